Background: an optimization exercise with open tools, aiming at small area. Do not read the settings as production practice. The RTL was checked by simulation tests, not by an equivalence proof against the original design. The runs stand in the order in which they began. Some may have run side by side, so a run need not build on the results above it, and the first need not be the original design. The series may have gaps, and a smaller design here may also do less where the tests do not look. Power is estimated from default activity; no workload was simulated.

**run.sh**
```bash
#!/bin/bash
# synth_recipe.tcl (not shown) runs the flow's synth.tcl, then flattens the netlist and writes it again
# the make line also repeats each setting of config.mk as NAME=value (left out here)
make -C /OpenROAD-flow-scripts/flow DESIGN_CONFIG=/design/flow/config.mk WORK_HOME=/design/flow/orfs CLKGATE_MAP_FILE= SYNTH_SCRIPT=/design/flow/synth_recipe.tcl finish
```
**config.mk**
```make
export PLATFORM = sky130hd
export DESIGN_NAME = wb_commit_stage
export DESIGN_NICKNAME = wb_commit_stage
export VERILOG_FILES = /design/flow/design.v
export SDC_FILE = /design/flow/constraint.sdc
export NUM_CORES = 4
export LEC_CHECK = 0
export CAP_MARGIN = 20
export CORE_MARGIN = 2
export CORE_UTILIZATION = 40
export SLEW_MARGIN = 20
```
**constraint.sdc**
```tcl
create_clock -name core_clock -period 6.0 [get_ports {clk}]
set_input_delay 1.2000 -clock core_clock [delete_from_list [all_inputs] [get_ports {clk}]]
set_output_delay 1.2000 -clock core_clock [all_outputs]
set_load 0.01 [all_outputs]
```
**design.v**
```verilog
module wb_commit_stage #(
  parameter int NLANE = 2,
  parameter int XLEN  = 64,
  parameter int DEPTH = 8
) (
  input  logic                    clk,
  input  logic                    rst,
  input  logic                    in_valid,
  output logic                    in_ready,
  input  logic [NLANE-1:0]        in_lane_valid,
  input  logic [NLANE-1:0]        in_wb_en,
  input  logic [5*NLANE-1:0]      in_wd,
  input  logic [XLEN*NLANE-1:0]   in_data,
  input  logic [XLEN*NLANE-1:0]   in_pc,
  input  logic [32*NLANE-1:0]     in_instr,
  output logic [NLANE-1:0]        rf_we,
  output logic [5*NLANE-1:0]      rf_wa,
  output logic [XLEN*NLANE-1:0]   rf_wdata,
  output logic                    commit_valid,
  input  logic                    commit_ready,
  output logic                    commit_is_wb,
  output logic [4:0]              commit_wd,
  output logic [XLEN-1:0]         commit_data,
  output logic [XLEN-1:0]         commit_pc,
  output logic [31:0]             commit_instr,
  output logic [$clog2(DEPTH):0]  commit_count
);
  localparam int PW = (DEPTH > 1) ? $clog2(DEPTH) : 1;
  localparam int CW = $clog2(DEPTH) + 1;
  typedef struct packed {
    logic            isWb;
    logic [4:0]      wd;
    logic [XLEN-1:0] data;
    logic [XLEN-1:0] pc;
    logic [31:0]     instr;
  } rec_t;
  localparam int RW = 1 + 5 + XLEN + XLEN + 32;   
  logic [RW-1:0]  mem [DEPTH];
  logic [RW-1:0]  laneRec [NLANE];
  logic [PW-1:0]  pushOff [NLANE];
  logic [PW-1:0]  rdPtr, wrPtr;
  logic [CW-1:0]  count, countNext, pushCnt;
  logic [NLANE-1:0] qual, weNext;
  logic           accept, popDo;
  assign accept = in_valid && in_ready;
  assign popDo  = (count != '0) && commit_ready;
  always_comb begin
    pushCnt = '0;
    qual    = '0;
    weNext  = '0;
    for (int i = 0; i < NLANE; i++) begin
      pushOff[i] = pushCnt[PW-1:0];
      if (in_lane_valid[i]) pushCnt = pushCnt + CW'(1);
      qual[i] = in_lane_valid[i] && in_wb_en[i] && (in_wd[5*i +: 5] != 5'd0);
      laneRec[i] = {in_wb_en[i] && (in_wd[5*i +: 5] != 5'd0),
                    in_wd[5*i +: 5],
                    in_data[XLEN*i +: XLEN],
                    in_pc[XLEN*i +: XLEN],
                    in_instr[32*i +: 32]};
    end
    for (int i = 0; i < NLANE; i++) begin
      weNext[i] = qual[i];
      for (int j = i + 1; j < NLANE; j++) begin
        if (qual[j] && (in_wd[5*j +: 5] == in_wd[5*i +: 5])) weNext[i] = 1'b0;
      end
    end
  end
  assign countNext = count + (accept ? pushCnt : CW'(0)) - CW'(popDo);
  always_ff @(posedge clk or posedge rst) begin
    if (rst) begin
      rdPtr    <= '0;
      wrPtr    <= '0;
      count    <= '0;
      in_ready <= 1'b0;
      rf_we    <= '0;
      rf_wa    <= '0;
      rf_wdata <= '0;
    end else begin
      count    <= countNext;
      rdPtr    <= rdPtr + PW'(popDo);
      wrPtr    <= wrPtr + (accept ? pushCnt[PW-1:0] : PW'(0));
      in_ready <= (DEPTH - int'(countNext)) >= NLANE;
      rf_we    <= accept ? weNext : '0;
      if (accept) begin
        rf_wa    <= in_wd;
        rf_wdata <= in_data;
      end
    end
  end
  always_ff @(posedge clk) begin
    if (accept) begin
      for (int i = 0; i < NLANE; i++) begin
        if (in_lane_valid[i]) mem[wrPtr + pushOff[i]] <= laneRec[i];
      end
    end
  end
  rec_t head;
  assign head         = commit_valid ? mem[rdPtr] : '0;
  assign commit_valid = (count != '0);
  assign commit_is_wb = head.isWb;
  assign commit_wd    = head.wd;
  assign commit_data  = head.data;
  assign commit_pc    = head.pc;
  assign commit_instr = head.instr;
  assign commit_count = count;
endmodule
```
==> impl_metrics.csv, run 1 <==
group,metric,value,unit
synthesis,ys.flop_type,"edfxtp_1",
timing,rsz0062_at_grt,"false",
drt,antenna_left,0,
floorplan,die_h,431,um
final_layout,drive_gt1_frac,0.395,
pwr,seqPwrFrac,0.362,
floorplan,start_util,0.404,
pwr,p_leak,31.2,nW
setup_path,worst-r2r-cell-count,14,
timing,finalHoldViolations,0,
place,gp_congestion,0.799,
floorplan,dieArea,0.186,mm^2
place,io_buffers,649,
cts,hold_buffers,0,
place,placedCellCount,7103,
drt,num_vias,41161,
cts,clockRootBuffer,"clkbuf_16",
pwr,power_density,439,mW/mm^2
setup_path,worstPathRequired,4800,ps
drt,dr.pass1.iters,5,
synthesis,ys.warnings.count,3,
cts,cts.clk_slew.worst_paths,60,ps
synthesis,ys_seq_area_frac,0.597,
global_routing,grt.total_usage,0.224,
floorplan,die_w,431,um
setup_path,rr_endpoint,"in_ready",
timing,slew_headroom,0.273,
pwr,peakVddDrop,346,uV
final_layout,final_util,0.485,
setup_path,crit_path_end_kind,"output pin",
final_layout,syn_to_final_growth,20.1,%
setup_path,worstSetupStartpointType,"flop",
global_routing,grt_pass1_vias,44040,
timing,finalSetupViolCount,0,
place,hpwl,122000,um
cts,cts_resized,0,
timing,skew,26.4,ps
setup_path,crit_path_max_fanout,19,
final_layout,final_cells,7421,
synthesis,syn_area_per_cell,17.0,um^2
pwr,combPwrFrac,0.382,
floorplan,boundaryPins,650,
timing,finalMaxSlewViolations,0,
cts,h-tree-depth,4,
global_routing,overflow,0,
final_layout,mostFrequentLayoutCells,"edfxtp_1 (1328), mux2_2 (1064), clkdlybuf4s50_1 (649)",
place,placed_cell_area,0.0825,mm^2
timing,period_share,0.847,
drt,finalWirelength,210000,um
setup_path,reg2reg_from,"count[2]",
synthesis,mappedNetlistNets,4642,
drt,drc_errors,0,
cts,clock_path_buffers,3,
global_routing,grt_antenna_before_repair,27,
min_path,worstHoldStart,"rf_wa[7]",
pwr,intPower,26.1,mW
cts,clock_sinks,1479,
min_path,hold_end,"rf_wa[7]",
cts,clock_latency,800,ps
pwr,swShare,0.322,
synthesis,async_reset_ff_frac,0.102,
timing,worst_pin_slew,1090,ps
setup_path,r2r_slack,2330,ps
synthesis,syn_inst,4290,
synthesis,synthesis.area,0.0731,mm^2
cts,cts_made_buffers,166,
setup_path,critPathKind,"flop to output pin",
cts,postCtsSetupBuffers,0,
run,cap_viol_max_count,0,
floorplan,rows,156,
final_layout,nets,5253,
timing,period_needed,5080,ps
synthesis,ys_ff_latch,1479,
global_routing,grt_pass1_wl,308000,um
synthesis,synthDistinctLibCells,44,
setup_path,critPathArrivalTime,3880,ps
setup_path,crit_start,"rdPtr[0]",
pwr,power_switching,12.4,mW
min_path,hold_class,"flop to flop",
min_path,min_path_cells,2,
pwr,clkPwrFrac,0.256,
drt,drtIter0Drc,2870,
drt,drt-vias-per-instance,5.55,
global_routing,grt_max_degree,139,
final_layout,design_area,0.0878,mm^2
cts,cts_tree,"done",
floorplan,design.core.area,0.181,mm^2
drt,wire_per_inst,28.3,um
timing,max_freq,197,MHz
synthesis,synth-edff-count,1328,
final_layout,layout_commonest_cell,"edfxtp_1",
outcome,outcome,"complete, no violations",
-- cell families after synthesis --
kind of cell             count (synthesis)  synth area share
multiplexers                          1822             0.342
flip-flops                            1479             0.597
AND/OR/NAND/NOR                        623            0.0332
buffers and inverters                  319            0.0220
AO/OA/AOI/OAI                           21           0.00181
adder cells (fa/ha/maj)                 14           0.00260
XOR/XNOR                                12           0.00144
-- critical path: stages, from the launching register on --
cell and delay (ps):
dfrtp_4 790, buf_4 480, buf_4 400, mux4_2 550
mux2i_1 200, nor2_1 70, clkdlybuf4s50_1 540
-- sequential cells by signal, summed over array words and instances (netlist names) --
signal / flops
mem: 1328
rf_wdata: 128
rf_wa: 10
count: 4
rdPtr: 3
wrPtr: 3
rf_we: 2
in_ready: 1
-- synthesized netlist by cell type (7+ instances only) --
| master | instances | area share |
|---|---|---|
| edfxtp_1 | 1328 | 0.55 |
| mux2_2 | 1064 | 0.16 |
| nand2_1 | 425 | 0.022 |
| mux4_2 | 332 | 0.10 |
| mux2_4 | 248 | 0.051 |
| mux2i_1 | 170 | 0.023 |
| nor2_1 | 168 | 0.0086 |
| dfrtp_1 | 151 | 0.052 |
| buf_2 | 129 | 0.0088 |
| clkbuf_1 | 113 | 0.0058 |
| buf_6 | 30 | 0.0046 |
| buf_1 | 23 | 0.0012 |
| inv_1 | 17 | 0.00087 |
| ha_1 | 12 | 0.0021 |
| o21ai_0 | 10 | 0.00068 |
| mux2_1 | 8 | 0.0012 |
| xnor2_1 | 7 | 0.00084 |
-- worst max-delay path by stage --
stage	to	slack, ps	cells past startpoint
after floorplan	mem[2][0]	-590	5
after global placement	mem[7][25]	1340	7
after detailed placement	mem[7][45]	1380	7
after CTS	commit_data[15]	730	6
after global routing	commit_data[15]	670	6
final	commit_data[15]	920	6
-- per-layer routing --
layer	track usage	routed length (um)	vias up
li1	-	-	18036
met3	0.0304	7990	295
met4	0.0784	6320	2
met5	0	7	-
met2	0.398	110000	970
met1	0.279	85400	21858
-- cell type report --
cell class | count | area, um^2
Clock buffer | 225 | 4580
Antenna cell | 18 | 45.0
Sequential cell | 1479 | 43700
Tap cell | 2370 | 2970
Clock inverter | 75 | 622
Fill cell | 15350 | 93400
Timing Repair Buffer | 745 | 7860
Inverter | 17 | 68.8
Multi-Input combinational cell | 2492 | 28000
-- power groups by stage --
stage          Sequential, mW  Combinational, mW  Clock (mW)
6_report                 13.9               14.7        9.86
3_3_place_gp             14.1               15.0           0
3_5_place_dp             14.2               15.0           0
2_1_floorplan            14.1               8.46           0
5_1_grt                  14.1               15.7        10.5
4_1_cts                  14.0               15.1        10.1
-- per-stage QoR --
stage | power, mW | setup TNS [ps] | hold slack [ps] | worst slack, ps
global placement | 29.1 | 0 | 459 | 1340
finish | 38.5 | 0 | 472 | 919
detailed placement | 29.2 | 0 | 462 | 1380
floorplan | 22.6 | -456580 | 477 | -594
global route | 40.2 | 0 | 487 | 670
CTS | 39.1 | 0 | 477 | 732
==> run 2: changes to the inputs <==
==> design.v (replaced) <==
module wb_commit_stage #(
  parameter int NLANE = 2,
  parameter int XLEN  = 64,
  parameter int DEPTH = 8
) (
  input  logic                    clk,
  input  logic                    rst,
  input  logic                    in_valid,
  output logic                    in_ready,
  input  logic [NLANE-1:0]        in_lane_valid,
  input  logic [NLANE-1:0]        in_wb_en,
  input  logic [5*NLANE-1:0]      in_wd,
  input  logic [XLEN*NLANE-1:0]   in_data,
  input  logic [XLEN*NLANE-1:0]   in_pc,
  input  logic [32*NLANE-1:0]     in_instr,
  output logic [NLANE-1:0]        rf_we,
  output logic [5*NLANE-1:0]      rf_wa,
  output logic [XLEN*NLANE-1:0]   rf_wdata,
  output logic                    commit_valid,
  input  logic                    commit_ready,
  output logic                    commit_is_wb,
  output logic [4:0]              commit_wd,
  output logic [XLEN-1:0]         commit_data,
  output logic [XLEN-1:0]         commit_pc,
  output logic [31:0]             commit_instr,
  output logic [$clog2(DEPTH):0]  commit_count
);
  localparam int CW  = $clog2(DEPTH) + 1;
  localparam int MD  = DEPTH - 2;             
  localparam int MPW = $clog2(MD);
  localparam int MCW = $clog2(MD + 1);
  localparam int RW  = 1 + 5 + XLEN + XLEN + 32;   
  logic [RW-1:0]  stg0, stg1;
  logic           sv0, sv1;
  logic [RW-1:0]  mem [MD];
  logic [MPW-1:0] rdPtr, wrPtr, wrPtr1;
  logic [MCW-1:0] mcnt;
  logic accept, mEmpty, popDo, popM, s0k, s1k;
  logic [1:0] nmv;
  logic [MCW-1:0] mcntNext;
  logic [CW-1:0]  countNext;
  logic [1:0] qual;
  logic [RW-1:0] bank [2];
  function automatic logic [MPW-1:0] ptrAdd(input logic [MPW-1:0] p, input logic [1:0] n);
    logic [MPW:0] s;
    s = {1'b0, p} + {{(MPW-1){1'b0}}, n};
    if (s >= MD) s = s - MD;
    ptrAdd = s[MPW-1:0];
  endfunction
  assign accept = in_valid && in_ready;
  assign mEmpty = (mcnt == '0);
  assign commit_valid = !mEmpty || sv0 || sv1;
  assign popDo  = commit_valid && commit_ready;
  assign popM   = popDo && !mEmpty;
  assign s0k    = sv0 && !(popDo && mEmpty);
  assign s1k    = sv1 && !(popDo && mEmpty && !sv0);
  assign nmv    = accept ? (2'(s0k) + 2'(s1k)) : 2'd0;
  assign mcntNext  = mcnt - MCW'(popM) + MCW'(nmv);
  assign countNext = CW'(mcntNext) + (accept ? CW'(in_lane_valid[0]) + CW'(in_lane_valid[1])
                                             : CW'(s0k) + CW'(s1k));
  assign wrPtr1 = ptrAdd(wrPtr, 2'd1);
  assign qual[0] = in_lane_valid[0] && in_wb_en[0] && (in_wd[4:0] != 5'd0);
  assign qual[1] = in_lane_valid[1] && in_wb_en[1] && (in_wd[9:5] != 5'd0);
  always_ff @(posedge clk or posedge rst) begin
    if (rst) begin
      rdPtr    <= '0;
      wrPtr    <= '0;
      mcnt     <= '0;
      sv0      <= 1'b0;
      sv1      <= 1'b0;
      in_ready <= 1'b0;
      rf_we    <= '0;
    end else begin
      mcnt     <= mcntNext;
      if (popM) rdPtr <= ptrAdd(rdPtr, 2'd1);
      wrPtr    <= ptrAdd(wrPtr, nmv);
      sv0      <= accept ? in_lane_valid[0] : s0k;
      sv1      <= accept ? in_lane_valid[1] : s1k;
      in_ready <= (DEPTH - int'(countNext)) >= NLANE;
      rf_we    <= accept ? {qual[1], qual[0] && !(qual[1] && in_wd[9:5] == in_wd[4:0])} : 2'b00;
    end
  end
  always_ff @(posedge clk) begin
    if (accept) begin
      stg0 <= {in_wb_en[0] && (in_wd[4:0] != 5'd0), in_wd[4:0],
               in_data[XLEN-1:0], in_pc[XLEN-1:0], in_instr[31:0]};
      stg1 <= {in_wb_en[1] && (in_wd[9:5] != 5'd0), in_wd[9:5],
               in_data[2*XLEN-1:XLEN], in_pc[2*XLEN-1:XLEN], in_instr[63:32]};
    end
  end
  assign bank[0] = (!wrPtr[0] && s0k) ? stg0 : stg1;
  assign bank[1] = ( wrPtr[0] && s0k) ? stg0 : stg1;
  always_ff @(posedge clk) begin
    for (int e = 0; e < MD; e++) begin
      if (accept && ((MPW'(e) == wrPtr && (s0k || s1k)) || (MPW'(e) == wrPtr1 && s0k && s1k)))
        mem[e] <= bank[e % 2];
    end
  end
  logic [RW-1:0] head;
  assign head = !mEmpty ? mem[rdPtr] : (sv0 ? stg0 : stg1);
  assign {commit_is_wb, commit_wd, commit_data, commit_pc, commit_instr} = head;
  assign commit_count = CW'(mcnt) + CW'(sv0) + CW'(sv1);
  assign rf_wa    = {stg1[RW-2 -: 5], stg0[RW-2 -: 5]};
  assign rf_wdata = {stg1[RW-7 -: XLEN], stg0[RW-7 -: XLEN]};
endmodule
==> impl_metrics.csv, run 2 <==
group,metric,value,unit
outcome,outcome,"complete, no violations",
timing,finalMaxSlewViolations,0,
cts,cts.clk_slew.worst_paths,70,ps
setup_path,worst-path-buf-inv,3,
pwr,power_density,538,mW/mm^2
cts,clock_sinks,1342,
global_routing,overflow,0,
place,hpwl,86500,um
setup_path,r2r_slack,1460,ps
global_routing,grt_antenna_before_repair,10,
synthesis,synth-edff-count,1328,
cts,hold_buffers,0,
drt,dr.pass1.iters,9,
synthesis,yosys.area.top_type_share,0.710,
cts,clock_path_buffers,3,
synthesis,syn_area_per_cell,17.6,um^2
final_layout,layout_commonest_cell,"edfxtp_1",
floorplan,die_h,379,um
pwr,p_leak,23.7,nW
cts,clock_latency,770,ps
global_routing,grt_pass1_vias,33168,
drt,num_vias,32128,
synthesis,yosysMostFrequentCell,"edfxtp_1",
synthesis,synth_top_cell_by_area,"edfxtp_1",
synthesis,mappedNetlistNets,3560,
setup_path,slowest_delay,660,ps
synthesis,synthDistinctLibCells,45,
setup_path,critPathArrivalTime,4480,ps
final_layout,syn_to_final_growth,22.4,%
timing,skew,39.2,ps
run,cap_viol_max_count,0,
pwr,finalPower,37.0,mW
drt,wire_per_inst,27.3,um
place,placed_cell_area,0.0640,mm^2
final_layout,drive_gt1_frac,0.167,
timing,max_freq,176,MHz
timing,fin_ws,316,ps
synthesis,ys_seq_area_frac,0.716,
final_layout,mostFrequentLayoutCells,"edfxtp_1 (1328), clkdlybuf4s50_1 (649), mux2_4 (236)",
synthesis,yosys-top-cells-area,"edfxtp_1 (71%), mux2_4 (6.3%), mux2i_1 (3.0%), a222oi_1 (3.0%), o211a_1 (3.0%)",
timing,rsz0062_at_grt,"false",
drt,drc_errors,0,
global_routing,grt_max_degree,163,
synthesis,synthesis.area,0.0562,mm^2
floorplan,die_w,379,um
setup_path,worstPathRequired,4800,ps
drt,drtIter0Drc,3346,
synthesis,async_reset_ff_frac,0.0104,
final_layout,largest_reg_flops,996,
floorplan,start_util,0.403,
setup_path,critPathKind,"flop to output pin",
place,gp_congestion,0.747,
synthesis,syn_inst,3195,
cts,cts_made_buffers,144,
floorplan,design.core.area,0.140,mm^2
final_layout,fillerInstances,11628,
setup_path,cpMostUsedCell,"buf_4",
timing,worst_pin_slew,1120,ps
drt,drt-vias-per-instance,5.66,
pwr,peakVddDrop,562,uV
setup_path,crit_path_end_kind,"output pin",
cts,postCtsSetupBuffers,0,
timing,period_needed,5680,ps
cts,clockRootBuffer,"clkbuf_16",
cts,cts_tree,"done",
timing,finalSetupViolCount,0,
setup_path,worstPathCellList,"ha_1, ha_4, a2111o_2, buf_4, buf_4, o21ai_0, o22ai_1, clkdlybuf4s50_1",
cts,cts_resized,0,
synthesis,ys.flop_type,"edfxtp_1",
drt,finalWirelength,155000,um
global_routing,grt.total_usage,0.211,
place,io_buffers,649,
floorplan,dieArea,0.144,mm^2
place,pre_cts_slack,310,ps
synthesis,synth_common_cells,"edfxtp_1 (1328), mux2_4 (236), clkbuf_1 (182)",
floorplan,boundaryPins,650,
min_path,hold_class,"flop to flop",
timing,period_share,0.947,
synthesis,ys_ff_latch,1342,
drt,antenna_left,0,
synthesis,ys.warnings.count,3,
floorplan,rows,137,
setup_path,crit_family,"buffers and inverters",
setup_path,crit_path_max_fanout,28,
timing,finalHoldViolations,0,
global_routing,grt_pass1_wl,223000,um
final_layout,nets,4048,
cts,h-tree-depth,4,
setup_path,worstSetupStartpointType,"flop",
setup_path,crit_path_top_delay_cell,"a2111o_2",
timing,slew_headroom,0.254,
final_layout,design_area,0.0688,mm^2
==> run 2: cell types whose count changed after synthesis, sizes merged, moves of 9 or more <==
cell	delta
o211a	+166
a222oi	+166
a22oi	+166
mux4	-332
dfrtp	-137
mux2	-988
o22ai	+167
nor2	-164
ha	+11
nand2	-409
o21ai	+167
clkbuf	+68
inv	+9
buf	+15
==> run 2: stage by stage <==
stage                     setup TNS (ps)  std cells  utilization  hold WS (ps)
after floorplan                  -740590       3195            -           533
after global placement                 0       5413        0.459           602
after detailed placement               0       5413        0.459           606
after CTS                              0       5673        0.493           618
after global routing                   0       5674        0.493           651
final                                  0       5676        0.493           616
==> run 2: per-layer routing <==
layer | routed length, um | track usage | vias up
met5 | 122 | 0 | -
met4 | 2980 | 0.0535 | 18
met3 | 10500 | 0.0443 | 200
met2 | 76200 | 0.351 | 1225
met1 | 65400 | 0.281 | 16573
li1 | - | - | 14112
==> run 2: area by class of cell <==
cell class              instances  area (um^2)  area share
well taps                    1876         2350      0.0341
clock inverters                78          942      0.0137
flip-flops and latches       1342        40200       0.585
inverters                      26          105     0.00153
diodes                          3         7.51    0.000109
multi-input cells            1442        13800       0.200
repair buffers                727         7540       0.110
clock buffers                 182         3840      0.0558
==> run 2: kinds of logic after synthesis <==
logic type / after synthesis / share of synthesized area
AND/OR/NAND/NOR: 45 / 0.00430
adder cells (fa/ha/maj): 27 / 0.00655
XOR/XNOR: 12 / 0.00187
flip-flops: 1342 / 0.716
multiplexers: 499 / 0.112
AO/OA/AOI/OAI: 859 / 0.118
buffers and inverters: 411 / 0.0415
==> run 2: path summary, 6_finish.rpt <==
path,start,endpoint,depth (start not counted)
worst max-delay path,rdPtr[0],commit_data[52],8
worst min-delay path,mcnt[0],mcnt[0],1
worst max register to register,mcnt[2],in_ready,16
worst min register to register,mcnt[0],mcnt[0],1
max in group asynchronous,rst,rdPtr[2],2
min in group asynchronous,rst,sv1,2
==> run 2: report_power, final <==
group          switching (mW)  leakage, nW  internal, mW
logic                    8.45         9.00          6.82
registers               0.511         12.4          12.3
clock network            3.75         2.28          5.19
total                    12.7         23.7          24.3
==> run 3: changes to the inputs <==
--- a/config.mk
+++ b/config.mk
@@ -7,5 +7,8 @@
 export LEC_CHECK = 0
 export CAP_MARGIN = 20
 export CORE_MARGIN = 2
-export CORE_UTILIZATION = 40
+export CORE_UTILIZATION = 65
+export CTS_BUF_LIST = sky130_fd_sc_hd__clkbuf_4 sky130_fd_sc_hd__clkbuf_8
+export CTS_CLUSTER_SIZE = 30
+export PLACE_DENSITY = 0.75
 export SLEW_MARGIN = 20
==> impl_metrics.csv, run 3 <==
group,metric,value,unit
final_layout,final_util,0.783,
synthesis,synthMuxAreaShare,0.112,
floorplan,start_util,0.658,
place,io_buffers,649,
cts,cts_made_buffers,207,
cts,postCtsSetupBuffers,0,
synthesis,synth-edff-count,1328,
synthesis,synth_xor_area_frac,0.00187,
timing,hold_ws,623,ps
synthesis,mappedNetlistNets,3560,
timing,finalSetupViolCount,0,
global_routing,grt.total_usage,0.331,
place,gp_congestion,0.828,
pwr,intPower,22.8,mW
floorplan,boundaryPins,650,
pwr,p_leak,23.4,nW
cts,clock_latency,870,ps
drt,num_vias,33683,
synthesis,synth_fa_ha_area_frac,0.00655,
final_layout,nets,4101,
global_routing,grt_pass1_wl,219000,um
synthesis,synth_compound_area_frac,0.118,
final_layout,largest_reg_flops,996,
drt,wire_per_inst,29.6,um
cts,cts_tree,"done",
place,placedCellCount,4670,
drt,antenna_left,0,
final_layout,design_area,0.0669,mm^2
pwr,swShare,0.353,
setup_path,worstPathRequired,4800,ps
timing,rsz0062_at_grt,"false",
setup_path,critPathKind,"flop to output pin",
setup_path,worstSetupStartpointType,"flop",
final_layout,mostFrequentLayoutCells,"edfxtp_1 (1328), clkdlybuf4s50_1 (649), mux2_4 (236)",
timing,finalMaxSlewViolations,0,
run,cap_viol_max_count,0,
synthesis,yosysMostFrequentCell,"edfxtp_1",
setup_path,crit_family,"compound AO/OA/AOI/OAI gates",
setup_path,worstPathCellList,"and2_4, a2111o_2, buf_4, o21ai_1, o22ai_1, clkdlybuf4s50_1",
synthesis,yosys-top-cells-area,"edfxtp_1 (71%), mux2_4 (6.3%), mux2i_1 (3.0%), a222oi_1 (3.0%), o211a_1 (3.0%)",
floorplan,dieArea,0.0888,mm^2
min_path,hold_class,"flop to flop",
drt,dr.pass1.iters,10,
floorplan,die_h,298,um
pwr,finalPower,35.2,mW
drt,drt-vias-per-instance,6.67,
synthesis,syn_inst,3195,
drt,finalWirelength,149000,um
synthesis,synthesis.area,0.0562,mm^2
pwr,power_switching,12.4,mW
setup_path,crit_path_top_delay_cell,"dfrtp_4",
synthesis,yosys.area.top_type_share,0.710,
setup_path,slowest_delay,840,ps
global_routing,overflow,0,
synthesis,synth_simple_gate_area_frac,0.00430,
timing,slew_headroom,0.173,
drt,drtIter0Drc,4111,
floorplan,design.core.area,0.0854,mm^2
synthesis,ys.flop_type,"edfxtp_1",
synthesis,synthDistinctLibCells,45,
cts,clock_sinks,1342,
synthesis,ys_seq_area_frac,0.716,
outcome,outcome,"complete, no violations",
place,hpwl,84700,um
timing,period_share,0.981,
cts,hold_buffers,0,
setup_path,crit_path_max_fanout,43,
synthesis,ys.warnings.count,3,
timing,skew,30.9,ps
pwr,power_density,526,mW/mm^2
cts,h-tree-depth,4,
floorplan,rows,107,
timing,period_needed,5880,ps
timing,max_freq,170,MHz
final_layout,layout_commonest_cell,"edfxtp_1",
synthesis,async_reset_ff_frac,0.0104,
timing,tns,0,ps
pwr,clkPwrFrac,0.203,
pwr,combPwrFrac,0.432,
pwr,seqPwrFrac,0.366,
global_routing,grt_max_degree,212,
setup_path,critPathArrivalTime,4680,ps
cts,clockRootBuffer,"clkbuf_8",
timing,worst_pin_slew,1240,ps
global_routing,grt_pass1_vias,35243,
synthesis,ys_ff_latch,1342,
global_routing,grt_antenna_before_repair,7,
synthesis,synth_comb_area_leader,"compound AO/OA/AOI/OAI gates",
setup_path,crit_path_end_kind,"output pin",
place,pre_cts_slack,266,ps
cts,clock_path_buffers,3,
synthesis,synth_top_cell_by_area,"edfxtp_1",
synthesis,syn_area_per_cell,17.6,um^2
place,placed_cell_area,0.0630,mm^2
pwr,peakVddDrop,598,uV
cts,cts_resized,0,
drt,drc_errors,0,
timing,fin_ws,116,ps
final_layout,syn_to_final_growth,19.0,%
final_layout,drive_gt1_frac,0.188,
cts,cts.clk_slew.worst_paths,60,ps
setup_path,worst-path-buf-inv,2,
floorplan,die_w,298,um
timing,finalHoldViolations,0,
synthesis,synth_common_cells,"edfxtp_1 (1328), mux2_4 (236), clkbuf_1 (182)",
final_layout,final_cells,5049,
==> run 3: final cells by class <==
| cell class | count | area [um^2] |
|---|---|---|
| Inverter | 26 | 105 |
| Clock buffer | 281 | 3420 |
| Tap cell | 1144 | 1430 |
| Antenna cell | 4 | 10.0 |
| Timing Repair Buffer | 717 | 7470 |
| Multi-Input combinational cell | 1442 | 13800 |
| Sequential cell | 1342 | 40200 |
| Clock inverter | 93 | 429 |
| Fill cell | 4869 | 18600 |
==> run 3: power groups by stage <==
stage               combinational (mW)  sequential, mW  clock (mW)
floorplan                         8.30            13.0           0
global placement                  14.8            13.0           0
detailed placement                15.0            13.1           0
CTS                               15.1            12.9        7.21
global route                      15.9            13.0        7.58
finish                            15.2            12.9        7.13
==> run 3: worst paths after layout <==
kind / slack (ps) / from / depth (start not counted) / endpoint
setup / recovery: 120 / rdPtr[2] / 6 / commit_pc[59]
max in group asynchronous: 4770 / rst / 2 / rdPtr[2]
min in group asynchronous: 730 / rst / 2 / rf_we[1]
hold / removal: 620 / stg1[72] / 1 / mem[2][72]
hold reg to reg: 620 / stg1[72] / 1 / mem[2][72]
setup reg to reg: 1430 / mcnt[2] / 16 / in_ready
==> run 3: per-layer routing <==
metal,vias to the layer above,track usage,part of all wire
li1,14238,-,-
met1,17019,0.430,0.37
met2,2109,0.547,0.49
met3,311,0.0637,0.099
met4,6,0.149,0.038
met5,-,0,0.00027
==> run 3: logic make-up after synthesis <==
| family | Yosys count |
|---|---|
| adder cells (fa/ha/maj) | 27 |
| AO/OA/AOI/OAI | 859 |
| AND/OR/NAND/NOR | 45 |
| buffers and inverters | 411 |
| XOR/XNOR | 12 |
| flip-flops | 1342 |
| multiplexers | 499 |
==> run 4: changes to the inputs <==
--- a/design.v
+++ b/design.v
@@ -41,6 +41,10 @@
   logic [CW-1:0]  countNext;
   logic [1:0] qual;
   logic [RW-1:0] bank [2];
+  logic [1:0]    selS0, selS1;
+  logic [MD+1:0] hsel, hselNext;
+  logic [MPW-1:0] rdPtrNext;
+  logic          sv0Next, sv1Next;
   function automatic logic [MPW-1:0] ptrAdd(input logic [MPW-1:0] p, input logic [1:0] n);
     logic [MPW:0] s;
     s = {1'b0, p} + {{(MPW-1){1'b0}}, n};
@@ -59,6 +63,14 @@
   assign countNext = CW'(mcntNext) + (accept ? CW'(in_lane_valid[0]) + CW'(in_lane_valid[1])
                                              : CW'(s0k) + CW'(s1k));
   assign wrPtr1 = ptrAdd(wrPtr, 2'd1);
+  assign rdPtrNext = popM ? ptrAdd(rdPtr, 2'd1) : rdPtr;
+  assign sv0Next = accept ? in_lane_valid[0] : s0k;
+  assign sv1Next = accept ? in_lane_valid[1] : s1k;
+  always_comb begin
+    for (int e = 0; e < MD; e++) hselNext[e] = (mcntNext != '0) && (rdPtrNext == MPW'(e));
+    hselNext[MD]   = (mcntNext == '0) && sv0Next;
+    hselNext[MD+1] = (mcntNext == '0) && !sv0Next;
+  end
   assign qual[0] = in_lane_valid[0] && in_wb_en[0] && (in_wd[4:0] != 5'd0);
   assign qual[1] = in_lane_valid[1] && in_wb_en[1] && (in_wd[9:5] != 5'd0);
   always_ff @(posedge clk or posedge rst) begin
@@ -68,14 +80,16 @@
       mcnt     <= '0;
       sv0      <= 1'b0;
       sv1      <= 1'b0;
+      hsel     <= '0;
       in_ready <= 1'b0;
       rf_we    <= '0;
     end else begin
       mcnt     <= mcntNext;
-      if (popM) rdPtr <= ptrAdd(rdPtr, 2'd1);
+      rdPtr    <= rdPtrNext;
       wrPtr    <= ptrAdd(wrPtr, nmv);
-      sv0      <= accept ? in_lane_valid[0] : s0k;
-      sv1      <= accept ? in_lane_valid[1] : s1k;
+      sv0      <= sv0Next;
+      sv1      <= sv1Next;
+      hsel     <= hselNext;
       in_ready <= (DEPTH - int'(countNext)) >= NLANE;
       rf_we    <= accept ? {qual[1], qual[0] && !(qual[1] && in_wd[9:5] == in_wd[4:0])} : 2'b00;
     end
@@ -88,8 +102,13 @@
                in_data[2*XLEN-1:XLEN], in_pc[2*XLEN-1:XLEN], in_instr[63:32]};
     end
   end
-  assign bank[0] = (!wrPtr[0] && s0k) ? stg0 : stg1;
-  assign bank[1] = ( wrPtr[0] && s0k) ? stg0 : stg1;
+  always_comb begin
+    for (int b = 0; b < 2; b++) begin
+      selS0[b] = s0k && (wrPtr[0] == b[0]);
+      selS1[b] = s1k && ((wrPtr[0] ^ s0k) == b[0]);
+      bank[b]  = {RW{selS0[b]}} & stg0 | {RW{selS1[b]}} & stg1;
+    end
+  end
   always_ff @(posedge clk) begin
     for (int e = 0; e < MD; e++) begin
       if (accept && ((MPW'(e) == wrPtr && (s0k || s1k)) || (MPW'(e) == wrPtr1 && s0k && s1k)))
@@ -97,7 +116,10 @@
     end
   end
   logic [RW-1:0] head;
-  assign head = !mEmpty ? mem[rdPtr] : (sv0 ? stg0 : stg1);
+  always_comb begin
+    head = {RW{hsel[MD]}} & stg0 | {RW{hsel[MD+1]}} & stg1;
+    for (int e = 0; e < MD; e++) head = head | ({RW{hsel[e]}} & mem[e]);
+  end
   assign {commit_is_wb, commit_wd, commit_data, commit_pc, commit_instr} = head;
   assign commit_count = CW'(mcnt) + CW'(sv0) + CW'(sv1);
   assign rf_wa    = {stg1[RW-2 -: 5], stg0[RW-2 -: 5]};
==> flow/run.sh (new file) <==
#!/bin/bash
# The standard ORFS flow (standard.sh) with two changes:
#  * port buffers use the smallest buffer, sky130_fd_sc_hd__buf_1;
#  * CTS clusters up to 16 sinks per leaf buffer with clkbuf_4/clkbuf_8 and
#    inserts no dummy loads.
# The whole make output goes to standard.log; ORFS keeps per-step logs in orfs/logs.
export BUFFER_PORTS_ARGS="-buffer_cell sky130_fd_sc_hd__buf_1"
export CTS_ARGS="-sink_clustering_enable -repair_clock_nets -dont_use_dummy_load -buf_list {sky130_fd_sc_hd__clkbuf_4 sky130_fd_sc_hd__clkbuf_8} -sink_clustering_size 16 -sink_clustering_max_diameter 80"
bash standard.sh > standard.log 2>&1
==> standard.sh (new file) <==
#!/bin/bash
# synth_recipe.tcl (not shown) runs the flow's synth.tcl, then flattens the netlist and writes it again
# the make line also repeats each setting of config.mk as NAME=value (left out here)
make -C /OpenROAD-flow-scripts/flow DESIGN_CONFIG=/design/flow/config.mk WORK_HOME=/design/flow/orfs CLKGATE_MAP_FILE= SYNTH_SCRIPT=/design/flow/synth_recipe.tcl "${@:-finish}"
==> config.mk (replaced) <==
export PLATFORM = sky130hd
export DESIGN_NAME = wb_commit_stage
export DESIGN_NICKNAME = wb_commit_stage
export VERILOG_FILES = /design/flow/design.v
export SDC_FILE = /design/flow/constraint.sdc
export NUM_CORES = 4
export LEC_CHECK = 0
export CAP_MARGIN = 20
export CORE_MARGIN = 2
export CORE_UTILIZATION = 40
export SLEW_MARGIN = 20
removed: run.sh
==> impl_metrics.csv, run 4 <==
group,metric,value,unit
min_path,hold_class,"primary input to flop",
cts,postCtsSetupBuffers,0,
global_routing,grt_antenna_before_repair,12,
pwr,finalPower,26.7,mW
global_routing,grt_max_degree,97,
drt,finalWirelength,150000,um
place,placed_cell_area,0.0561,mm^2
timing,worst_pin_slew,1110,ps
drt,drc_errors,0,
cts,cts_resized,0,
final_layout,design_area,0.0575,mm^2
synthesis,synthDistinctLibCells,46,
place,io_buffers,649,
final_layout,largest_reg_flops,996,
setup_path,worstSetupStartpointType,"flop",
drt,wire_per_inst,28.7,um
final_layout,drive_gt1_frac,0.0538,
cts,clock_latency,850,ps
drt,dr.pass1.iters,6,
timing,hold_ws,505,ps
drt,drt-vias-per-instance,6.17,
drt,drtIter0Drc,3670,
floorplan,start_util,0.404,
synthesis,mappedNetlistNets,3399,
drt,num_vias,32354,
timing,rsz0062_at_grt,"false",
setup_path,crit_path_end_kind,"output pin",
synthesis,ys_ff_latch,1350,
place,gp_congestion,0.787,
synthesis,synth-edff-count,1328,
synthesis,synthesis.area,0.0525,mm^2
setup_path,r2r_slack,1640,ps
cts,cts_made_buffers,96,
outcome,outcome,"complete, no violations",
timing,finalSetupViolCount,0,
place,hpwl,86500,um
global_routing,grt.total_usage,0.216,
pwr,p_leak,17.7,nW
final_layout,nets,3859,
cts,clock_path_buffers,3,
timing,skew,84.2,ps
synthesis,yosysMostFrequentCell,"edfxtp_1",
pwr,peakVddDrop,452,uV
synthesis,yosys.area.top_type_share,0.760,
timing,max_freq,228,MHz
floorplan,die_w,366,um
floorplan,die_h,366,um
timing,period_share,0.732,
final_layout,syn_to_final_growth,9.51,%
drt,antenna_left,0,
floorplan,dieArea,0.134,mm^2
pwr,power_density,465,mW/mm^2
cts,h-tree-depth,3,
cts,cts.clk_slew.worst_paths,110,ps
synthesis,synth_common_cells,"edfxtp_1 (1328), a22oi_1 (665), a22o_1 (333)",
global_routing,grt_pass1_wl,217000,um
synthesis,async_reset_ff_frac,0.0163,
floorplan,design.core.area,0.130,mm^2
timing,tns,0,ps
timing,finalHoldViolations,0,
synthesis,ys.flop_type,"edfxtp_1",
run,cap_viol_max_count,0,
setup_path,crit_path_max_fanout,41,
timing,finalMaxSlewViolations,0,
synthesis,ys_seq_area_frac,0.770,
cts,hold_buffers,0,
setup_path,worstPathRequired,4800,ps
final_layout,layout_commonest_cell,"edfxtp_1",
setup_path,critPathArrivalTime,3190,ps
floorplan,rows,132,
cts,cts_tree,"done",
synthesis,yosys-top-cells-area,"edfxtp_1 (76%), a22oi_1 (9.5%), a22o_1 (5.6%), nand4_1 (2.0%), buf_4 (2.0%)",
final_layout,mostFrequentLayoutCells,"edfxtp_1 (1328), a22oi_1 (665), buf_1 (649)",
setup_path,critPathKind,"flop to output pin",
timing,slew_headroom,0.260,
synthesis,ys.warnings.count,3,
timing,period_needed,4390,ps
cts,clock_sinks,1350,
synthesis,syn_inst,3035,
synthesis,synth_top_cell_by_area,"edfxtp_1",
global_routing,grt_pass1_vias,32343,
cts,clockRootBuffer,"clkbuf_8",
floorplan,boundaryPins,650,
global_routing,overflow,0,
synthesis,syn_area_per_cell,17.3,um^2
[run 4: changes by cell type after synthesis, moves of 26 or more]
| cell | previous run | this run |
|---|---|---|
| a22o_1 | 2 | 333 |
| mux2i_1 | 167 | 1 |
| a22oi_1 | 166 | 665 |
| o22ai_1 | 167 | 3 |
| a222oi_1 | 166 | 0 |
| nand4_1 | 1 | 168 |
| mux2_4 | 236 | 0 |
| o211a_1 | 166 | 0 |
| o21ai_1 | 26 | 0 |
| mux2_2 | 96 | 0 |
| o21ai_0 | 152 | 9 |
[run 4: layout make-up]
class,count,area (um^2)
Inverter,28,121
Tap cell,1742,2180
Multi-Input combinational cell,1301,10100
Fill cell,11534,72300
Antenna cell,12,30.0
Sequential cell,1350,40500
Clock buffer,96,1320
Timing Repair Buffer,718,3320
[run 4: critical path: stages, from the launching register on]
cell and delay (ps):
dfrtp_4 910, buf_4 570, buf_4 340, a22oi_1 100
nand4_1 140, buf_1 230
[run 4: power by group]
part / total, mW / internal (mW) / leakage [nW] / switching (mW)
combinational: 9.01 / 2.68 / 4.33 / 6.32
sequential: 13.5 / 12.7 / 12.7 / 0.817
clock: 4.23 / 1.43 / 0.690 / 2.79
total: 26.7 / 16.8 / 17.7 / 9.94
[run 4: final timing paths]
path                              start             to  depth (start not counted)
setup / recovery                hsel[5]  commit_pc[52]                          5
hold / removal             in_data[107]      stg1[139]                          1
setup reg to reg                mcnt[1]       in_ready                         17
hold reg to reg                stg1[84]     mem[0][84]                          1
max in group asynchronous           rst        hsel[6]                          2
min in group asynchronous           rst       in_ready                          2
[run 4: cell families after synthesis]
| group | after synthesis | share of synthesized area |
|---|---|---|
| AO/OA/AOI/OAI | 1026 | 0.154 |
| XOR/XNOR | 11 | 0.00184 |
| adder cells (fa/ha/maj) | 26 | 0.00677 |
| buffers and inverters | 384 | 0.0400 |
| flip-flops | 1350 | 0.770 |
| multiplexers | 1 | 0.000191 |
| AND/OR/NAND/NOR | 237 | 0.0267 |
[run 4: through the flow]
step                       util  worst slack [ps]  cells
after floorplan               -               454   3035
after global placement    0.432               945   5139
after detailed placement  0.432               948   5139
after CTS                 0.443              1520   5235
after global routing      0.443              1350   5245
final                     0.443              1610   5247
[run 4: routing by layer]
layer | share of wire | vias to the layer above | global-route usage
li1 | - | 13471 | -
met1 | 0.41 | 16754 | 0.300
met2 | 0.47 | 1883 | 0.347
met3 | 0.094 | 238 | 0.0433
met4 | 0.024 | 8 | 0.0586
met5 | 0.00036 | - | 0
==> run 5: changes to the inputs <==
--- a/config.mk
+++ b/config.mk
@@ -7,5 +7,5 @@
 export LEC_CHECK = 0
 export CAP_MARGIN = 20
 export CORE_MARGIN = 2
-export CORE_UTILIZATION = 40
+export CORE_UTILIZATION = 55
 export SLEW_MARGIN = 20
==> impl_metrics.csv, run 5 <==
group,metric,value,unit
synthesis,synth-edff-count,1328,
final_layout,mostFrequentLayoutCells,"edfxtp_1 (1328), a22oi_1 (665), buf_1 (649)",
drt,antenna_left,0,
min_path,hold_class,"primary input to async pin",
floorplan,boundaryPins,650,
timing,worst_pin_slew,1070,ps
setup_path,worstPathCellList,"or3_1, o21a_1, inv_1, ha_1, nand2_1, ha_1, inv_1, ha_1, inv_1, fa_1, inv_1, ha_1, inv_1, ha_1, fa_1, xor2_1, or4_1",
global_routing,grt_pass1_vias,33034,
place,hpwl,89100,um
run,cap_viol_max_count,0,
cts,clock_path_buffers,3,
pwr,power_density,473,mW/mm^2
floorplan,die_h,313,um
cts,clock_sinks,1350,
setup_path,worst-r2r-cell-count,17,
drt,finalWirelength,154000,um
timing,period_share,0.750,
setup_path,critPathArrivalTime,5080,ps
drt,drc_errors,0,
global_routing,grt_pass1_wl,222000,um
timing,finalHoldViolations,0,
drt,num_vias,32567,
setup_path,crit_family,"adder cells",
setup_path,reg2reg_from,"mcnt[1]",
pwr,swShare,0.376,
setup_path,critPathKind,"flop to flop",
synthesis,mappedNetlistNets,3399,
timing,finalMaxSlewViolations,0,
place,placedCellCount,4654,
synthesis,async_reset_ff_frac,0.0163,
cts,cts_resized,0,
cts,cts_tree,"done",
drt,wire_per_inst,32.4,um
setup_path,worstPathRequired,6580,ps
cts,cts.clk_slew.worst_paths,110,ps
synthesis,synth_top_cell_by_area,"edfxtp_1",
setup_path,slowest_delay,530,ps
cts,hold_buffers,0,
synthesis,syn_area_per_cell,17.3,um^2
timing,skew,74.1,ps
outcome,outcome,"complete, no violations",
synthesis,synth_common_cells,"edfxtp_1 (1328), a22oi_1 (665), a22o_1 (333)",
floorplan,start_util,0.554,
synthesis,yosysMostFrequentCell,"edfxtp_1",
cts,clockRootBuffer,"clkbuf_8",
timing,period_needed,4500,ps
final_layout,drive_gt1_frac,0.0511,
global_routing,grt.total_usage,0.309,
setup_path,worst-path-buf-inv,5,
timing,tns,0,ps
synthesis,synthesis.area,0.0525,mm^2
setup_path,rr_endpoint,"in_ready",
synthesis,yosys.area.top_type_share,0.760,
drt,drtIter0Drc,4337,
pwr,finalPower,26.9,mW
synthesis,ys.flop_type,"edfxtp_1",
synthesis,ys.warnings.count,3,
setup_path,crit_path_end_kind,"flop",
pwr,p_leak,17.7,nW
timing,max_freq,222,MHz
cts,cts_made_buffers,94,
cts,clock_latency,790,ps
synthesis,ys_seq_area_frac,0.770,
final_layout,largest_reg_flops,996,
cts,h-tree-depth,3,
place,io_buffers,649,
synthesis,synthDistinctLibCells,46,
final_layout,final_cells,4760,
timing,rsz0062_at_grt,"false",
drt,drt-vias-per-instance,6.84,
pwr,power_switching,10.1,mW
pwr,intPower,16.8,mW
pwr,clkPwrFrac,0.154,
floorplan,dieArea,0.0979,mm^2
global_routing,overflow,0,
cts,postCtsSetupBuffers,0,
timing,finalSetupViolCount,0,
pwr,combPwrFrac,0.335,
floorplan,die_w,313,um
drt,dr.pass1.iters,6,
global_routing,grt_antenna_before_repair,16,
pwr,peakVddDrop,263,uV
place,gp_congestion,0.833,
pwr,seqPwrFrac,0.511,
synthesis,syn_inst,3035,
setup_path,crit_path_top_delay_cell,"fa_1",
timing,slew_headroom,0.286,
setup_path,crit_path_max_fanout,6,
global_routing,grt_max_degree,84,
synthesis,yosys-top-cells-area,"edfxtp_1 (76%), a22oi_1 (9.5%), a22o_1 (5.6%), nand4_1 (2.0%), buf_4 (2.0%)",
floorplan,rows,113,
final_layout,nets,3849,
synthesis,ys_ff_latch,1350,
final_layout,syn_to_final_growth,8.15,%
setup_path,worstSetupStartpointType,"flop",
setup_path,r2r_slack,1500,ps
final_layout,layout_commonest_cell,"edfxtp_1",
floorplan,design.core.area,0.0947,mm^2
run 5: changes by cell type in the layout (fill, tap and decap cells not counted):
cell | before | now
buf_4 | 40 | 34
buf_12 | 29 | 27
clkbuf_8 | 96 | 94
inv_12 | 0 | 1
inv_16 | 1 | 0
run 5: logic make-up (layout without fill, tap and decap cells):
| logic type | Yosys count | in the layout | share of synthesized area |
|---|---|---|---|
| muxes | 1 | 1 | 0.000191 |
| buffers and inverters | 384 | 832 | 0.0400 |
| DFF | 1350 | 1350 | 0.770 |
| xor gates and xnor gates | 11 | 11 | 0.00184 |
| other | 0 | 12 | 0 |
| AOI/OAI and AO/OA | 1026 | 1026 | 0.154 |
| and+or+nand+nor | 237 | 237 | 0.0267 |
| adders and majority gates | 26 | 26 | 0.00677 |
run 5: through the flow:
step / hold slack, ps / area [um^2] / worst slack [ps] / util
after floorplan: 561 / 52500 / 454 / -
after global placement: 601 / 55400 / 998 / 0.585
after detailed placement: 617 / 55400 / 931 / 0.585
after CTS: 492 / 56700 / 1480 / 0.599
after global routing: 516 / 56800 / 1270 / 0.599
final: 571 / 56800 / 1500 / 0.599
run 5: power groups by stage:
stage | clock [mW] | combinational, mW | sequential (mW)
floorplan | 0 | 5.47 | 13.4
global placement | 0 | 8.82 | 13.8
detailed placement | 0 | 8.97 | 13.9
CTS | 4.22 | 9.00 | 13.7
global route | 4.53 | 9.57 | 13.8
finish | 4.14 | 9.01 | 13.7
run 5: worst register-to-register path, stage by stage, from the launching register on:
cell,delay (ps)
dfrtp_1,490
or3_1,410
o21a_1,280
inv_1,140
ha_1,250
nand2_1,100
ha_1,230
inv_1,60
ha_1,130
inv_1,50
fa_1,530
inv_1,70
ha_1,280
inv_1,40
ha_1,210
fa_1,450
xor2_1,160
or4_1,430
run 5: area by class of cell:
class                           instances  area (um^2)
Multi-Input combinational cell       1301        10100
Tap cell                             1265         1580
Inverter                               28          118
Clock buffer                           94         1290
Sequential cell                      1350        40500
Fill cell                            7180        38000
Antenna cell                           12         30.0
Timing Repair Buffer                  710         3230
run 5: worst max-delay path by stage:
stage / from / endpoint / slack (ps) / cells past startpoint
floorplan: in_valid / in_ready / 450 / 15
global placement: commit_ready / in_ready / 1000 / 18
detailed placement: commit_ready / in_ready / 930 / 18
CTS: mcnt[1] / in_ready / 1480 / 17
global route: mcnt[1] / in_ready / 1270 / 17
finish: mcnt[1] / in_ready / 1500 / 17
run 5: routing by layer:
layer / track usage / vias up / routed length, um
met3: 0.0607 / 285 / 15200
li1: - / 13428 / -
met5: 0 / - / 85
met1: 0.419 / 16740 / 58000
met4: 0.106 / 14 / 5240
met2: 0.505 / 2100 / 75900
==> run 6: changes to the inputs <==
--- a/config.mk
+++ b/config.mk
@@ -7,5 +7,7 @@
 export LEC_CHECK = 0
 export CAP_MARGIN = 20
 export CORE_MARGIN = 2
-export CORE_UTILIZATION = 55
+export CORE_UTILIZATION = 50
+export GPL_TIMING_DRIVEN = 0
+export PLACE_DENSITY = 0.7
 export SLEW_MARGIN = 20
==> impl_metrics.csv, run 6 <==
group,metric,value,unit
final_layout,drive_gt1_frac,0.0924,
timing,fin_ws,985,ps
global_routing,grt_pass1_vias,33124,
setup_path,crit_path_max_fanout,10,
setup_path,reg2reg_from,"in_ready",
drt,top_layer,"met4",
synthesis,synthesis.area,0.0525,mm^2
synthesis,synth_simple_gate_area_frac,0.0267,
synthesis,syn_area_per_cell,17.3,um^2
run,cap_viol_max_count,0,
timing,max_freq,199,MHz
pwr,peakVddDrop,255,uV
place,placed_cell_area,0.0580,mm^2
synthesis,synth_fa_ha_area_frac,0.00677,
pwr,power_density,478,mW/mm^2
timing,skew,71.7,ps
cts,clock_latency,810,ps
synthesis,ys.warnings.count,3,
cts,clock_sinks,1350,
final_layout,largest_reg_flops,996,
cts,clockRootBuffer,"clkbuf_8",
setup_path,critPathArrivalTime,3810,ps
drt,drc_errors,0,
setup_path,cpMostUsedCell,"clkbuf_1",
cts,clock_path_buffers,3,
setup_path,worst-path-buf-inv,3,
drt,antenna_left,0,
synthesis,synth_top_cell_by_area,"edfxtp_1",
timing,period_needed,5010,ps
cts,cts_tree,"done",
setup_path,worstPathCellList,"clkbuf_1, clkbuf_1, a22oi_1, nand4_1, buf_1",
synthesis,synth-edff-count,1328,
final_layout,layout_commonest_cell,"edfxtp_1",
drt,wire_per_inst,34.0,um
floorplan,die_h,328,um
setup_path,crit_path_top_delay_cell,"clkbuf_1",
floorplan,rows,118,
cts,hold_buffers,0,
floorplan,dieArea,0.108,mm^2
synthesis,async_reset_ff_frac,0.0163,
min_path,hold_class,"primary input to flop",
setup_path,worstSetupStartpointType,"flop",
global_routing,grt_antenna_before_repair,6,
global_routing,grt.total_usage,0.319,
drt,finalWirelength,177000,um
synthesis,synth_xor_area_frac,0.00184,
drt,drt-vias-per-instance,6.71,
timing,finalMaxSlewViolations,0,
final_layout,final_cells,5212,
final_layout,nets,4196,
synthesis,synth_compound_area_frac,0.154,
synthesis,ys_seq_area_frac,0.770,
final_layout,mostFrequentLayoutCells,"edfxtp_1 (1328), a22oi_1 (665), buf_1 (665)",
place,gp_congestion,0.857,
drt,wl_met3,21100,um
timing,slew_headroom,0.140,
global_routing,grt_max_degree,212,
setup_path,crit_family,"buffers and inverters",
synthesis,synthMuxAreaShare,0.000191,
place,hpwl,118000,um
floorplan,boundaryPins,650,
timing,period_share,0.836,
pwr,p_leak,19.0,nW
global_routing,overflow,0,
synthesis,synthDistinctLibCells,46,
timing,rsz0062_at_grt,"false",
drt,num_vias,34969,
timing,worst_pin_slew,1290,ps
synthesis,syn_inst,3035,
floorplan,die_w,328,um
timing,hold_ws,547,ps
setup_path,critPathKind,"flop to output pin",
floorplan,start_util,0.506,
setup_path,worstPathRequired,4800,ps
setup_path,slowest_delay,910,ps
setup_path,crit_start,"hsel[2]",
cts,cts_resized,0,
timing,finalSetupViolCount,0,
drt,drtIter0Drc,5836,
place,placedCellCount,5113,
cts,cts.clk_slew.worst_paths,100,ps
outcome,outcome,"complete, no violations",
cts,postCtsSetupBuffers,0,
synthesis,ys.flop_type,"edfxtp_1",
drt,drt-met1-wl,64900,um
cts,h-tree-depth,3,
synthesis,synth_common_cells,"edfxtp_1 (1328), a22oi_1 (665), a22o_1 (333)",
drt,dr.pass1.iters,6,
synthesis,synth_comb_area_leader,"compound AO/OA/AOI/OAI gates",
final_layout,design_area,0.0594,mm^2
floorplan,design.core.area,0.104,mm^2
place,pre_cts_slack,396,ps
synthesis,mappedNetlistNets,3399,
setup_path,crit_path_end_kind,"output pin",
cts,cts_made_buffers,97,
min_path,worstHoldStart,"in_data[99]",
synthesis,yosys-top-cells-area,"edfxtp_1 (76%), a22oi_1 (9.5%), a22o_1 (5.6%), nand4_1 (2.0%), buf_4 (2.0%)",
synthesis,ys_ff_latch,1350,
synthesis,yosys.area.top_type_share,0.760,
synthesis,yosysMostFrequentCell,"edfxtp_1",
global_routing,grt_pass1_wl,242000,um
final_layout,syn_to_final_growth,13.1,%
place,io_buffers,649,
timing,finalHoldViolations,0,
drt,wl_met2,83100,um
## run 6: cell counts after synthesis
Identical to the previous run, type by type.
## run 6: area by class of cell
type | count | area [um^2]
fillers | 8046 | 44400
clock buffers | 97 | 1340
repair buffers | 698 | 3680
plain buffers | 356 | 2030
flip-flops and latches | 1350 | 40400
inverters | 28 | 131
diodes | 2 | 5.00
well taps | 1380 | 1730
multi-input cells | 1301 | 10000
## run 6: logic make-up (layout without fill, tap and decap cells)
family,Yosys count,in the layout
compound gates,1026,1026
xor+xnor,11,11
fa+ha+maj,26,26
buf+inv,384,1179
flops,1350,1350
mux,1,1
other cells,0,2
simple gates,237,237
## run 6: worst paths after layout
kind                              endpoint  cells past startpoint  slack, ps
max                        commit_data[47]                      5        990
min                              stg1[131]                      1        550
max reg2reg                       in_ready                     15       1340
min reg2reg                       rdPtr[2]                      2        640
max in group asynchronous          hsel[2]                      2       4800
min in group asynchronous              sv1                      2        560
## run 6: worst register-to-register path, stage by stage (launching register included)
cell and delay, ps:
dfrtp_1 390, nand2_1 560, clkinv_16 620, nand2_1 340, ha_1 260, inv_1 50, ha_1 130, inv_1 60
fa_1 540, inv_1 70, ha_1 280, inv_1 40, ha_1 210, fa_1 430, xor2_1 160, or4_1 410
## run 6: metal layers
metal	vias to the layer above	global-route usage
li1	14149	-
met1	17736	0.434
met2	2698	0.507
met3	386	0.0687
met4	0	0.124
met5	-	0
## run 6: report_power, final
part,leakage [nW],switching (mW),internal [mW]
Combinational,5.56,7.61,3.19
Sequential,12.7,0.640,12.7
Clock,0.697,2.81,1.45
Total,19.0,11.1,17.3
## run 6: through the flow
step           power, mW   TNS, ps   util
3_3_place_gp        23.7  -1527880  0.546
5_1_grt             29.2         0  0.572
4_1_cts             28.2         0  0.572
2_1_floorplan       18.8         0      -
6_report            28.4         0  0.572
3_5_place_dp        24.1         0  0.559
==> run 7: changes to the inputs <==
==> config.mk (replaced) <==
export PLATFORM = sky130hd
export DESIGN_NAME = wb_commit_stage
export DESIGN_NICKNAME = wb_commit_stage
export VERILOG_FILES = /design/flow/design.v
export SDC_FILE = /design/flow/constraint.sdc
export NUM_CORES = 4
export LEC_CHECK = 0
export CAP_MARGIN = 0
export CORE_MARGIN = 2
export CORE_UTILIZATION = 50
export SLEW_MARGIN = 0
==> impl_metrics.csv, run 7 <==
group,metric,value,unit
cts,clock_path_buffers,3,
synthesis,synth_top_cell_by_area,"edfxtp_1",
synthesis,synth-edff-count,1328,
timing,period_needed,4470,ps
floorplan,start_util,0.506,
synthesis,synth_xor_area_frac,0.00184,
timing,slew_headroom,0.117,
synthesis,synthMuxAreaShare,0.000191,
timing,worst_pin_slew,1320,ps
timing,finalMaxSlewViolations,0,
final_layout,multiInputGateArea,0.0101,mm^2
timing,tns,0,ps
place,hpwl,86800,um
cts,clock_sinks,1350,
final_layout,fillerInstances,8242,
pwr,peakVddDrop,414,uV
synthesis,mappedNetlistNets,3399,
drt,num_vias,32730,
cts,cts.clk_slew.worst_paths,100,ps
drt,dr.pass1.iters,6,
run,cap_viol_max_count,0,
global_routing,grt_max_degree,122,
synthesis,ys.warnings.count,3,
global_routing,grt_antenna_before_repair,13,
pwr,power_density,471,mW/mm^2
cts,h-tree-depth,3,
place,placed_cell_area,0.0557,mm^2
pwr,p_leak,17.7,nW
timing,period_share,0.746,
timing,finalHoldViolations,0,
drt,wire_per_inst,31.7,um
floorplan,design.core.area,0.104,mm^2
place,io_buffers,649,
final_layout,syn_to_final_growth,8.58,%
synthesis,synth_simple_gate_area_frac,0.0267,
timing,hold_ws,570,ps
synthesis,syn_inst,3035,
synthesis,yosys.area.top_type_share,0.760,
final_layout,drive_gt1_frac,0.0516,
cts,cts_tree,"done",
floorplan,die_h,328,um
floorplan,boundaryPins,650,
final_layout,regArea,0.0405,mm^2
floorplan,dieArea,0.108,mm^2
setup_path,critPathArrivalTime,3270,ps
cts,clock_latency,790,ps
min_path,hold_class,"primary input to async pin",
global_routing,overflow,0,
synthesis,yosysMostFrequentCell,"edfxtp_1",
cts,hold_buffers,0,
synthesis,synthesis.area,0.0525,mm^2
global_routing,grt.total_usage,0.279,
drt,drt-vias-per-instance,6.71,
setup_path,reg2reg_from,"mcnt[2]",
setup_path,worstPathRequired,4800,ps
cts,postCtsSetupBuffers,0,
synthesis,ys.flop_type,"edfxtp_1",
synthesis,synthDistinctLibCells,46,
final_layout,design_area,0.0570,mm^2
timing,max_freq,223,MHz
synthesis,async_reset_ff_frac,0.0163,
cts,clockRootBuffer,"clkbuf_8",
final_layout,largest_reg_flops,996,
final_layout,nets,3851,
setup_path,crit_path_max_fanout,55,
drt,drc_errors,0,
floorplan,rows,118,
global_routing,grt_pass1_wl,221000,um
synthesis,synth_common_cells,"edfxtp_1 (1328), a22oi_1 (665), a22o_1 (333)",
timing,rsz0062_at_grt,"false",
setup_path,critPathKind,"flop to output pin",
setup_path,crit_path_end_kind,"output pin",
drt,finalWirelength,155000,um
timing,skew,60.6,ps
drt,antenna_left,0,
synthesis,synth_compound_area_frac,0.154,
timing,finalSetupViolCount,0,
setup_path,worstSetupStartpointType,"flop",
outcome,outcome,"complete, no violations",
cts,cts_resized,0,
synthesis,synth_comb_area_leader,"compound AO/OA/AOI/OAI gates",
synthesis,yosys-top-cells-area,"edfxtp_1 (76%), a22oi_1 (9.5%), a22o_1 (5.6%), nand4_1 (2.0%), buf_4 (2.0%)",
cts,cts_made_buffers,94,
final_layout,layout_commonest_cell,"edfxtp_1",
synthesis,synth_fa_ha_area_frac,0.00677,
final_layout,mostFrequentLayoutCells,"edfxtp_1 (1328), a22oi_1 (665), buf_1 (649)",
place,gp_congestion,0.827,
floorplan,die_w,328,um
drt,drtIter0Drc,4057,
setup_path,crit_start,"hsel[7]",
global_routing,grt_pass1_vias,33175,
synthesis,ys_ff_latch,1350,
synthesis,syn_area_per_cell,17.3,um^2
synthesis,ys_seq_area_frac,0.770,
-- run 7: cell counts after synthesis --
Identical to the previous run, type by type.
-- run 7: path summary, 6_finish.rpt --
kind / end / depth (start not counted) / slack, ps
min: hsel[4] / 2 / 570
min reg2reg: mem[3][23] / 1 / 650
max reg2reg: in_ready / 17 / 1620
max: commit_instr[20] / 4 / 1530
min in group core_clock: stg0[146] / 1 / 570
max in group asynchronous: hsel[5] / 2 / 4720
-- run 7: area by class of cell --
type | instances | area share
Sequential cell | 1350 | 0.710
Tap cell | 1380 | 0.0303
Timing Repair Buffer | 712 | 0.0581
Inverter | 28 | 0.00206
Clock buffer | 94 | 0.0227
Multi-Input combinational cell | 1301 | 0.176
Antenna cell | 13 | 0.000571
-- run 7: power by group --
group          total, mW  switching (mW)  internal [mW]
Clock               4.16            2.75           1.40
Combinational       9.05            6.34           2.71
Sequential          13.7           0.986           12.7
-- run 7: cells by family (layout without fill, tap and decap cells) --
logic type | after synthesis | in the layout
buf+inv | 384 | 834
xor+xnor | 11 | 11
compound gates | 1026 | 1026
mux | 1 | 1
flops | 1350 | 1350
fa+ha+maj | 26 | 26
simple gates | 237 | 237
other cells | 0 | 13
-- run 7: per-stage QoR --
stage	utilization	total power, mW	setup WS (ps)	instances
after floorplan	-	18.8	454	3035
after global placement	0.536	22.7	980	4771
after detailed placement	0.536	22.9	967	4771
after CTS	0.549	27.0	1510	4865
after global routing	0.549	27.9	1360	4878
final	0.549	26.9	1530	4878
-- run 7: layer usage --
metal | track usage | wire [um] | vias up
li1 | - | - | 13451
met1 | 0.376 | 58400 | 16892
met2 | 0.473 | 77300 | 2149
met3 | 0.0425 | 15100 | 236
met4 | 0.0801 | 3830 | 2
met5 | 0 | 13 | -
-- run 7: critical path: stages (launching register included) --
cell and delay [ps]:
dfrtp_4 1060, buf_4 720, a22oi_1 210, nand4_1 260, buf_1 180
==> run 8: changes to the inputs <==
==> flow/run.sh (replaced) <==
#!/bin/bash
# The standard ORFS flow (standard.sh) with three changes:
#  * synthesis is synth_recipe.tcl unchanged except that ABC maps with an
#    area-oriented script (flow/synth_area.tcl, flow/area.abc);
#  * port buffers use the smallest buffer, sky130_fd_sc_hd__buf_1;
#  * CTS clusters up to 16 sinks per leaf buffer with clkbuf_4/clkbuf_8 and
#    inserts no dummy loads.
# Synthesis output goes to synth.log, the rest of the flow to standard.log;
# ORFS keeps per-step logs in orfs/logs.
set -euo pipefail
W=$(pwd)
export BUFFER_PORTS_ARGS="-buffer_cell sky130_fd_sc_hd__buf_1"
export CTS_ARGS="-sink_clustering_enable -repair_clock_nets -dont_use_dummy_load -buf_list {sky130_fd_sc_hd__clkbuf_4 sky130_fd_sc_hd__clkbuf_8} -sink_clustering_size 16 -sink_clustering_max_diameter 80"
export AREA_ABC_SCRIPT=$W/flow/area.abc
export FLOW_SYNTH_TCL=$W/synth_recipe.tcl
# Same make call as standard.sh, but with our synthesis script, for the synth target.
MAKEARGS=$(grep -o 'make -C .*' standard.sh | sed -e 's/ "\${@:-finish}"$//' -e "s#SYNTH_SCRIPT=[^ ]*#SYNTH_SCRIPT=$W/flow/synth_area.tcl#")
eval "$MAKEARGS synth" > synth.log 2>&1
bash standard.sh > standard.log 2>&1
==> flow/area.abc (new file) <==
strash
&get -n
&st
&synch2
&nf -a
&st
&dch
&nf -a
&put
==> flow/synth_area.tcl (new file) <==
# The standard flow's synthesis script (synth_recipe.tcl) with one change: ABC maps with an
# area-oriented script (flow/area.abc) instead of ORFS's abc_speed.script.
proc abc {args} {
  set i [lsearch -exact $args -script]
  if {$i >= 0} { set args [lreplace $args [expr $i+1] [expr $i+1] $::env(AREA_ABC_SCRIPT)] }
  yosys abc {*}$args
}
source $::env(FLOW_SYNTH_TCL)
--- a/config.mk
+++ b/config.mk
@@ -5,7 +5,7 @@
 export SDC_FILE = /design/flow/constraint.sdc
 export NUM_CORES = 4
 export LEC_CHECK = 0
-export CAP_MARGIN = 0
+export CAP_MARGIN = 20
 export CORE_MARGIN = 2
-export CORE_UTILIZATION = 50
-export SLEW_MARGIN = 0
+export CORE_UTILIZATION = 45
+export SLEW_MARGIN = 20
==> impl_metrics.csv, run 8 <==
group,metric,value,unit
outcome,outcome,"complete, no violations",
place,placed_cell_area,0.0553,mm^2
pwr,clkPwrFrac,0.158,
timing,tns,0,ps
drt,drtIter0Drc,4803,
synthesis,ys.warnings.count,3,
pwr,power_density,467,mW/mm^2
cts,hold_buffers,0,
cts,cts.clk_slew.worst_paths,110,ps
cts,clock_path_buffers,3,
final_layout,fillerInstances,9397,
synthesis,synth-edff-count,1328,
pwr,combPwrFrac,0.331,
pwr,power_switching,9.62,mW
setup_path,r2r_slack,1440,ps
final_layout,final_cells,4903,
global_routing,grt_max_degree,119,
setup_path,worst-path-buf-inv,4,
setup_path,rr_endpoint,"in_ready",
timing,period_share,0.760,
global_routing,grt.total_usage,0.242,
floorplan,start_util,0.454,
floorplan,die_w,341,um
place,hpwl,79400,um
synthesis,syn_inst,2716,
cts,cts_resized,0,
synthesis,synth_common_cells,"edfxtp_1 (1328), a22o_1 (366), a222oi_1 (260)",
pwr,swShare,0.364,
synthesis,synthesis.area,0.0511,mm^2
floorplan,dieArea,0.116,mm^2
setup_path,critPathKind,"flop to flop",
final_layout,nets,3752,
final_layout,regArea,0.0405,mm^2
synthesis,syn_area_per_cell,18.8,um^2
final_layout,final_util,0.504,
cts,clock_latency,790,ps
cts,clock_sinks,1350,
setup_path,slowest_delay,590,ps
synthesis,synth_top_cell_by_area,"edfxtp_1",
cts,h-tree-depth,3,
place,pre_cts_slack,637,ps
final_layout,syn_to_final_growth,10.9,%
final_layout,multiInputGateArea,0.00963,mm^2
floorplan,boundaryPins,650,
setup_path,crit_family,"adder cells",
drt,drc_errors,0,
setup_path,crit_path_max_fanout,7,
pwr,finalPower,26.5,mW
timing,skew,73.9,ps
cts,postCtsSetupBuffers,0,
timing,slew_headroom,0.310,
run,cap_viol_max_count,0,
setup_path,worstPathRequired,6680,ps
synthesis,ys_ff_latch,1350,
cts,cts_tree,"done",
final_layout,mostFrequentLayoutCells,"edfxtp_1 (1328), buf_1 (649), a22o_1 (366)",
place,placedCellCount,4790,
global_routing,grt_pass1_vias,31961,
drt,drt-vias-per-instance,6.43,
setup_path,worst-r2r-cell-count,16,
synthesis,mappedNetlistNets,3080,
synthesis,ys_seq_area_frac,0.791,
timing,max_freq,219,MHz
pwr,p_leak,17.8,nW
floorplan,design.core.area,0.112,mm^2
setup_path,cpMostUsedCell,"ha_1",
synthesis,async_reset_ff_frac,0.0163,
drt,wire_per_inst,29.5,um
synthesis,yosys.area.top_type_share,0.781,
setup_path,worstPathCellList,"or4b_1, o21ai_0, ha_1, nand2_1, ha_1, clkinv_1, ha_1, clkinv_1, fa_1, clkinv_1, ha_1, clkinv_1, ha_1, fa_1, xor2_1, or4_1",
timing,finalMaxSlewViolations,0,
timing,finalHoldViolations,0,
timing,worst_pin_slew,1030,ps
setup_path,reg2reg_from,"mcnt[1]",
global_routing,overflow,0,
drt,antenna_left,0,
place,gp_congestion,0.778,
setup_path,crit_path_end_kind,"flop",
setup_path,crit_path_top_delay_cell,"or4b_1",
pwr,peakVddDrop,348,uV
global_routing,grt_antenna_before_repair,21,
pwr,seqPwrFrac,0.511,
floorplan,rows,123,
final_layout,largest_reg_flops,996,
timing,fin_ws,1440,ps
global_routing,grt_pass1_wl,210000,um
final_layout,design_area,0.0567,mm^2
drt,dr.pass1.iters,7,
drt,num_vias,31520,
timing,hold_ws,423,ps
timing,finalSetupViolCount,0,
setup_path,critPathArrivalTime,5230,ps
cts,cts_made_buffers,95,
drt,finalWirelength,144000,um
synthesis,yosys-top-cells-area,"edfxtp_1 (78%), a22o_1 (6.3%), a222oi_1 (5.1%), a22oi_1 (2.5%), buf_4 (2.0%)",
final_layout,drive_gt1_frac,0.0526,
timing,rsz0062_at_grt,"false",
min_path,hold_class,"primary input to async pin",
pwr,intPower,16.8,mW
place,io_buffers,649,
cts,clockRootBuffer,"clkbuf_8",
final_layout,layout_commonest_cell,"edfxtp_1",
timing,period_needed,4560,ps
synthesis,synthDistinctLibCells,40,
synthesis,ys.flop_type,"edfxtp_1",
synthesis,yosysMostFrequentCell,"edfxtp_1",
setup_path,worstSetupStartpointType,"flop",
floorplan,die_h,341,um
setup_path,crit_start,"mcnt[1]",
==> run 8: cell types whose count changed after synthesis, sizes merged, moves of 33 or more <==
cell    previous run  this run
a22oi            665       170
a222oi             0       260
clkbuf           167         0
nand3              3       136
nand4            168        45
nand2             23        91
buf              189       138
a221oi             0        34
a22o             333       366
==> run 8: final cells by class <==
class                   instances  area share
repair buffers                713      0.0573
clock buffers                  95      0.0231
flip-flops and latches       1350       0.714
multi-input cells            1201       0.170
diodes                         17    0.000750
well taps                    1500      0.0331
inverters                      27     0.00207
==> run 8: worst max path at each step <==
stage	end	depth (start not counted)
after global routing	in_ready	16
after CTS	in_ready	16
after global placement	in_ready	17
after floorplan	mem[1][165]	6
final	in_ready	16
after detailed placement	in_ready	17
==> run 8: cell families (layout without fill, tap and decap cells) <==
group                      after synthesis  in the layout  synth area share
DFF                                   1350           1350             0.791
AOI/OAI and AO/OA                      855            855             0.148
and+or+nand+nor                        306            306            0.0295
buffers and inverters                  165            835            0.0223
adders and majority gates               26             26           0.00695
xor gates and xnor gates                12             12           0.00206
muxes                                    2              2          0.000392
other                                    0             17                 0
==> run 8: routing by layer <==
layer,vias to the layer above,share of wire,track usage,wire [um]
li1,13253,-,-,-
met1,16047,0.39,0.338,56300
met2,1980,0.48,0.394,69100
met3,222,0.11,0.0451,15400
met4,18,0.024,0.0622,3540
met5,-,0.00077,0,111
==> run 8: power groups by stage <==
| stage | registers, mW | clock network, mW | logic (mW) |
|---|---|---|---|
| final | 13.5 | 4.18 | 8.76 |
| after global routing | 13.6 | 4.58 | 9.38 |
| after CTS | 13.5 | 4.28 | 8.79 |
| after detailed placement | 13.7 | 0 | 8.76 |
| after global placement | 13.7 | 0 | 8.69 |
| after floorplan | 13.8 | 0 | 4.92 |
==> run 9: changes to the inputs <==
==> flow/area.abc (replaced) <==
strash
&get -n
&st
&synch2
&nf -a
&st
&dch
&nf -a
&st
&dch -f
&nf -a -R 1000
&put
--- a/config.mk
+++ b/config.mk
@@ -7,5 +7,5 @@
 export LEC_CHECK = 0
 export CAP_MARGIN = 20
 export CORE_MARGIN = 2
-export CORE_UTILIZATION = 45
+export CORE_UTILIZATION = 55
 export SLEW_MARGIN = 20
==> impl_metrics.csv, run 9 <==
group,metric,value,unit
floorplan,die_w,308,um
setup_path,crit_path_end_kind,"output pin",
cts,clockRootBuffer,"clkbuf_8",
setup_path,critPathArrivalTime,3280,ps
synthesis,synth_compound_area_frac,0.147,
timing,finalHoldViolations,0,
setup_path,crit_family,"flip-flops",
floorplan,boundaryPins,650,
synthesis,yosys-top-cells-area,"edfxtp_1 (78%), a22o_1 (5.9%), a222oi_1 (5.3%), a22oi_1 (3.1%), buf_4 (2.0%)",
global_routing,met3_usage,0.0660,
timing,period_share,0.747,
pwr,power_density,469,mW/mm^2
setup_path,worstPathRequired,4800,ps
synthesis,synth-edff-count,1328,
final_layout,fillerInstances,6880,
synthesis,synth_simple_gate_area_frac,0.0282,
drt,wire_per_inst,32.6,um
cts,cts.clk_slew.worst_paths,100,ps
final_layout,final_cells,4619,
global_routing,grt_pass1_vias,32918,
cts,cts_made_buffers,94,
drt,drc_errors,0,
drt,drt-vias-per-instance,6.88,
floorplan,dieArea,0.0951,mm^2
cts,cts_tree,"done",
timing,worst_pin_slew,1090,ps
synthesis,yosysMostFrequentCell,"edfxtp_1",
pwr,peakVddDrop,395,uV
synthesis,ys.flop_type,"edfxtp_1",
final_layout,drive_gt1_frac,0.0508,
global_routing,grt_max_degree,138,
timing,finalSetupViolCount,0,
cts,h-tree-depth,3,
final_layout,nets,3730,
place,gp_congestion,0.840,
synthesis,yosys.area.top_type_share,0.782,
cts,hold_buffers,0,
final_layout,syn_to_final_growth,10.2,%
synthesis,syn_inst,2701,
pwr,p_leak,17.7,nW
synthesis,ys_ff_latch,1350,
synthesis,synthesis.area,0.0510,mm^2
synthesis,async_reset_ff_frac,0.0163,
setup_path,worstSetupStartpointType,"flop",
timing,rsz0062_at_grt,"false",
place,placedCellCount,4511,
cts,clock_sinks,1350,
run,cap_viol_max_count,0,
floorplan,die_h,308,um
timing,skew,71.3,ps
synthesis,ys.warnings.count,3,
synthesis,synth_xor_area_frac,0.00189,
global_routing,grt_pass1_wl,216000,um
synthesis,synthMuxAreaShare,0.000196,
drt,num_vias,31767,
setup_path,critPathKind,"flop to output pin",
place,placed_cell_area,0.0548,mm^2
final_layout,final_util,0.612,
setup_path,crit_path_top_delay_cell,"dfrtp_4",
global_routing,grt_antenna_before_repair,17,
synthesis,ys_seq_area_frac,0.793,
drt,dr.pass1.iters,9,
outcome,outcome,"complete, no violations",
setup_path,crit_path_max_fanout,50,
timing,tns,0,ps
cts,postCtsSetupBuffers,0,
drt,antenna_left,0,
global_routing,globalRoute.busiestLayer,"met2",
timing,finalMaxSlewViolations,0,
min_path,hold_class,"primary input to async pin",
pwr,finalPower,26.3,mW
synthesis,synth_comb_area_leader,"compound AO/OA/AOI/OAI gates",
floorplan,rows,111,
floorplan,design.core.area,0.0918,mm^2
timing,slew_headroom,0.272,
final_layout,multiInputGateArea,0.00948,mm^2
synthesis,synth_fa_ha_area_frac,0.00697,
cts,clock_latency,770,ps
timing,period_needed,4480,ps
setup_path,slowest_delay,1010,ps
final_layout,regArea,0.0405,mm^2
setup_path,worst-path-buf-inv,2,
timing,max_freq,223,MHz
synthesis,syn_area_per_cell,18.9,um^2
global_routing,gr-usage-met2,0.507,
synthesis,synth_top_cell_by_area,"edfxtp_1",
synthesis,synth_common_cells,"edfxtp_1 (1328), a22o_1 (344), a222oi_1 (268)",
final_layout,layout_commonest_cell,"edfxtp_1",
synthesis,mappedNetlistNets,3065,
final_layout,mostFrequentLayoutCells,"edfxtp_1 (1328), buf_1 (649), a22o_1 (344)",
global_routing,overflow,0,
drt,drtIter0Drc,5560,
final_layout,design_area,0.0561,mm^2
place,pre_cts_slack,1070,ps
place,hpwl,81700,um
floorplan,start_util,0.555,
drt,finalWirelength,151000,um
final_layout,largest_reg_flops,996,
cts,cts_resized,0,
global_routing,grt.total_usage,0.312,
setup_path,worstPathCellList,"buf_4, a222oi_1, nand3_1, buf_1",
place,io_buffers,649,
cts,clock_path_buffers,3,
synthesis,synthDistinctLibCells,34,
timing,hold_ws,458,ps
global_routing,use_met1,0.420,
timing,fin_ws,1520,ps
run 9: changes by cell type in the layout (fill, tap and decap cells not counted), sizes merged, moves of 3 or more:
cell / previous run / this run
nand3: 136 / 119
nor2: 7 / 22
a221oi: 34 / 12
nand4: 45 / 53
nand2: 91 / 77
a22o: 366 / 344
buf: 713 / 707
xnor2: 7 / 3
a22oi: 170 / 209
o31ai: 3 / 0
diode: 17 / 12
xor2: 5 / 8
a222oi: 260 / 268
run 9: final timing paths:
check | start | endpoint | slack [ps] | cells after the start
min in group core_clock | in_pc[16] | stg0[48] | 590 | 1
max in group asynchronous | rst | hsel[2] | 5050 | 2
worst min-delay path | rst | sv0 | 460 | 2
worst max-delay path | hsel[7] | commit_instr[13] | 1520 | 4
worst min register to register | mcnt[0] | mcnt[0] | 620 | 1
worst max register to register | mcnt[1] | in_ready | 1590 | 18
run 9: per-layer routing:
layer	share of wire	vias up
li1	-	13166
met1	0.37	16145
met2	0.49	2174
met3	0.11	272
met4	0.031	10
met5	0.00039	-
run 9: power by group:
| part | switching (mW) | total [mW] | leakage, nW | internal [mW] |
|---|---|---|---|---|
| clock | 2.73 | 4.14 | 0.676 | 1.41 |
| combinational | 6.00 | 8.63 | 4.30 | 2.63 |
| sequential | 0.912 | 13.6 | 12.7 | 12.7 |
run 9: cells by family (layout without fill, tap and decap cells):
family / Yosys count / count (layout)
and+or+nand+nor: 294 / 294
DFF: 1350 / 1350
AOI/OAI and AO/OA: 853 / 853
muxes: 1 / 1
buffers and inverters: 166 / 829
adders and majority gates: 26 / 26
other: 0 / 12
xor gates and xnor gates: 11 / 11
run 9: layout make-up:
class                           count  area share
Antenna cell                       12    0.000535
Clock buffer                       94      0.0230
Tap cell                         1243      0.0277
Multi-Input combinational cell   1185       0.169
Sequential cell                  1350       0.721
Timing Repair Buffer              707      0.0572
Inverter                           28     0.00216
==> run 10: changes to the inputs <==
--- a/design.v
+++ b/design.v
@@ -33,7 +33,7 @@
   logic [RW-1:0]  stg0, stg1;
   logic           sv0, sv1;
   logic [RW-1:0]  mem [MD];
-  logic [MPW-1:0] rdPtr, wrPtr, wrPtr1;
+  logic [MPW-1:0] wrPtr, wrPtr1;
   logic [MCW-1:0] mcnt;
   logic accept, mEmpty, popDo, popM, s0k, s1k;
   logic [1:0] nmv;
@@ -43,11 +43,11 @@
   logic [RW-1:0] bank [2];
   logic [1:0]    selS0, selS1;
   logic [MD+1:0] hsel, hselNext;
-  logic [MPW-1:0] rdPtrNext;
+  logic [MD-1:0] rdOHNext;
   logic          sv0Next, sv1Next;
   function automatic logic [MPW-1:0] ptrAdd(input logic [MPW-1:0] p, input logic [1:0] n);
     logic [MPW:0] s;
-    s = {1'b0, p} + {{(MPW-1){1'b0}}, n};
+    s = {1'b0, p} + n;
     if (s >= MD) s = s - MD;
     ptrAdd = s[MPW-1:0];
   endfunction
@@ -63,11 +63,14 @@
   assign countNext = CW'(mcntNext) + (accept ? CW'(in_lane_valid[0]) + CW'(in_lane_valid[1])
                                              : CW'(s0k) + CW'(s1k));
   assign wrPtr1 = ptrAdd(wrPtr, 2'd1);
-  assign rdPtrNext = popM ? ptrAdd(rdPtr, 2'd1) : rdPtr;
+  always_comb begin
+    for (int e = 0; e < MD; e++)
+      rdOHNext[e] = mEmpty ? (wrPtr == MPW'(e)) : popM ? hsel[(e + MD - 1) % MD] : hsel[e];
+  end
   assign sv0Next = accept ? in_lane_valid[0] : s0k;
   assign sv1Next = accept ? in_lane_valid[1] : s1k;
   always_comb begin
-    for (int e = 0; e < MD; e++) hselNext[e] = (mcntNext != '0) && (rdPtrNext == MPW'(e));
+    for (int e = 0; e < MD; e++) hselNext[e] = (mcntNext != '0) && rdOHNext[e];
     hselNext[MD]   = (mcntNext == '0) && sv0Next;
     hselNext[MD+1] = (mcntNext == '0) && !sv0Next;
   end
@@ -75,7 +78,6 @@
   assign qual[1] = in_lane_valid[1] && in_wb_en[1] && (in_wd[9:5] != 5'd0);
   always_ff @(posedge clk or posedge rst) begin
     if (rst) begin
-      rdPtr    <= '0;
       wrPtr    <= '0;
       mcnt     <= '0;
       sv0      <= 1'b0;
@@ -85,7 +87,6 @@
       rf_we    <= '0;
     end else begin
       mcnt     <= mcntNext;
-      rdPtr    <= rdPtrNext;
       wrPtr    <= ptrAdd(wrPtr, nmv);
       sv0      <= sv0Next;
       sv1      <= sv1Next;
@@ -105,7 +106,7 @@
   always_comb begin
     for (int b = 0; b < 2; b++) begin
       selS0[b] = s0k && (wrPtr[0] == b[0]);
-      selS1[b] = s1k && ((wrPtr[0] ^ s0k) == b[0]);
+      selS1[b] = s1k && ((s0k ? wrPtr1[0] : wrPtr[0]) == b[0]);
       bank[b]  = {RW{selS0[b]}} & stg0 | {RW{selS1[b]}} & stg1;
     end
   end
==> impl_metrics.csv, run 10 <==
group,metric,value,unit
setup_path,critPathArrivalTime,3310,ps
setup_path,worstPathRequired,4800,ps
floorplan,start_util,0.555,
pwr,finalPower,26.9,mW
cts,cts_tree,"done",
global_routing,overflow,0,
timing,finalMaxSlewViolations,0,
drt,drt-vias-per-instance,7.03,
outcome,outcome,"complete, no violations",
timing,max_freq,222,MHz
pwr,power_density,479,mW/mm^2
synthesis,yosysMostFrequentCell,"edfxtp_1",
cts,cts_resized,0,
synthesis,synthDistinctLibCells,35,
cts,h-tree-depth,3,
drt,wire_per_inst,33.4,um
min_path,hold_class,"primary input to async pin",
setup_path,critPathKind,"flop to output pin",
cts,cts_made_buffers,94,
timing,period_share,0.751,
timing,skew,83.2,ps
final_layout,drive_gt1_frac,0.0533,
setup_path,crit_path_end_kind,"output pin",
synthesis,ys.warnings.count,3,
drt,antenna_left,0,
final_layout,mostFrequentLayoutCells,"edfxtp_1 (1328), buf_1 (649), a22o_1 (332)",
synthesis,synth-edff-count,1328,
place,placedCellCount,4448,
run,cap_viol_max_count,0,
timing,rsz0062_at_grt,"false",
drt,drtIter0Drc,5607,
final_layout,syn_to_final_growth,10.1,%
final_layout,fillerInstances,6825,
setup_path,crit_path_top_delay_cell,"dfrtp_4",
global_routing,grt_pass1_wl,217000,um
global_routing,grt_antenna_before_repair,15,
final_layout,final_cells,4555,
final_layout,largest_reg_flops,996,
cts,postCtsSetupBuffers,0,
synthesis,ys_seq_area_frac,0.793,
cts,clock_path_buffers,3,
place,gp_congestion,0.848,
timing,slew_headroom,0.249,
place,io_buffers,649,
synthesis,yosys.area.top_type_share,0.784,
synthesis,synth_common_cells,"edfxtp_1 (1328), a22o_1 (332), a222oi_1 (277)",
timing,worst_pin_slew,1130,ps
pwr,peakVddDrop,399,uV
floorplan,boundaryPins,650,
timing,finalHoldViolations,0,
setup_path,crit_family,"flip-flops",
synthesis,ys.flop_type,"edfxtp_1",
synthesis,synthesis.area,0.0509,mm^2
synthesis,async_reset_ff_frac,0.0141,
floorplan,rows,111,
global_routing,grt_pass1_vias,32431,
setup_path,slowest_delay,1090,ps
synthesis,syn_inst,2685,
timing,hold_ws,434,ps
global_routing,grt_max_degree,160,
synthesis,yosys-top-cells-area,"edfxtp_1 (78%), a22o_1 (5.7%), a222oi_1 (5.5%), a22oi_1 (3.3%), buf_4 (2.0%)",
final_layout,layout_commonest_cell,"edfxtp_1",
setup_path,worstPathCellList,"buf_4, a222oi_1, nand3_1, buf_1",
final_layout,nets,3720,
timing,period_needed,4510,ps
floorplan,design.core.area,0.0917,mm^2
synthesis,synth_top_cell_by_area,"edfxtp_1",
synthesis,syn_area_per_cell,18.9,um^2
drt,num_vias,32037,
setup_path,worst-path-buf-inv,2,
synthesis,ys_ff_latch,1347,
final_layout,final_util,0.611,
cts,hold_buffers,0,
floorplan,die_h,308,um
timing,fin_ws,1490,ps
synthesis,mappedNetlistNets,3047,
cts,cts.clk_slew.worst_paths,100,ps
pwr,p_leak,17.6,nW
floorplan,dieArea,0.0949,mm^2
floorplan,die_w,308,um
place,hpwl,85400,um
place,pre_cts_slack,863,ps
setup_path,worstSetupStartpointType,"flop",
setup_path,crit_path_max_fanout,61,
drt,dr.pass1.iters,7,
cts,clockRootBuffer,"clkbuf_8",
global_routing,grt.total_usage,0.314,
cts,clock_latency,800,ps
drt,finalWirelength,152000,um
timing,finalSetupViolCount,0,
drt,drc_errors,0,
cts,clock_sinks,1347,
==> run 10: metal layers <==
metal	share of wire	global-route usage
met1	0.37	0.435
met4	0.029	0.100
met2	0.49	0.512
met5	0.00013	0
met3	0.11	0.0523
==> run 10: layout make-up <==
cell class / count / area, um^2 / share of cell area
Timing Repair Buffer: 715 / 3240 / 0.0579
Tap cell: 1186 / 1480 / 0.0265
Antenna cell: 13 / 32.5 / 0.000581
Inverter: 24 / 103 / 0.00183
Clock buffer: 94 / 1290 / 0.0231
Multi-Input combinational cell: 1176 / 9480 / 0.169
Sequential cell: 1347 / 40400 / 0.721
==> run 10: cell families (layout without fill, tap and decap cells) <==
| family | count (synthesis) | in the layout | share of synthesized area |
|---|---|---|---|
| compound gates | 859 | 859 | 0.148 |
| xor+xnor | 10 | 10 | 0.00172 |
| fa+ha+maj | 24 | 24 | 0.00649 |
| buf+inv | 162 | 833 | 0.0221 |
| flops | 1347 | 1347 | 0.793 |
| mux | 7 | 7 | 0.00138 |
| other cells | 0 | 13 | 0 |
| simple gates | 276 | 276 | 0.0269 |
==> run 10: final timing paths <==
check | depth (start not counted) | end | from | slack (ps)
setup / recovery | 4 | commit_pc[4] | hsel[4] | 1490
hold / removal | 2 | rf_we[0] | rst | 430
setup reg to reg | 19 | in_ready | mcnt[1] | 1590
hold reg to reg | 1 | mem[4][40] | stg0[40] | 630
max in group asynchronous | 2 | hsel[0] | rst | 5130
min in group core_clock | 1 | stg0[60] | in_pc[28] | 560
==> run 10: metrics by stage <==
stage | cell area [um^2] | setup TNS, ps
after floorplan | 50900 | -447910
after global placement | 54700 | 0
after detailed placement | 54700 | 0
after CTS | 56000 | 0
after global routing | 56000 | 0
final | 56000 | 0
==> run 10: power breakdown <==
group | switching [mW] | total, mW | leakage, nW | internal, mW
Clock | 2.73 | 4.13 | 0.676 | 1.40
Sequential | 1.06 | 13.7 | 12.7 | 12.6
Combinational | 6.28 | 9.04 | 4.30 | 2.76
==> run 10: worst register-to-register path, cell delays in order (launching register included) <==
cell      delay (ps)
dfrtp_1          430
nor3_1           200
buf_4            180
nand2_1           70
o21ai_0          140
buf_4            160
ha_1             240
nand2_1           90
ha_1             240
clkinv_1          50
ha_1             140
clkinv_1          90
fa_1             540
clkinv_1         120
ha_1             310
clkinv_1          60
ha_1             210
fa_1             430
xor2_1           160
or4_1            420
==> run 11: changes to the inputs <==
--- a/config.mk
+++ b/config.mk
@@ -7,5 +7,5 @@
 export LEC_CHECK = 0
 export CAP_MARGIN = 20
 export CORE_MARGIN = 2
-export CORE_UTILIZATION = 55
+export CORE_UTILIZATION = 62
 export SLEW_MARGIN = 20
==> impl_metrics.csv, run 11 <==
group,metric,value,unit
cts,clock_sinks,1347,
timing,rsz0062_at_grt,"false",
synthesis,yosys-top-cells-area,"edfxtp_1 (78%), a22o_1 (5.7%), a222oi_1 (5.5%), a22oi_1 (3.3%), buf_4 (2.0%)",
global_routing,grt.total_usage,0.342,
drt,dr.pass1.iters,9,
global_routing,grt_max_degree,130,
synthesis,synth-edff-count,1328,
drt,wire_per_inst,33.1,um
cts,cts_made_buffers,94,
synthesis,synth_top_cell_by_area,"edfxtp_1",
cts,cts.clk_slew.worst_paths,100,ps
outcome,outcome,"complete, no violations",
cts,clock_latency,760,ps
cts,cts_tree,"done",
setup_path,slowest_delay,710,ps
place,pre_cts_slack,847,ps
setup_path,worst-path-buf-inv,5,
timing,hold_ws,452,ps
setup_path,crit_start,"mcnt[1]",
setup_path,r2r_slack,1090,ps
synthesis,syn_inst,2685,
run,cap_viol_max_count,0,
cts,h-tree-depth,3,
final_layout,fillerInstances,5575,
drt,num_vias,32311,
timing,finalMaxSlewViolations,0,
setup_path,reg2reg_from,"mcnt[1]",
cts,cts_resized,0,
pwr,peakVddDrop,346,uV
floorplan,start_util,0.622,
final_layout,syn_to_final_growth,9.97,%
floorplan,boundaryPins,650,
setup_path,worstPathRequired,6610,ps
drt,drtIter0Drc,5271,
synthesis,synth_common_cells,"edfxtp_1 (1328), a22o_1 (332), a222oi_1 (277)",
timing,max_freq,204,MHz
final_layout,nets,3723,
floorplan,rows,105,
setup_path,worstPathCellList,"nor3_1, nand2_1, o21ai_0, buf_4, ha_1, nand2_1, ha_1, clkinv_1, ha_1, clkinv_1, fa_1, clkinv_1, ha_1, clkinv_1, ha_1, fa_1, xor2_1, or4_1",
drt,antenna_left,0,
synthesis,ys_ff_latch,1347,
place,placedCellCount,4334,
setup_path,worst-r2r-cell-count,18,
place,io_buffers,649,
floorplan,dieArea,0.0844,mm^2
floorplan,design.core.area,0.0817,mm^2
global_routing,grt_pass1_vias,32965,
synthesis,mappedNetlistNets,3047,
synthesis,syn_area_per_cell,18.9,um^2
pwr,power_density,478,mW/mm^2
timing,skew,67.0,ps
drt,finalWirelength,147000,um
place,gp_congestion,0.859,
synthesis,synthesis.area,0.0509,mm^2
final_layout,layout_commonest_cell,"edfxtp_1",
final_layout,largest_reg_flops,996,
floorplan,die_h,290,um
setup_path,crit_path_end_kind,"flop",
synthesis,yosysMostFrequentCell,"edfxtp_1",
floorplan,die_w,290,um
timing,period_share,0.818,
synthesis,async_reset_ff_frac,0.0141,
synthesis,ys.warnings.count,3,
cts,clockRootBuffer,"clkbuf_8",
global_routing,grt_antenna_before_repair,31,
synthesis,yosys.area.top_type_share,0.784,
timing,finalHoldViolations,0,
global_routing,overflow,0,
global_routing,grt_pass1_wl,213000,um
drt,drt-vias-per-instance,7.25,
synthesis,ys.flop_type,"edfxtp_1",
final_layout,drive_gt1_frac,0.0542,
setup_path,cpMostUsedCell,"ha_1",
setup_path,worstSetupStartpointType,"flop",
timing,tns,0,ps
synthesis,ys_seq_area_frac,0.793,
setup_path,crit_path_max_fanout,8,
timing,fin_ws,1090,ps
final_layout,mostFrequentLayoutCells,"edfxtp_1 (1328), buf_1 (649), a22o_1 (332)",
setup_path,critPathKind,"flop to flop",
min_path,hold_class,"primary input to async pin",
setup_path,critPathArrivalTime,5520,ps
setup_path,crit_family,"adder cells",
pwr,p_leak,17.7,nW
cts,hold_buffers,0,
synthesis,synthDistinctLibCells,35,
setup_path,crit_path_top_delay_cell,"nor3_1",
timing,finalSetupViolCount,0,
cts,postCtsSetupBuffers,0,
cts,clock_path_buffers,3,
timing,period_needed,4910,ps
setup_path,rr_endpoint,"in_ready",
timing,worst_pin_slew,1110,ps
final_layout,final_cells,4454,
timing,slew_headroom,0.261,
drt,drc_errors,0,
place,hpwl,83600,um
## run 11: changes by cell type in the layout (fill, tap and decap cells not counted), sizes merged
cell / before / now
buf: 715 / 718
inv: 1 / 0
diode: 13 / 25
clkinv: 23 / 24
## run 11: logic make-up (layout without fill, tap and decap cells)
| kind of cell | Yosys count | count (layout) | synth area share |
|---|---|---|---|
| adders and majority gates | 24 | 24 | 0.00649 |
| other | 0 | 25 | 0 |
| xor gates and xnor gates | 10 | 10 | 0.00172 |
| DFF | 1347 | 1347 | 0.793 |
| and+or+nand+nor | 276 | 276 | 0.0269 |
| AOI/OAI and AO/OA | 859 | 859 | 0.148 |
| muxes | 7 | 7 | 0.00138 |
| buffers and inverters | 162 | 836 | 0.0221 |
## run 11: how the worst max path moves through the flow
| stage | to | cells past startpoint |
|---|---|---|
| finish | in_ready | 18 |
| global route | in_ready | 18 |
| CTS | in_ready | 18 |
| detailed placement | in_ready | 19 |
| global placement | in_ready | 19 |
| floorplan | in_ready | 15 |
## run 11: routing by layer
metal	GRT usage	vias to the layer above	wire length (um)
met4	0.134	18	5200
li1	-	13192	-
met2	0.563	2458	72800
met5	0	-	109
met1	0.458	16333	51800
met3	0.0663	310	17500
## run 11: area by class of cell
type	instances	area (um^2)	area share
flip-flops and latches	1347	40400	0.722
multi-input cells	1176	9480	0.169
repair buffers	718	3280	0.0587
well taps	1070	1340	0.0239
clock buffers	94	1290	0.0231
inverters	24	103	0.00183
diodes	25	62.6	0.00112
## run 11: worst reg2reg max path: stages (launching register included)
cell and delay, ps:
dfrtp_1 430, nor3_1 710, nand2_1 160, o21ai_0 190, buf_4 170, ha_1 240
nand2_1 90, ha_1 240, clkinv_1 50, ha_1 150, clkinv_1 100, fa_1 540
clkinv_1 120, ha_1 310, clkinv_1 60, ha_1 210, fa_1 430, xor2_1 160
or4_1 420
## run 11: per-stage QoR
stage / cell area (um^2) / power [mW] / utilization
global placement: 54500 / 22.4 / 0.667
finish: 55900 / 26.7 / 0.685
floorplan: 50900 / 18.8 / -
CTS: 55800 / 26.7 / 0.683
detailed placement: 54600 / 22.7 / 0.668
global route: 55900 / 27.6 / 0.684
## run 11: power breakdown
part | switching [mW] | leakage (nW) | internal (mW)
logic | 6.23 | 4.32 | 2.78
registers | 0.998 | 12.7 | 12.6
clock network | 2.70 | 0.676 | 1.40
total | 9.93 | 17.7 | 16.8
==> run 12: changes to the inputs <==
==> flow/run.sh (replaced) <==
#!/bin/bash
# The standard ORFS flow (standard.sh) with three changes:
#  * synthesis is synth_recipe.tcl unchanged except that ABC maps with an
#    area-oriented script (flow/synth_area.tcl, flow/area.abc);
#  * port buffers use the smallest buffer, sky130_fd_sc_hd__buf_1;
#  * CTS clusters up to 18 sinks per leaf buffer with clkbuf_4/clkbuf_8 and
#    inserts no dummy loads.
# Synthesis output goes to synth.log, the rest of the flow to standard.log;
# ORFS keeps per-step logs in orfs/logs.
set -euo pipefail
W=$(pwd)
export BUFFER_PORTS_ARGS="-buffer_cell sky130_fd_sc_hd__buf_1"
export CTS_ARGS="-sink_clustering_enable -repair_clock_nets -dont_use_dummy_load -buf_list {sky130_fd_sc_hd__clkbuf_4 sky130_fd_sc_hd__clkbuf_8} -sink_clustering_size 18 -sink_clustering_max_diameter 80"
export AREA_ABC_SCRIPT=$W/flow/area.abc
export FLOW_SYNTH_TCL=$W/synth_recipe.tcl
# Same make call as standard.sh, but with our synthesis script, for the synth target.
MAKEARGS=$(grep -o 'make -C .*' standard.sh | sed -e 's/ "\${@:-finish}"$//' -e "s#SYNTH_SCRIPT=[^ ]*#SYNTH_SCRIPT=$W/flow/synth_area.tcl#")
eval "$MAKEARGS synth" > synth.log 2>&1
bash standard.sh > standard.log 2>&1
--- a/config.mk
+++ b/config.mk
@@ -7,5 +7,5 @@
 export LEC_CHECK = 0
 export CAP_MARGIN = 20
 export CORE_MARGIN = 2
-export CORE_UTILIZATION = 62
+export CORE_UTILIZATION = 55
 export SLEW_MARGIN = 20
==> impl_metrics.csv, run 12 <==
group,metric,value,unit
outcome,outcome,"complete, no violations",
cts,cts.clk_slew.worst_paths,110,ps
synthesis,synth_common_cells,"edfxtp_1 (1328), a22o_1 (332), a222oi_1 (277)",
cts,clock_latency,780,ps
synthesis,ys.flop_type,"edfxtp_1",
synthesis,yosysMostFrequentCell,"edfxtp_1",
floorplan,start_util,0.555,
cts,cts_made_buffers,84,
pwr,combPwrFrac,0.338,
setup_path,critPathArrivalTime,3310,ps
timing,slew_headroom,0.226,
global_routing,grt_pass1_vias,32303,
timing,tns,0,ps
final_layout,nets,3710,
cts,hold_buffers,0,
cts,clock_path_buffers,3,
drt,drtIter0Drc,5392,
cts,h-tree-depth,3,
timing,skew,27.9,ps
final_layout,syn_to_final_growth,9.86,%
setup_path,worstPathRequired,4800,ps
synthesis,synthDistinctLibCells,35,
global_routing,overflow,0,
global_routing,grt.total_usage,0.313,
floorplan,die_w,308,um
pwr,p_leak,17.6,nW
setup_path,crit_path_end_kind,"output pin",
global_routing,grt_pass1_wl,217000,um
place,gp_congestion,0.848,
timing,finalSetupViolCount,0,
cts,cts_tree,"done",
setup_path,crit_path_top_delay_cell,"dfrtp_4",
final_layout,fillerInstances,6834,
place,hpwl,85400,um
drt,finalWirelength,152000,um
synthesis,async_reset_ff_frac,0.0141,
pwr,swShare,0.376,
synthesis,mappedNetlistNets,3047,
place,io_buffers,649,
setup_path,worstSetupStartpointType,"flop",
floorplan,rows,111,
pwr,clkPwrFrac,0.149,
cts,clock_sinks,1347,
setup_path,slowest_delay,1120,ps
synthesis,syn_area_per_cell,18.9,um^2
setup_path,worstPathCellList,"buf_4, a222oi_1, nand3_1, buf_1",
final_layout,mostFrequentLayoutCells,"edfxtp_1 (1328), buf_1 (649), a22o_1 (332)",
drt,antenna_left,0,
synthesis,synthesis.area,0.0509,mm^2
floorplan,design.core.area,0.0917,mm^2
synthesis,syn_inst,2685,
cts,cts_resized,0,
drt,num_vias,32154,
synthesis,ys_ff_latch,1347,
synthesis,yosys.area.top_type_share,0.784,
global_routing,grt_antenna_before_repair,17,
timing,hold_ws,422,ps
timing,finalMaxSlewViolations,0,
timing,rsz0062_at_grt,"false",
drt,drt-vias-per-instance,7.07,
run,cap_viol_max_count,0,
timing,period_needed,4510,ps
min_path,hold_class,"primary input to async pin",
drt,dr.pass1.iters,9,
final_layout,drive_gt1_frac,0.0505,
global_routing,grt_max_degree,160,
pwr,intPower,16.7,mW
setup_path,crit_family,"flip-flops",
pwr,seqPwrFrac,0.513,
pwr,peakVddDrop,397,uV
pwr,power_density,477,mW/mm^2
pwr,power_switching,10.0,mW
setup_path,worst-path-buf-inv,2,
drt,drc_errors,0,
drt,wire_per_inst,33.5,um
setup_path,critPathKind,"flop to output pin",
timing,worst_pin_slew,1160,ps
synthesis,ys_seq_area_frac,0.793,
timing,finalHoldViolations,0,
cts,postCtsSetupBuffers,0,
floorplan,die_h,308,um
synthesis,ys.warnings.count,3,
cts,clockRootBuffer,"clkbuf_8",
synthesis,synth_top_cell_by_area,"edfxtp_1",
synthesis,synth-edff-count,1328,
floorplan,boundaryPins,650,
timing,max_freq,222,MHz
final_layout,layout_commonest_cell,"edfxtp_1",
timing,period_share,0.752,
synthesis,yosys-top-cells-area,"edfxtp_1 (78%), a22o_1 (5.7%), a222oi_1 (5.5%), a22oi_1 (3.3%), buf_4 (2.0%)",
floorplan,dieArea,0.0949,mm^2
final_layout,largest_reg_flops,996,
setup_path,crit_path_max_fanout,61,
-- run 12: power groups by stage --
| stage | registers [mW] | logic, mW | clock network (mW) |
|---|---|---|---|
| after floorplan | 13.9 | 4.93 | 0 |
| after global placement | 13.8 | 8.79 | 0 |
| after detailed placement | 13.9 | 8.96 | 0 |
| after CTS | 13.7 | 8.98 | 4.02 |
| after global routing | 13.8 | 9.57 | 4.29 |
| final | 13.7 | 9.03 | 3.97 |
-- run 12: final timing paths --
check	start	endpoint	slack [ps]	cells past startpoint
hold / removal	rst	rf_we[0]	420	2
min in group core_clock	in_instr[59]	stg1[27]	580	1
hold reg to reg	stg1[6]	mem[2][6]	650	1
setup / recovery	hsel[4]	commit_pc[4]	1490	4
max in group asynchronous	rst	hsel[7]	5180	2
setup reg to reg	mcnt[1]	in_ready	1590	19
-- run 12: cell type report --
class	count	area, um^2	area share
tap	1186	1480	0.0266
sequential	1347	40400	0.723
inverter	24	103	0.00184
clock buffer	84	1160	0.0207
timing repair buffer	715	3240	0.0581
antenna	14	35.0	0.000627
multi-input combinational	1176	9480	0.170
-- run 12: kinds of logic after synthesis --
family | synth area share
flops | 0.793
compound gates | 0.148
fa+ha+maj | 0.00649
simple gates | 0.0269
xor+xnor | 0.00172
buf+inv | 0.0221
mux | 0.00138
-- run 12: through the flow --
| step | instance area (um^2) | setup WS [ps] | utilization | std cells | power [mW] |
|---|---|---|---|---|---|
| finish | 55900 | 1490 | 0.610 | 4546 | 26.7 |
| global placement | 54700 | 899 | 0.597 | 4448 | 22.6 |
| CTS | 55800 | 1530 | 0.609 | 4532 | 26.7 |
| detailed placement | 54700 | 863 | 0.597 | 4448 | 22.8 |
| floorplan | 50900 | -647 | - | 2685 | 18.8 |
| global route | 55900 | 1240 | 0.610 | 4544 | 27.7 |
-- run 12: worst reg2reg max path, cell delays in order (launching register included) --
cell and delay [ps]:
dfrtp_1 430, nor3_1 200, buf_4 180, nand2_1 70
o21ai_0 150, buf_4 160, ha_1 240, nand2_1 100
ha_1 240, clkinv_1 50, ha_1 140, clkinv_1 90
fa_1 540, clkinv_1 120, ha_1 310, clkinv_1 60
ha_1 210, fa_1 430, xor2_1 160, or4_1 420
-- run 12: routing by layer --
| layer | share of wire | GRT usage | up-vias |
|---|---|---|---|
| li1 | - | - | 13147 |
| met1 | 0.37 | 0.434 | 16444 |
| met2 | 0.49 | 0.511 | 2299 |
| met3 | 0.11 | 0.0510 | 256 |
| met4 | 0.028 | 0.104 | 8 |
| met5 | 0.00036 | 0 | - |

[afterwards: timing with drivers on the ports]
The results above use ideal ports. As a check the final layouts listed here were re-extracted and re-timed, cells and wires unchanged. Step 1 sets driving cells, clkbuf_16 on the clock port and buf_2 on the other inputs (assumed; they add their load-dependent delay and slew). Step 2, shift: input delay + t, output delay - t, t = (earliest + latest rising clock arrival at the registers) / 2. This alone moves slack from input paths to output paths. Slacks: ideal / step 1 / step 2; pairs: ideal / step 1.
run | t, ns | slack for setup (ns) | worst hold slack (ns) | worst setup path at the end
run 1 | 0.873 | 0.919 / 0.839 / 1.335 | 0.472 / 0.472 / 0.472 | input to register
run 2 | 0.830 | 0.316 / 0.238 / 0.255 | 0.616 / 0.616 / 0.616 | input to register
run 3 | 0.930 | 0.116 / 0.043 / 0.226 | 0.623 / 0.623 / 0.623 | input to register
run 4 | 0.887 | 1.607 / 1.530 / 1.019 | 0.505 / 0.452 / 0.639 | input to register
run 5 | 0.826 | 1.503 / 1.453 / 0.887 | 0.571 / 0.523 / 0.646 | input to register
run 6 | 0.852 | 0.985 / 0.912 / 0.475 | 0.547 / 0.496 / 0.642 | input to register
run 7 | 0.834 | 1.526 / 1.454 / 0.925 | 0.570 / 0.524 / 0.650 | input to register
run 8 | 0.824 | 1.443 / 1.402 / 0.686 | 0.423 / 0.375 / 0.629 | input to register
run 9 | 0.806 | 1.515 / 1.446 / 1.029 | 0.458 / 0.410 / 0.619 | input to register
run 10 | 0.832 | 1.494 / 1.424 / 0.881 | 0.434 / 0.385 / 0.626 | input to register
run 11 | 0.790 | 1.094 / 1.094 / 0.862 | 0.452 / 0.408 / 0.658 | input to register
run 12 | 0.835 | 1.486 / 1.414 / 0.879 | 0.422 / 0.370 / 0.646 | input to register
After both steps every run listed still meets setup and hold. The setup slack of run 8, which loses most, moves by -0.041 ns with the drivers and by -0.757 ns with both steps.
